What follows belongs to an exercise in optimizing a design on an open flow for small area, a short achievable clock period and few clock cycles per item; a production flow would make more cautious choices.
The RTL was checked by simulation tests, not by an equivalence proof against the original design.
The runs stand in the order in which they began. Some may have run side by side, so a run need not build on the results above it, and the first need not be the original design.
Some runs may be left out. An edit can pass the tests and still lose a function that they never use.
Power figures rest on the tool's default switching activity, not on a simulated workload.

`flow/run.sh`:
```
#!/bin/bash
# synth_recipe.tcl (not shown) runs the flow's synth.tcl, then flattens the netlist and writes it again
# the make line also repeats each setting of config.mk as NAME=value (left out here)
make -C /OpenROAD-flow-scripts/flow DESIGN_CONFIG=/design/flow/config.mk WORK_HOME=/design/flow/orfs CLKGATE_MAP_FILE= SYNTH_SCRIPT=/design/flow/synth_recipe.tcl finish
```
`flow/config.mk`:
```
export PLATFORM = sky130hd
export DESIGN_NAME = sht_top
export DESIGN_NICKNAME = sht_top
export VERILOG_FILES = /design/flow/design.v
export SDC_FILE = /design/flow/constraint.sdc
export NUM_CORES = 4
export LEC_CHECK = 0
export CAP_MARGIN = 20
export CORE_MARGIN = 2
export CORE_UTILIZATION = 30
export SLEW_MARGIN = 20
```
`flow/constraint.sdc`:
```
create_clock -name core_clock -period 8.0 [get_ports {clk}]
set_input_delay 1.6000 -clock core_clock [delete_from_list [all_inputs] [get_ports {clk}]]
set_output_delay 1.6000 -clock core_clock [all_outputs]
set_load 0.01 [all_outputs]
```
`flow/design.v`:
```
package sht_pkg;
    localparam int ADDR_W       = 48;
    localparam int SEL_W        = 8;
    localparam int DEF_ENTRIES  = 16;
    localparam logic [2:0] OP_CREATE   = 3'd0;
    localparam logic [2:0] OP_GET_KEY  = 3'd1;
    localparam logic [2:0] OP_GET_ID   = 3'd2;
    localparam logic [2:0] OP_GET_ADDR = 3'd3;
    localparam logic [2:0] OP_UPDATE   = 3'd4;
    localparam logic [2:0] OP_READ     = 3'd5;
    localparam logic [1:0] ST_OK       = 2'd0;
    localparam logic [1:0] ST_MISS     = 2'd1;
    localparam logic [1:0] ST_CONFLICT = 2'd2;
    localparam logic [1:0] ST_RANGE    = 2'd3;
    localparam logic [1:0] CMT_NONE    = 2'd0;
    localparam logic [1:0] CMT_ALLOC   = 2'd1;
    localparam logic [1:0] CMT_CLEAR   = 2'd2;
    localparam logic [1:0] CMT_UPDATE  = 2'd3;
    typedef struct packed {
        logic [2:0]        opcode;
        logic              delete_after;
        logic signed [31:0] lookup_value;
        logic [ADDR_W-1:0] address;
        logic signed [31:0] new_segment_id;
        logic [31:0]       new_size;
        logic [SEL_W-1:0]  entry_select;
    } req_t;
    typedef struct packed {
        logic [1:0]        status;
        logic [3:0]        hit_index;
        logic              hit_in_use;
        logic signed [31:0] hit_key;
        logic signed [31:0] hit_segment_id;
        logic [ADDR_W-1:0] hit_address;
        logic [31:0]       hit_size;
        logic [4:0]        used_count;
    } rsp_t;
    typedef struct packed {
        logic              valid;
        req_t              req;
        logic              conflict;
        logic              k_found;
        logic              s_found;
        logic              a_found;
        logic              ff_found;
        logic [SEL_W-1:0]  ff_idx;
        logic [31:0]       ff_id;
        logic [ADDR_W-1:0] ff_addr;
        logic [31:0]       ff_size;
        logic              cap_found;
        logic [SEL_W-1:0]  cap_idx;
        logic              cap_used;
        logic [31:0]       cap_key;
        logic [31:0]       cap_id;
        logic [ADDR_W-1:0] cap_addr;
        logic [31:0]       cap_size;
    } token_t;
    typedef struct packed {
        logic [1:0]        kind;
        logic [SEL_W-1:0]  idx;
        logic [31:0]       key;
        logic [31:0]       id;
        logic [ADDR_W-1:0] addr;
        logic [31:0]       size;
    } commit_t;
endpackage
import sht_pkg::*;
module sht_cell #(
    parameter logic [sht_pkg::SEL_W-1:0] CELL_INDEX = '0
) (
    input  logic             clk,
    input  logic             rst_n,
    input  sht_pkg::token_t  tok_in,
    output sht_pkg::token_t  tok_out,
    input  sht_pkg::commit_t commit
);
    logic              used_reg;
    logic [31:0]       key_reg;
    logic [31:0]       id_reg;
    logic [ADDR_W-1:0] addr_reg;
    logic [31:0]       size_reg;
    sht_pkg::token_t tok_reg;
    sht_pkg::token_t tok_next;
    logic   tok_valid_reg;
    logic match_k;
    logic match_s;
    logic match_a;
    logic take;
    always_comb
    begin
        match_k = (tok_in.req.lookup_value != '0) && (key_reg == tok_in.req.lookup_value);
        match_s = (tok_in.req.lookup_value != '0) && (id_reg == tok_in.req.lookup_value);
        match_a = (tok_in.req.address != '0) && (addr_reg == tok_in.req.address);
        case (tok_in.req.opcode)
            OP_CREATE, OP_GET_KEY: take = match_k;
            OP_GET_ID:             take = match_s;
            OP_GET_ADDR:           take = match_a;
            OP_UPDATE, OP_READ:    take = (tok_in.req.entry_select == CELL_INDEX);
            default:               take = 1'b0;
        endcase
        tok_next = tok_in;
        tok_next.conflict = tok_in.conflict | (match_k & tok_in.k_found)
                          | (match_s & tok_in.s_found) | (match_a & tok_in.a_found);
        tok_next.k_found = tok_in.k_found | match_k;
        tok_next.s_found = tok_in.s_found | match_s;
        tok_next.a_found = tok_in.a_found | match_a;
        if (!tok_in.ff_found && !used_reg)
        begin
            tok_next.ff_found = 1'b1;
            tok_next.ff_idx   = CELL_INDEX;
            tok_next.ff_id    = id_reg;
            tok_next.ff_addr  = addr_reg;
            tok_next.ff_size  = size_reg;
        end
        if (take)
        begin
            tok_next.cap_found = 1'b1;
            tok_next.cap_idx   = CELL_INDEX;
            tok_next.cap_used  = used_reg;
            tok_next.cap_key   = key_reg;
            tok_next.cap_id    = id_reg;
            tok_next.cap_addr  = addr_reg;
            tok_next.cap_size  = size_reg;
        end
    end
    always_ff @(posedge clk or negedge rst_n)
    begin
        if (!rst_n)
        begin
            tok_valid_reg <= 1'b0;
        end
        else
        begin
            tok_valid_reg <= tok_next.valid;
        end
    end
    always_ff @(posedge clk)
    begin
        if (tok_next.valid)
        begin
            tok_reg <= tok_next;
        end
    end
    always_comb
    begin
        tok_out       = tok_reg;
        tok_out.valid = tok_valid_reg;
    end
    always_ff @(posedge clk or negedge rst_n)
    begin
        if (!rst_n)
        begin
            used_reg <= 1'b0;
            key_reg  <= '0;
            id_reg   <= '0;
            addr_reg <= '0;
            size_reg <= '0;
        end
        else if (commit.idx == CELL_INDEX)
        begin
            case (commit.kind)
                CMT_ALLOC:
                begin
                    used_reg <= 1'b1;
                    key_reg  <= commit.key;
                end
                CMT_CLEAR:
                begin
                    used_reg <= 1'b0;
                    key_reg  <= '0;
                    id_reg   <= '0;
                    addr_reg <= '0;
                    size_reg <= '0;
                end
                CMT_UPDATE:
                begin
                    id_reg   <= commit.id;
                    addr_reg <= commit.addr;
                    size_reg <= commit.size;
                end
                default:
                begin
                end
            endcase
        end
    end
endmodule
import sht_pkg::*;
module segment_handle_table_core #(
    parameter int TABLE_ENTRIES = sht_pkg::DEF_ENTRIES
) (
    input  logic            clk,
    input  logic            rst_n,
    input  logic            req_valid,
    output logic            req_ready,
    input  sht_pkg::req_t   req_data,
    output logic            rsp_valid,
    input  logic            rsp_ready,
    output sht_pkg::rsp_t   rsp_data
);
    localparam int CNT_W = $clog2(TABLE_ENTRIES + 1);
    localparam logic [SEL_W:0] ENTRIES_W = (SEL_W + 1)'(TABLE_ENTRIES);
    sht_pkg::token_t  first_tok;
    localparam int TOK_W = $bits(first_tok);
    logic [TABLE_ENTRIES:0][TOK_W-1:0] chain;
    sht_pkg::token_t  last_tok;
    sht_pkg::token_t  done_reg;
    logic    done_valid_reg;
    logic    busy_reg;
    logic    out_valid_reg;
    sht_pkg::rsp_t    out_reg;
    sht_pkg::rsp_t    out_next;
    sht_pkg::commit_t commit;
    logic    [CNT_W-1:0] count_reg;
    logic    [CNT_W-1:0] count_next;
    logic    accept;
    logic    decide;
    assign req_ready = !busy_reg;
    assign accept    = req_valid && !busy_reg;
    assign decide    = done_valid_reg && (!out_valid_reg || rsp_ready);
    always_comb
    begin
        first_tok       = '0;
        first_tok.valid = accept;
        first_tok.req   = req_data;
    end
    assign chain[0] = first_tok;
    assign last_tok = chain[TABLE_ENTRIES];
    for (genvar i = 0; i < TABLE_ENTRIES; i++)
    begin : g_cell
        sht_cell #(
            .CELL_INDEX (SEL_W'(i))
        ) u_cell (
            .clk     (clk),
            .rst_n   (rst_n),
            .tok_in  (chain[i]),
            .tok_out (chain[i+1]),
            .commit  (commit)
        );
    end
    always_comb
    begin
        out_next            = '0;
        commit              = '0;
        commit.kind         = CMT_NONE;
        count_next          = count_reg;
        case (done_reg.req.opcode)
            OP_CREATE, OP_GET_KEY, OP_GET_ID, OP_GET_ADDR:
            begin
                if (done_reg.conflict)
                begin
                    out_next.status = ST_CONFLICT;
                end
                else if (done_reg.cap_found)
                begin
                    out_next.status         = ST_OK;
                    out_next.hit_index      = 4'(done_reg.cap_idx);
                    out_next.hit_in_use     = done_reg.cap_used;
                    out_next.hit_key        = done_reg.cap_key;
                    out_next.hit_segment_id = done_reg.cap_id;
                    out_next.hit_address    = done_reg.cap_addr;
                    out_next.hit_size       = done_reg.cap_size;
                    commit.idx              = done_reg.cap_idx;
                    if (done_reg.req.delete_after)
                    begin
                        commit.kind = CMT_CLEAR;
                        if (done_reg.cap_used)
                        begin
                            count_next = count_reg - CNT_W'(1);
                        end
                    end
                end
                else if (done_reg.req.opcode == OP_CREATE && done_reg.ff_found)
                begin
                    out_next.status         = ST_OK;
                    out_next.hit_index      = 4'(done_reg.ff_idx);
                    out_next.hit_in_use     = 1'b1;
                    out_next.hit_key        = done_reg.req.lookup_value;
                    out_next.hit_segment_id = done_reg.ff_id;
                    out_next.hit_address    = done_reg.ff_addr;
                    out_next.hit_size       = done_reg.ff_size;
                    commit.idx              = done_reg.ff_idx;
                    commit.key              = done_reg.req.lookup_value;
                    if (done_reg.req.delete_after)
                    begin
                        commit.kind = CMT_CLEAR;
                    end
                    else
                    begin
                        commit.kind = CMT_ALLOC;
                        count_next  = count_reg + CNT_W'(1);
                    end
                end
                else
                begin
                    out_next.status = ST_MISS;
                end
            end
            OP_UPDATE, OP_READ:
            begin
                if ({1'b0, done_reg.req.entry_select} >= ENTRIES_W)
                begin
                    out_next.status   = ST_RANGE;
                    out_next.hit_size = 32'(TABLE_ENTRIES);
                end
                else
                begin
                    out_next.status         = ST_OK;
                    out_next.hit_index      = 4'(done_reg.req.entry_select);
                    out_next.hit_in_use     = done_reg.cap_used;
                    out_next.hit_key        = done_reg.cap_key;
                    out_next.hit_segment_id = done_reg.cap_id;
                    out_next.hit_address    = done_reg.cap_addr;
                    out_next.hit_size       = done_reg.cap_size;
                    if (done_reg.req.opcode == OP_UPDATE)
                    begin
                        out_next.hit_segment_id = done_reg.req.new_segment_id;
                        out_next.hit_address    = done_reg.req.address;
                        out_next.hit_size       = done_reg.req.new_size;
                        commit.kind             = CMT_UPDATE;
                        commit.idx              = done_reg.req.entry_select;
                        commit.id               = done_reg.req.new_segment_id;
                        commit.addr             = done_reg.req.address;
                        commit.size             = done_reg.req.new_size;
                    end
                end
            end
            default:
            begin
                out_next.status = ST_MISS;
            end
        endcase
        out_next.used_count = 5'(count_next);
        if (!decide)
        begin
            commit.kind = CMT_NONE;
            count_next  = count_reg;
        end
    end
    always_ff @(posedge clk or negedge rst_n)
    begin
        if (!rst_n)
        begin
            busy_reg       <= 1'b0;
            done_valid_reg <= 1'b0;
            out_valid_reg  <= 1'b0;
            count_reg      <= '0;
        end
        else
        begin
            count_reg <= count_next;
            if (accept)
            begin
                busy_reg <= 1'b1;
            end
            else if (decide)
            begin
                busy_reg <= 1'b0;
            end
            if (last_tok.valid)
            begin
                done_valid_reg <= 1'b1;
            end
            else if (decide)
            begin
                done_valid_reg <= 1'b0;
            end
            if (decide)
            begin
                out_valid_reg <= 1'b1;
            end
            else if (rsp_ready)
            begin
                out_valid_reg <= 1'b0;
            end
        end
    end
    always_ff @(posedge clk)
    begin
        if (last_tok.valid)
        begin
            done_reg <= last_tok;
        end
        if (decide)
        begin
            out_reg <= out_next;
        end
    end
    assign rsp_valid = out_valid_reg;
    assign rsp_data  = out_reg;
endmodule
import sht_pkg::*;
module sht_top (
    input  logic        clk,
    input  logic        rst_n,
    input  logic        req_valid,
    output logic        req_ready,
    input  logic [2:0]  req_opcode,
    input  logic        req_delete_after,
    input  logic [31:0] req_lookup_value,
    input  logic [47:0] req_address,
    input  logic [31:0] req_new_segment_id,
    input  logic [31:0] req_new_size,
    input  logic [7:0]  req_entry_select,
    output logic        rsp_valid,
    input  logic        rsp_ready,
    output logic [1:0]  rsp_status,
    output logic [3:0]  rsp_hit_index,
    output logic        rsp_hit_in_use,
    output logic [31:0] rsp_hit_key,
    output logic [31:0] rsp_hit_segment_id,
    output logic [47:0] rsp_hit_address,
    output logic [31:0] rsp_hit_size,
    output logic [4:0]  rsp_used_count
);
    sht_pkg::req_t req_data;
    sht_pkg::rsp_t rsp_data;
    assign req_data.opcode         = req_opcode;
    assign req_data.delete_after   = req_delete_after;
    assign req_data.lookup_value   = req_lookup_value;
    assign req_data.address        = req_address;
    assign req_data.new_segment_id = req_new_segment_id;
    assign req_data.new_size       = req_new_size;
    assign req_data.entry_select   = req_entry_select;
    segment_handle_table_core #(
        .TABLE_ENTRIES (DEF_ENTRIES)
    ) u_core (
        .clk       (clk),
        .rst_n     (rst_n),
        .req_valid (req_valid),
        .req_ready (req_ready),
        .req_data  (req_data),
        .rsp_valid (rsp_valid),
        .rsp_ready (rsp_ready),
        .rsp_data  (rsp_data)
    );
    assign rsp_status         = rsp_data.status;
    assign rsp_hit_index      = rsp_data.hit_index;
    assign rsp_hit_in_use     = rsp_data.hit_in_use;
    assign rsp_hit_key        = rsp_data.hit_key;
    assign rsp_hit_segment_id = rsp_data.hit_segment_id;
    assign rsp_hit_address    = rsp_data.hit_address;
    assign rsp_hit_size       = rsp_data.hit_size;
    assign rsp_used_count     = rsp_data.used_count;
endmodule
```
==> summary.txt, run 1 <==
Outcome
  • Outcome: timing/DRC/antenna clean

Yosys
  • Post-synth EDFFs: about 7.4k
  • Post-synth top area cell: edfxtp_1
  • Syn. warnings: 17
  • Synthesized area per cell: around 16 um^2
  • Sequential fraction of the synthesis area: 0.738
  • Synthesized area: 380000 um^2
  • Mapped Nets: around 24k
  • Post-Syn Instances: ~24k
  • Synth top area cells: edfxtp_1 58%, dfrtp_1 15%, mux2_2 11%
  • Top cell type's share of synthesized area: 0.584
  • Synthesized flop and latch total: just under 10k
  • Synth cell types: 69
  • Synth async-reset ratio: 0.241
  • Synth Flop Type: edfxtp_1

Die
  • Die Height: 1.13 mm
  • Total die area: 1270000 um^2
  • CORE AREA: 1260000 um^2
  • Die Wd: 1.13 mm
  • Initial Util: 0.301
  • Number of I/O pins: between 300 and 400
  • Site Rows: 413

Global routing
  • First-pass GRT wire length: ~1600 mm
  • Remaining Overflow, GRT: 0
  • Initial antenna violation count: approximately 130
  • Largest net degree at the start of global routing: 174
  • Vias in the first global route: between 150k and 200k
  • GRT Overall Usage: 0.178

Clock network
  • Skew-Pair Late Insertion Delay: between 1000 and 1500 ps
  • Cts repair resizes: 0
  • CTS Hold Bufs: 0
  • CTS Sinks: 9722
  • Clock Path Buffers: 5
  • Num CTS Buffers: around 1.1k
  • Setup Buffers After CTS: 0
  • Worst-path clk slew: 60 ps
  • CTS root buf: clkbuf_16
  • CTS tree: built
  • Htree depth: 7

Final layout
  • Multi-input gate area: about 94000 um^2
  • Area grow syn2layout: 15.6%
  • Storage cell area: approximately 280000 um^2
  • Final nets: 24.3k
  • Fillers: about 120k
  • Fin util: 0.348
  • Largest register FFs: slightly below 7k
  • Share of cells above drive strength 1: 0.242

Power and ir drop
  • Sequential share of power: 0.532
  • Leak: roughly 150 nW
  • Sw Ratio: 0.256
  • Cell Int Power: 97.6 mW
  • Logic gate share of total power: 0.095
  • Psw: between 30 and 40 mW
  • Clk pwr share: 0.372
  • Pwr dens: about 300 nW/um^2
  • Max VDD drop: ~0.24 mV

STA
  • Clk_skew: about 93 ps
  • Max frequency: 0.179 GHz
  • Final setup violation count: 0
  • Relative slew slack: 0.166
  • Minimum clock period: 5570 ps
  • Slew @ Worst Pin: ~1300 ps
  • Hold Vio Cnt, Final: 0
  • Worst Setup Slack, final: approximately 2400 ps
  • Final number of max-transition violations: 0
  • RSZ-0062 raised after global routing: false
  • Final period util: 0.697

Worst setup path
  • R2r startpoint: u_core.done_reg[153]$_DFFE_PP_
  • Slowest cell on the critical path: nand2_1
  • Critical path's most frequent cell: o21ai_0
  • Crit path cell chain: nor4b_4 > nand2b_1 > nor3_1 > o21ai_0 > ha_1 > buf_4 > nor2b_4 > nand2_1 > o21ai_0
  • WP data required: between 9000 and 10000 ps
  • Critical Path AT: between 6000 and 7000 ps
  • CP Max Fanout: 32
  • CP startpoint: u_core.done_reg[153]$_DFFE_PP_
  • Worst path max stage delay: roughly 960 ps
  • Setup crit end kind: flop
  • Kind of critical path: reg2reg
  • CP startpoint kind: flop

Drt
  • DRC viols: 0
  • Wire per inst: ~28 um
  • Antenna viol nets, final: 0
  • Iter 0 DRT Violations: around 19k
  • DR pass1 iterations: 9
  • Routed vias: 198k
  • Final WL: around 1200 mm
  • Average vias per placed instance: between 4 and 5

Job
  • Max-cap viol count: 0

Placed design
  • Pre-CTS setup slack: ~1600 ps
  • Gp weighted congestion: 0.895
  • Detailed placer's ending HPWL: roughly 840 mm
  • Port-buffer cells: 317

Hold path
  • Min-delay worst type: in2async
-- cells by family (layout without fill, tap and decap cells) --
kind of cell	after synthesis	count (layout)	synth area share
other cells	0	86	0
flops	9722	9722	0.738
mux	3860	3860	0.115
fa+ha+maj	4	4	0.000132
buf+inv	1299	2806	0.0154
xor+xnor	1801	1801	0.0415
compound gates	2571	2571	0.0363
simple gates	4245	4245	0.0531
-- cell type report --
| type | count | share of cell area |
|---|---|---|
| Sequential cell | 9722 | 0.638 |
| Multi-Input combinational cell | 12500 | 0.215 |
| Clock buffer | 1455 | 0.0672 |
| Tap cell | 16800 | 0.0479 |
| Timing Repair Buffer | 726 | 0.0179 |
| Clock inverter | 483 | 0.0118 |
| Inverter | 142 | 0.00123 |
| Antenna cell | 86 | 0.000490 |
-- cell usage after synthesis (80+ instances only) --
| master | instances |
|---|---|
| a222oi_1 | 111 |
| and2_1 | 165 |
| buf_2 | 274 |
| buf_4 | 120 |
| clkbuf_1 | 707 |
| dfrtp_1 | 2344 |
| edfxtp_1 | 7378 |
| inv_1 | 142 |
| mux2_2 | 3708 |
| mux2_4 | 95 |
| nand2_1 | 2544 |
| nand4_1 | 280 |
| nor2b_1 | 139 |
| nor4_1 | 769 |
| o21ai_0 | 2261 |
| o21ai_1 | 80 |
| or2_2 | 106 |
| xnor2_1 | 410 |
| xor2_1 | 1391 |
-- metrics by stage --
stage / setup TNS (ps) / cell area, um^2 / power [mW] / cells / hold WS, ps
2_1_floorplan: -3108460 / 380000 / 77.3 / 23500 / 400
4_1_cts: 0 / 438000 / 132 / 41800 / 245
3_3_place_gp: 0 / 404000 / 83.1 / 39900 / 401
3_5_place_dp: 0 / 404000 / 83.4 / 39900 / 405
6_report: 0 / 439000 / 131 / 41900 / 347
5_1_grt: 0 / 439000 / 136 / 41800 / 303
-- placed cells by master, fill, tap and decap left out, drive strengths merged, types with 9 or more instances in the layout --
master	count
a221oi	9
diode	86
nor2	70
buf	410
nor2b	139
nor4b	17
clkinv	339
nand2b	32
o21ai	2347
or2	106
xnor2	410
a22oi	15
and2	165
clkdlybuf4s50	316
nor3	54
clkbuf	1455
inv	196
dfrtp	2344
mux2	3856
nor4	772
nand4b	13
edfxtp	7378
a21oi	17
bufinv	67
xor2	1391
nand2	2546
a22o	32
nand3	10
clkinvlp	23
a222oi	111
nand4	280
-- power by group through the flow --
stage	Combinational [mW]	Sequential, mW	Clock [mW]
after floorplan	4.92	72.4	0
after global placement	12.5	70.6	0
after detailed placement	12.6	70.7	0
after CTS	12.7	69.8	49.8
after global routing	13.4	70.4	51.8
final	12.5	69.8	48.8
-- per-layer routing --
| metal | wire, um | global-route usage | vias to the layer above |
|---|---|---|---|
| met2 | 526000 | 0.278 | 6330 |
| li1 | - | - | 88800 |
| met3 | 62300 | 0.0273 | 1896 |
| met4 | 64400 | 0.0856 | 64 |
| met5 | 394 | 0 | - |
| met1 | 512000 | 0.243 | 100000 |
-- worst max-delay path, delay by kind of cell, from the launching register on --
| kind | cells | cell delay, ps |
|---|---|---|
| adder cells (fa/ha/maj) | 1 | 290 |
| buffers and inverters | 1 | 320 |
| AND/OR/NAND/NOR | 5 | 3360 |
| flip-flops | 1 | 580 |
| AO/OA/AOI/OAI | 2 | 780 |
-- final timing paths --
path	to	slack (ps)	cells past startpoint
min reg2reg	u_core.g_cell[9].u_cell.tok_reg[288]$_DFFE_PP_	350	0
max	u_core.g_cell[1].u_cell.key_reg[0]$_DFFE_PN0P_	2430	9
max reg2reg	u_core.g_cell[1].u_cell.key_reg[0]$_DFFE_PN0P_	2430	9
max in group asynchronous	u_core.g_cell[6].u_cell.key_reg[18]$_DFFE_PN0P_	5290	3
min in group core_clock	u_core.g_cell[9].u_cell.tok_reg[288]$_DFFE_PP_	350	0
min	u_core.g_cell[1].u_cell.tok_valid_reg$_DFF_PN0_	350	1
Testbench counts, summed over its fixed seeds: cycles 57,608, items 3,200.
==> inputs of run 2 (changes only) <==
==> flow/design.v (replaced) <==
package sht_pkg;
    localparam int ADDR_W       = 48;
    localparam int SEL_W        = 8;
    localparam int DEF_ENTRIES  = 16;
    localparam logic [2:0] OP_CREATE   = 3'd0;
    localparam logic [2:0] OP_GET_KEY  = 3'd1;
    localparam logic [2:0] OP_GET_ID   = 3'd2;
    localparam logic [2:0] OP_GET_ADDR = 3'd3;
    localparam logic [2:0] OP_UPDATE   = 3'd4;
    localparam logic [2:0] OP_READ     = 3'd5;
    localparam logic [1:0] ST_OK       = 2'd0;
    localparam logic [1:0] ST_MISS     = 2'd1;
    localparam logic [1:0] ST_CONFLICT = 2'd2;
    localparam logic [1:0] ST_RANGE    = 2'd3;
    localparam int RSP_W = 2 + 4 + 1 + 32 + 32 + ADDR_W + 32 + 5;
endpackage
import sht_pkg::*;
module sht_cell (
    input  logic              clk,
    input  logic              rst_n,
    input  logic              wkey_en,     
    input  logic [31:0]       wkey,
    input  logic              alloc,       
    input  logic              clear,       
    input  logic              upd,         
    input  logic [31:0]       wid,
    input  logic [ADDR_W-1:0] waddr,
    input  logic [31:0]       wsize,
    output logic              used,
    output logic              zd,
    output logic [31:0]       key,
    output logic [31:0]       id,
    output logic [ADDR_W-1:0] addr,
    output logic [31:0]       size
);
    always_ff @(posedge clk or negedge rst_n)
    begin
        if (!rst_n)
        begin
            used <= 1'b0;
            zd   <= 1'b1;
        end
        else
        begin
            if (alloc | clear)
                used <= alloc;
            if (upd | clear)
                zd <= !upd;
        end
    end
    always_ff @(posedge clk)
    begin
        if (wkey_en)
            key <= wkey;
        if (upd)
        begin
            id   <= wid;
            addr <= waddr;
            size <= wsize;
        end
    end
endmodule
import sht_pkg::*;
module segment_handle_table_core #(
    parameter int N = sht_pkg::DEF_ENTRIES
) (
    input  logic              clk,
    input  logic              rst_n,
    input  logic              req_valid,
    output logic              req_ready,
    input  logic [2:0]        req_opcode,
    input  logic              req_delete_after,
    input  logic [31:0]       req_lookup_value,
    input  logic [ADDR_W-1:0] req_address,
    input  logic [31:0]       req_new_segment_id,
    input  logic [31:0]       req_new_size,
    input  logic [SEL_W-1:0]  req_entry_select,
    output logic              rsp_valid,
    input  logic              rsp_ready,
    output logic [RSP_W-1:0]  rsp_data
);
    logic             ready_q;        
    logic             full_q;         
    logic             r2_v, r3_v;
    logic             adv;            
    logic             go;             
    assign adv       = !full_q;
    assign req_ready = ready_q;
    assign go        = r2_v && adv;
    logic              r2_lookup;     
    logic              r2_create;
    logic              r2_upd;        
    logic              r2_ur;         
    logic              r2_rng16;      
    logic              r2_del;
    logic [1:0]        r2_st_base;    
    logic [31:0]       r2_lv;
    logic [ADDR_W-1:0] r2_addr;
    logic [31:0]       r2_nid;
    logic [31:0]       r2_nsize;
    logic [N-1:0]      r2_take, r2_ms, r2_ma, r2_sel;
    logic [N-1:0]        e_used;
    logic [N-1:0]        e_zd;
    logic [N-1:0][31:0]  e_key;
    logic [N-1:0][31:0]  e_id;
    logic [N-1:0][ADDR_W-1:0] e_addr;
    logic [N-1:0][31:0]  e_size;
    logic [N-1:0]        w_key, w_alloc, w_clear, w_upd;
    for (genvar i = 0; i < N; i++)
    begin : g_e
        sht_cell u_cell (
            .clk     (clk),
            .rst_n   (rst_n),
            .wkey_en (w_key[i]),
            .wkey    (r2_lv),
            .alloc   (w_alloc[i]),
            .clear   (w_clear[i]),
            .upd     (w_upd[i]),
            .wid     (r2_nid),
            .waddr   (r2_addr),
            .wsize   (r2_nsize),
            .used    (e_used[i]),
            .zd      (e_zd[i]),
            .key     (e_key[i]),
            .id      (e_id[i]),
            .addr    (e_addr[i]),
            .size    (e_size[i])
        );
    end
    logic [N-1:0] sel_oh;
    logic         lv_nz, ad_nz, eqk, eqs, eqa, sel_rng, tk_k, tk_s, tk_a, tk_new;
    assign lv_nz   = (req_lookup_value != 32'd0);
    assign ad_nz   = (req_address != {ADDR_W{1'b0}});
    assign eqk     = lv_nz && (req_lookup_value == r2_lv);
    assign eqs     = lv_nz && (req_lookup_value == r2_nid);
    assign eqa     = ad_nz && (req_address == r2_addr);
    assign sel_rng = (req_entry_select >= SEL_W'(N));
    assign tk_k    = (req_opcode == OP_CREATE) || (req_opcode == OP_GET_KEY);
    assign tk_s    = (req_opcode == OP_GET_ID);
    assign tk_a    = (req_opcode == OP_GET_ADDR);
    assign tk_new  = (tk_k && eqk);
    logic [N-1:0] eq_k, eq_s, eq_a, en_k, en_s, en_a, ins_t, ins_s, ins_a, kill_sa;
    always_comb
    begin
        for (int i = 0; i < N; i++)
        begin
            eq_k[i]    = (e_key[i] == req_lookup_value);
            eq_s[i]    = (e_id[i] == req_lookup_value);
            eq_a[i]    = (e_addr[i] == req_address);
            sel_oh[i]  = (req_entry_select == SEL_W'(i));
            kill_sa[i] = w_clear[i] | w_upd[i];
            en_k[i]    = lv_nz && e_used[i] && !w_clear[i];
            en_s[i]    = lv_nz && !e_zd[i] && !kill_sa[i];
            en_a[i]    = ad_nz && !e_zd[i] && !kill_sa[i];
            ins_s[i]   = w_upd[i] && eqs;
            ins_a[i]   = w_upd[i] && eqa;
            ins_t[i]   = (w_alloc[i] && tk_new) || (tk_s && ins_s[i]) || (tk_a && ins_a[i]);
        end
    end
    always_ff @(posedge clk)
    begin
        if (adv)
        begin
            r2_lookup  <= !req_opcode[2];
            r2_create  <= (req_opcode == OP_CREATE);
            r2_upd     <= (req_opcode == OP_UPDATE) && !sel_rng;
            r2_ur      <= (req_opcode[2:1] == 2'b10) && !sel_rng;
            r2_rng16   <= (req_opcode[2:1] == 2'b10) && sel_rng;
            r2_st_base <= req_opcode[1] ? ST_MISS : (sel_rng ? ST_RANGE : ST_OK);
            r2_del     <= req_delete_after;
            r2_lv      <= req_lookup_value;
            r2_addr    <= req_address;
            r2_nid     <= req_new_segment_id;
            r2_nsize   <= req_new_size;
            r2_sel     <= sel_oh;
            r2_take    <= (eq_k & en_k & {N{tk_k}}) | (eq_s & en_s & {N{tk_s}})
                        | (eq_a & en_a & {N{tk_a}}) | ins_t;
            r2_ms      <= (eq_s & en_s) | ins_s;
            r2_ma      <= (eq_a & en_a) | ins_a;
        end
    end
    function automatic logic multi(input logic [N-1:0] v);
        logic [7:0] a1, t1;
        logic [3:0] a2, t2;
        logic [1:0] a3, t3;
        for (int i = 0; i < 8; i++)
        begin
            a1[i] = v[2*i] | v[2*i+1];
            t1[i] = v[2*i] & v[2*i+1];
        end
        for (int i = 0; i < 4; i++)
        begin
            a2[i] = a1[2*i] | a1[2*i+1];
            t2[i] = t1[2*i] | t1[2*i+1] | (a1[2*i] & a1[2*i+1]);
        end
        for (int i = 0; i < 2; i++)
        begin
            a3[i] = a2[2*i] | a2[2*i+1];
            t3[i] = t2[2*i] | t2[2*i+1] | (a2[2*i] & a2[2*i+1]);
        end
        multi = t3[0] | t3[1] | (a3[0] & a3[1]);
    endfunction
    logic         conflict, found, anyfree, ok_hit, ok_new, newslot;
    logic [N-1:0] ff, cand;
    logic [4:0]   cnt_q, cnt_next;
    logic         hit_used, cand_used, cand_zd, kshow, dshow, okidx;
    logic [3:0]   cand_idx;
    logic [1:0]   status;
    always_comb
    begin
        conflict = multi(r2_ms) | multi(r2_ma);
        found    = |r2_take;
        ff = '0;
        for (int i = N - 1; i >= 0; i--)
        begin
            if (!e_used[i])
                ff = N'(1) << i;
        end
        anyfree  = !(&e_used);
        newslot  = r2_create && !found && anyfree;
        ok_hit   = found && !conflict;
        ok_new   = newslot && !conflict;
        cand      = r2_take | (ff & {N{newslot}}) | (r2_sel & {N{r2_ur}});
        hit_used  = |(r2_take & e_used);
        cand_used = |(cand & e_used);
        cand_zd   = |(cand & e_zd);
        cand_idx  = '0;
        for (int i = 0; i < N; i++)
        begin
            if (cand[i])
                cand_idx = cand_idx | 4'(i);
        end
        okidx = r2_lookup ? ((found || newslot) && !conflict) : r2_ur;
        kshow = r2_lookup ? (!conflict && (found ? hit_used : newslot)) : (r2_ur && cand_used);
        dshow = r2_lookup ? (!conflict && (found || newslot) && !cand_zd) : (r2_upd || (r2_ur && !cand_zd));
        w_key    = ff & {N{adv}};
        w_alloc  = ff & {N{go && ok_new && !r2_del}};
        w_clear  = ((r2_take & {N{ok_hit}}) | (ff & {N{ok_new}})) & {N{go && r2_del}};
        w_upd    = r2_sel & {N{go && r2_upd}};
        cnt_next = cnt_q;
        if (ok_new && !r2_del)
            cnt_next = cnt_q + 5'd1;
        else if (ok_hit && r2_del && hit_used)
            cnt_next = cnt_q - 5'd1;
        if (r2_lookup)
            status = conflict ? ST_CONFLICT : ((found || newslot) ? ST_OK : ST_MISS);
        else
            status = r2_st_base;
    end
    logic [N-1:0] r3_sel;
    logic         r3_kshow, r3_dshow;
    logic [3:0]   r3_index;
    logic [1:0]   r3_status;
    logic         r3_rng16;
    logic [4:0]   r3_cnt;
    always_ff @(posedge clk)
    begin
        if (adv)
        begin
            r3_sel    <= cand;
            r3_kshow  <= kshow;
            r3_dshow  <= dshow;
            r3_index  <= cand_idx & {4{okidx}};
            r3_status <= status;
            r3_rng16  <= r2_rng16;
            r3_cnt    <= cnt_next;
        end
    end
    logic [N-1:0]      ksel, dsel;
    logic [31:0]       o_key, o_id, o_size;
    logic [ADDR_W-1:0] o_addr;
    always_comb
    begin
        ksel   = r3_sel & {N{r3_kshow}};
        dsel   = r3_sel & {N{r3_dshow}};
        o_key  = '0;
        o_id   = '0;
        o_addr = '0;
        o_size = '0;
        for (int i = 0; i < N; i++)
        begin
            o_key   = o_key  | (e_key[i]  & {32{ksel[i]}});
            o_id    = o_id   | (e_id[i]   & {32{dsel[i]}});
            o_addr  = o_addr | (e_addr[i] & {ADDR_W{dsel[i]}});
            o_size  = o_size | (e_size[i] & {32{dsel[i]}});
        end
        if (r3_rng16)
            o_size = 32'(N);
    end
    logic [RSP_W-1:0] res, out_q, skid_q;
    logic             out_v, push, pop;
    assign res  = {r3_status, r3_index, r3_kshow, o_key, o_id, o_addr, o_size, r3_cnt};
    assign push = r3_v && adv;
    assign pop  = out_v && rsp_ready;
    always_ff @(posedge clk)
    begin
        if (full_q ? pop : (push && (!out_v || rsp_ready)))
            out_q <= full_q ? skid_q : res;
        if (!full_q && push && out_v && !rsp_ready)
            skid_q <= res;
    end
    assign rsp_valid = out_v;
    assign rsp_data  = out_q;
    always_ff @(posedge clk or negedge rst_n)
    begin
        if (!rst_n)
        begin
            ready_q    <= 1'b0;
            full_q     <= 1'b0;
            out_v      <= 1'b0;
            r2_v       <= 1'b0;
            r3_v       <= 1'b0;
            cnt_q      <= 5'd0;
        end
        else
        begin
            full_q  <= full_q ? !pop : (push && out_v && !rsp_ready);
            ready_q <= full_q ? pop : !(push && out_v && !rsp_ready);
            out_v   <= full_q || push || (out_v && !rsp_ready);
            if (adv)
            begin
                r2_v <= req_valid && ready_q;
                r3_v <= r2_v;
            end
            if (go)
                cnt_q <= cnt_next;
        end
    end
endmodule
import sht_pkg::*;
module sht_top (
    input  logic        clk,
    input  logic        rst_n,
    input  logic        req_valid,
    output logic        req_ready,
    input  logic [2:0]  req_opcode,
    input  logic        req_delete_after,
    input  logic [31:0] req_lookup_value,
    input  logic [47:0] req_address,
    input  logic [31:0] req_new_segment_id,
    input  logic [31:0] req_new_size,
    input  logic [7:0]  req_entry_select,
    output logic        rsp_valid,
    input  logic        rsp_ready,
    output logic [1:0]  rsp_status,
    output logic [3:0]  rsp_hit_index,
    output logic        rsp_hit_in_use,
    output logic [31:0] rsp_hit_key,
    output logic [31:0] rsp_hit_segment_id,
    output logic [47:0] rsp_hit_address,
    output logic [31:0] rsp_hit_size,
    output logic [4:0]  rsp_used_count
);
    segment_handle_table_core #(
        .N (DEF_ENTRIES)
    ) u_core (
        .clk                (clk),
        .rst_n              (rst_n),
        .req_valid          (req_valid),
        .req_ready          (req_ready),
        .req_opcode         (req_opcode),
        .req_delete_after   (req_delete_after),
        .req_lookup_value   (req_lookup_value),
        .req_address        (req_address),
        .req_new_segment_id (req_new_segment_id),
        .req_new_size       (req_new_size),
        .req_entry_select   (req_entry_select),
        .rsp_valid          (rsp_valid),
        .rsp_ready          (rsp_ready),
        .rsp_data           ({rsp_status, rsp_hit_index, rsp_hit_in_use, rsp_hit_key,
                              rsp_hit_segment_id, rsp_hit_address, rsp_hit_size,
                              rsp_used_count})
    );
endmodule
--- a/flow/config.mk
+++ b/flow/config.mk
@@ -7,5 +7,6 @@
 export LEC_CHECK = 0
 export CAP_MARGIN = 20
 export CORE_MARGIN = 2
-export CORE_UTILIZATION = 30
+export CORE_UTILIZATION = 50
+export SETUP_SLACK_MARGIN = 4.7
 export SLEW_MARGIN = 20
==> summary.txt, run 2 <==
Outcome
  • Outcome: finished with violations
  • Layout Check Fails: capacitance limit

Clock network
  • CTS Sinks: approximately 2.9k
  • Htree depth: 5
  • Clock Path Buffers: 4
  • Worst-path clk slew: 60 ps
  • Skew-Pair Late Insertion Delay: approximately 1000 ps
  • Num CTS Buffers: roughly 320
  • CTS root buf: clkbuf_16
  • CTS tree: built
  • CTS Hold Bufs: 0

Yosys
  • Synth async-reset ratio: 0.0145
  • Syn. warnings: 2
  • Synth Flop Type: edfxtp_1
  • Post-Syn Instances: between 8k and 9k
  • Mapped Nets: between 8k and 9k
  • Top cell type's share of synthesized area: 0.678
  • Sequential fraction of the synthesis area: 0.686
  • Synthesized flop and latch total: between 2k and 3k
  • Synthesized area per cell: approximately 15 um^2
  • Top post-synthesis cells by count: 2862 x edfxtp_1, 1133 x xor2_1, 697 x xnor2_1, 566 x a221oi_1, 564 x a22o_1
  • Post-synth EDFFs: 2862
  • Synth cell types: a little over 80
  • Synthesized area: about 130000 um^2
  • Synth top area cells: edfxtp_1 68%, xor2_1 7.8%, xnor2_1 4.8%
  • Most frequent cell after synthesis: edfxtp_1
  • Post-synth top area cell: edfxtp_1

Job
  • Max-cap viol count: 1

Global routing
  • Initial antenna violation count: roughly 50
  • Largest net degree at the start of global routing: 123
  • GRT Overall Usage: 0.508
  • Remaining Overflow, GRT: 0
  • Vias in the first global route: between 80k and 90k
  • First-pass GRT wire length: 858 mm

Power and ir drop
  • Sequential share of power: 0.426
  • Cell Int Power: around 33 mW
  • Logic gate share of total power: 0.279
  • Psw: ~18 mW
  • Clk pwr share: 0.296
  • Max VDD drop: 0.322 mV
  • Leak: between 50 and 60 nW
  • Pwr dens: between 300 and 400 nW/um^2
  • Overall Power: 50.2 mW
  • Sw Ratio: 0.349

STA
  • Clk_skew: roughly 90 ps
  • Slew @ Worst Pin: 1480 ps
  • Hold Vio Cnt, Final: 0
  • Min Hold Slack: roughly 440 ps
  • RSZ-0062 raised after global routing: true
  • Final number of max-transition violations: 0
  • Relative slew slack: 0.00488
  • Setup TNS: 0 ps
  • Final setup violation count: 0
  • Final period util: 0.468
  • Minimum clock period: about 3700 ps
  • Max frequency: ~0.27 GHz

Final layout
  • Fin util: 0.615
  • Multi-input gate area: about 42000 um^2
  • Largest register FFs: between 700 and 800
  • Final nets: roughly 9.2k
  • Storage cell area: a little under 90000 um^2
  • Fillers: 18.7k
  • Commonest cells after routing, fill and taps aside: 2862 x edfxtp_1, 1061 x xor2_1, 605 x xnor2_1
  • Share of cells above drive strength 1: 0.214
  • Area grow syn2layout: 22.1%
  • Most common cell after layout, fill and taps aside: edfxtp_1

Worst setup path
  • CP bufs+invs: 4
  • CP Max Fanout: 7
  • Worst path max stage delay: 610 ps
  • Top Family by Delay on Critical Path: simple AND/OR/NAND/NOR gates
  • CP startpoint kind: primary input
  • Crit path cell chain: buf_12 > buf_12 > buf_4 > xor2_1 > nor4_2 > nand4_1 > nor4_4 > buf_4 > a22oi_2 > or4_1 > nand4_1
  • Slowest cell on the critical path: nor4_4
  • WP data required: slightly below 9000 ps
  • Critical Path AT: roughly 4600 ps
  • Kind of critical path: in2reg
  • Setup crit end kind: flop

Drt
  • Routed vias: about 95k
  • DRC viols: 0
  • Antenna viol nets, final: 0
  • Average vias per placed instance: ~7.5
  • Iter 0 DRT Violations: 19.5k
  • Final WL: 668 mm
  • DR pass1 iterations: 7
  • Wire per inst: ~53 um

Die
  • Die Wd: a little over 500 um
  • Initial Util: 0.503
  • Die Height: ~500 um
  • CORE AREA: about 250000 um^2
  • Total die area: 258000 um^2
  • Number of I/O pins: about 320
  • Site Rows: 184

Placed design
  • Gp weighted congestion: 1.13
  • Detailed placer's ending HPWL: ~450 mm
  • Port-buffer cells: about 320

Hold path
  • Min-delay worst type: reg2reg
-- run 2: cell count changes after synthesis, sizes merged, moves of 388 or more --
cell and change:
edfxtp -4516, mux2 -3698, nand2 -2479, dfrtp -2318, o21ai -2316, a221oi +557, a22o +532, clkbuf -425
nor4 -388
-- run 2: cell type report --
cell class | instances | share of cell area
sequential | 2904 | 0.562
multi-input combinational | 4625 | 0.269
timing repair buffer | 1067 | 0.0721
clock buffer | 399 | 0.0550
tap | 3348 | 0.0270
clock inverter | 162 | 0.0107
inverter | 102 | 0.00331
antenna | 44 | 0.000711
timing repair inverter | 7 | 0.000267
-- run 2: cell families after synthesis --
logic type                 count (synthesis)  synth area share
DFF                                     2904             0.686
xor gates and xnor gates                1830             0.126
AOI/OAI and AO/OA                       1486            0.0984
and+or+nand+nor                         1147            0.0535
buffers and inverters                    654            0.0212
muxes                                    159            0.0141
adders and majority gates                  2          0.000197
-- run 2: layer usage --
metal | global-route usage | vias up | routed length [um]
met3 | 0.152 | 2722 | 88400
met5 | 0.00148 | - | 97
met4 | 0.493 | 14 | 84100
met1 | 0.597 | 47400 | 211000
li1 | - | 34400 | -
met2 | 0.738 | 10100 | 284000
-- run 2: repair_timing --
item	CTS	global route
endpoints found under the hold margin	0	0
setup buffers	275	125
cloned	23	6
gates resized for setup	1216	269
pin swaps	149	104
endpoints found under the setup margin	1748	228
-- run 2: path summary, 6_finish.rpt --
kind / start / endpoint / slack [ps] / depth (start not counted)
hold / removal: u_core.r3_index[3]$_DFFE_PN_ / u_core.skid_q[153]$_DFFE_PP_ / 440 / 0
hold reg to reg: u_core.r3_index[3]$_DFFE_PN_ / u_core.skid_q[153]$_DFFE_PP_ / 440 / 0
setup / recovery: req_address[6] / u_core.r2_take[11]$_DFFE_PN_ / 4250 / 11
max in group asynchronous: rst_n / u_core.g_e[0].u_cell.used$_DFFE_PN0P_ / 6640 / 2
setup reg to reg: u_core.r3_dshow$_DFFE_PN_ / u_core.out_q[84]$_DFFE_PP_ / 4430 / 9
min in group asynchronous: rst_n / u_core.ready_q$_DFF_PN0_ / 710 / 2
-- run 2: power groups by stage --
stage | Sequential, mW | Combinational, mW | Clock [mW]
final | 21.4 | 14.0 | 14.8
after global routing | 21.5 | 13.8 | 15.3
after CTS | 21.3 | 13.1 | 14.7
after detailed placement | 21.6 | 12.5 | 0
after global placement | 21.5 | 12.4 | 0
after floorplan | 21.3 | 5.60 | 0
-- run 2: through the flow --
stage / std cells / setup slack (ps) / area [um^2]
after floorplan: 8182 / 2280 / 128000
after global placement: 11600 / 1750 / 135000
after detailed placement: 11600 / 1680 / 135000
after CTS: 12500 / 4390 / 152000
after global routing: 12600 / 4380 / 155000
final: 12700 / 4250 / 155000
Testbench counts for the RTL of run 2, summed over its fixed seeds: cycles 3,224, items 3,200.
==> inputs of run 3 (changes only) <==
--- a/flow/design.v
+++ b/flow/design.v
@@ -89,6 +89,9 @@
     assign go        = r2_v && adv;
     logic              r2_lookup;     
     logic              r2_create;
+    logic              r2_tk_k;       
+    logic              r2_tk_s;       
+    logic              r2_tk_a;       
     logic              r2_upd;        
     logic              r2_ur;         
     logic              r2_rng16;      
@@ -98,7 +101,7 @@
     logic [ADDR_W-1:0] r2_addr;
     logic [31:0]       r2_nid;
     logic [31:0]       r2_nsize;
-    logic [N-1:0]      r2_take, r2_ms, r2_ma, r2_sel;
+    logic [N-1:0]      r2_mk, r2_ms, r2_ma, r2_sel;
     logic [N-1:0]        e_used;
     logic [N-1:0]        e_zd;
     logic [N-1:0][31:0]  e_key;
@@ -128,7 +131,7 @@
         );
     end
     logic [N-1:0] sel_oh;
-    logic         lv_nz, ad_nz, eqk, eqs, eqa, sel_rng, tk_k, tk_s, tk_a, tk_new;
+    logic         lv_nz, ad_nz, eqk, eqs, eqa, sel_rng, tk_k, tk_s, tk_a;
     assign lv_nz   = (req_lookup_value != 32'd0);
     assign ad_nz   = (req_address != {ADDR_W{1'b0}});
     assign eqk     = lv_nz && (req_lookup_value == r2_lv);
@@ -138,8 +141,7 @@
     assign tk_k    = (req_opcode == OP_CREATE) || (req_opcode == OP_GET_KEY);
     assign tk_s    = (req_opcode == OP_GET_ID);
     assign tk_a    = (req_opcode == OP_GET_ADDR);
-    assign tk_new  = (tk_k && eqk);
-    logic [N-1:0] eq_k, eq_s, eq_a, en_k, en_s, en_a, ins_t, ins_s, ins_a, kill_sa;
+    logic [N-1:0] eq_k, eq_s, eq_a, en_k, en_s, en_a, ins_k, ins_s, ins_a, kill_sa;
     always_comb
     begin
         for (int i = 0; i < N; i++)
@@ -154,7 +156,7 @@
             en_a[i]    = ad_nz && !e_zd[i] && !kill_sa[i];
             ins_s[i]   = w_upd[i] && eqs;
             ins_a[i]   = w_upd[i] && eqa;
-            ins_t[i]   = (w_alloc[i] && tk_new) || (tk_s && ins_s[i]) || (tk_a && ins_a[i]);
+            ins_k[i]   = w_alloc[i] && eqk;
         end
     end
     always_ff @(posedge clk)
@@ -163,6 +165,9 @@
         begin
             r2_lookup  <= !req_opcode[2];
             r2_create  <= (req_opcode == OP_CREATE);
+            r2_tk_k    <= tk_k;
+            r2_tk_s    <= tk_s;
+            r2_tk_a    <= tk_a;
             r2_upd     <= (req_opcode == OP_UPDATE) && !sel_rng;
             r2_ur      <= (req_opcode[2:1] == 2'b10) && !sel_rng;
             r2_rng16   <= (req_opcode[2:1] == 2'b10) && sel_rng;
@@ -173,8 +178,7 @@
             r2_nid     <= req_new_segment_id;
             r2_nsize   <= req_new_size;
             r2_sel     <= sel_oh;
-            r2_take    <= (eq_k & en_k & {N{tk_k}}) | (eq_s & en_s & {N{tk_s}})
-                        | (eq_a & en_a & {N{tk_a}}) | ins_t;
+            r2_mk      <= (eq_k & en_k) | ins_k;
             r2_ms      <= (eq_s & en_s) | ins_s;
             r2_ma      <= (eq_a & en_a) | ins_a;
         end
@@ -201,7 +205,7 @@
         multi = t3[0] | t3[1] | (a3[0] & a3[1]);
     endfunction
     logic         conflict, found, anyfree, ok_hit, ok_new, newslot;
-    logic [N-1:0] ff, cand;
+    logic [N-1:0] ff, cand, take;
     logic [4:0]   cnt_q, cnt_next;
     logic         hit_used, cand_used, cand_zd, kshow, dshow, okidx;
     logic [3:0]   cand_idx;
@@ -209,7 +213,8 @@
     always_comb
     begin
         conflict = multi(r2_ms) | multi(r2_ma);
-        found    = |r2_take;
+        take     = (r2_mk & {N{r2_tk_k}}) | (r2_ms & {N{r2_tk_s}}) | (r2_ma & {N{r2_tk_a}});
+        found    = (r2_tk_k && (|r2_mk)) || (r2_tk_s && (|r2_ms)) || (r2_tk_a && (|r2_ma));
         ff = '0;
         for (int i = N - 1; i >= 0; i--)
         begin
@@ -220,8 +225,8 @@
         newslot  = r2_create && !found && anyfree;
         ok_hit   = found && !conflict;
         ok_new   = newslot && !conflict;
-        cand      = r2_take | (ff & {N{newslot}}) | (r2_sel & {N{r2_ur}});
-        hit_used  = |(r2_take & e_used);
+        cand      = take | (ff & {N{newslot}}) | (r2_sel & {N{r2_ur}});
+        hit_used  = |(take & e_used);
         cand_used = |(cand & e_used);
         cand_zd   = |(cand & e_zd);
         cand_idx  = '0;
@@ -235,7 +240,7 @@
         dshow = r2_lookup ? (!conflict && (found || newslot) && !cand_zd) : (r2_upd || (r2_ur && !cand_zd));
         w_key    = ff & {N{adv}};
         w_alloc  = ff & {N{go && ok_new && !r2_del}};
-        w_clear  = ((r2_take & {N{ok_hit}}) | (ff & {N{ok_new}})) & {N{go && r2_del}};
+        w_clear  = ((take & {N{ok_hit}}) | (ff & {N{ok_new}})) & {N{go && r2_del}};
         w_upd    = r2_sel & {N{go && r2_upd}};
         cnt_next = cnt_q;
         if (ok_new && !r2_del)
--- a/flow/config.mk
+++ b/flow/config.mk
@@ -8,5 +8,7 @@
 export CAP_MARGIN = 20
 export CORE_MARGIN = 2
 export CORE_UTILIZATION = 50
+export CTS_CLUSTER_DIAMETER = 100
+export CTS_CLUSTER_SIZE = 20
 export SETUP_SLACK_MARGIN = 4.7
 export SLEW_MARGIN = 20
==> summary.txt, run 3 <==
Power and ir drop
  • Pwr dens: just over 300 nW/um^2
  • Psw: roughly 16 mW
  • Logic gate share of total power: 0.311
  • Sw Ratio: 0.371
  • Leak: around 46 nW
  • Max VDD drop: about 0.25 mV
  • Clk pwr share: 0.209
  • Cell Int Power: around 28 mW
  • Sequential share of power: 0.480
  • Overall Power: 44.4 mW

Final layout
  • Post-Layout Cell Count: between 10k and 15k
  • Final nets: approximately 8.7k
  • Storage cell area: 87100 um^2
  • Finished Cell Area: roughly 140000 um^2
  • Fillers: between 15k and 20k
  • Most common cell after layout, fill and taps aside: edfxtp_1
  • Commonest cells after routing, fill and taps aside: 2865 x edfxtp_1, 1235 x xor2_1, 582 x xnor2_1
  • Multi-input gate area: ~40000 um^2
  • Area grow syn2layout: 13.8%
  • Share of cells above drive strength 1: 0.147
  • Largest register FFs: ~770

Drt
  • Average vias per placed instance: 7.48
  • Antenna viol nets, final: 0
  • Routed vias: around 90k
  • DR pass1 iterations: 10
  • Final WL: just over 600 mm
  • Iter 0 DRT Violations: between 15k and 20k
  • DRC viols: 0
  • Wire per inst: approximately 51 um

Yosys
  • Top post-synthesis cells by count: 2865 x edfxtp_1, 1256 x xor2_1, 609 x xnor2_1, 563 x a221oi_1, 553 x a22o_1
  • Sequential fraction of the synthesis area: 0.688
  • Top cell type's share of synthesized area: 0.680
  • Most frequent cell after synthesis: edfxtp_1
  • Synth top area cells: edfxtp_1 68%, xor2_1 8.7%, xnor2_1 4.2%
  • Synthesized flop and latch total: between 2k and 3k
  • Post-synth EDFFs: between 2k and 3k
  • Post-Syn Instances: between 8k and 9k
  • Synthesized area: around 130000 um^2
  • Mapped Nets: just over 8k
  • Synth Flop Type: edfxtp_1
  • Synthesized area per cell: between 15 and 20 um^2
  • Synth async-reset ratio: 0.0144
  • Synth cell types: between 60 and 70
  • Syn. warnings: 2
  • Post-synth top area cell: edfxtp_1

STA
  • Hold Vio Cnt, Final: 0
  • Final setup violation count: 0
  • Clk_skew: just over 80 ps
  • RSZ-0062 raised after global routing: true
  • Final number of max-transition violations: 0
  • Minimum clock period: ~3600 ps
  • Relative slew slack: 0.117
  • Max frequency: roughly 0.28 GHz
  • Slew @ Worst Pin: between 1000 and 1500 ps
  • Setup TNS: 0 ps
  • Final period util: 0.449
  • Worst Setup Slack, final: ~4400 ps

Worst setup path
  • CP startpoint kind: flop
  • Critical Path AT: between 4000 and 5000 ps
  • WP data required: about 8600 ps
  • Kind of critical path: reg2reg
  • CP Max Fanout: 57
  • Setup crit end kind: flop

Die
  • Total die area: 257000 um^2
  • Initial Util: 0.503
  • Site Rows: roughly 180
  • Die Height: about 510 um
  • Die Wd: between 500 and 600 um
  • CORE AREA: 252000 um^2
  • Number of I/O pins: approximately 320

Outcome
  • Outcome: timing/DRC/antenna clean

Placed design
  • Detailed placer's ending HPWL: 419 mm
  • Dpl cell area: between 100000 and 150000 um^2
  • Port-buffer cells: 317
  • Pre-CTS setup slack: about 2100 ps
  • Placed Cells: approximately 12k
  • Gp weighted congestion: 1.13

Global routing
  • GRT Overall Usage: 0.465
  • Largest net degree at the start of global routing: between 100 and 150
  • Vias in the first global route: roughly 82k
  • Initial antenna violation count: 60
  • First-pass GRT wire length: ~790 mm
  • Remaining Overflow, GRT: 0

Clock network
  • CTS tree: built
  • CTS root buf: clkbuf_16
  • Clock Path Buffers: 3
  • Htree depth: 4
  • CTS Hold Bufs: 0
  • Skew-Pair Late Insertion Delay: approximately 930 ps
  • Num CTS Buffers: about 170
  • CTS Sinks: between 2k and 3k
  • Worst-path clk slew: approximately 90 ps

Hold path
  • Min-delay worst type: reg2reg

Job
  • Max-cap viol count: 0
-- run 3: final cells by class --
class / instances / share of cell area
clock inverters: 28 / 0.00404
inverters: 83 / 0.00270
diodes: 30 / 0.000521
repair buffers: 815 / 0.0542
multi-input cells: 4608 / 0.275
clock buffers: 181 / 0.0297
flip-flops and latches: 2907 / 0.605
well taps: 3348 / 0.0291
-- run 3: final timing paths --
kind | startpoint | to | slack, ps | cells past startpoint
max in group asynchronous | rst_n | u_core.g_e[0].u_cell.used$_DFFE_PN0P_ | 6710 | 2
setup reg to reg | u_core.r3_dshow$_DFFE_PN_ | u_core.out_q[113]$_DFFE_PP_ | 4410 | 9
min in group asynchronous | rst_n | u_core.out_v$_DFF_PN0_ | 790 | 2
hold / removal | u_core.r2_rng16$_DFFE_PN_ | u_core.r3_rng16$_DFFE_PN_ | 430 | 0
setup / recovery | u_core.r3_dshow$_DFFE_PN_ | u_core.out_q[113]$_DFFE_PP_ | 4410 | 9
hold reg to reg | u_core.r2_rng16$_DFFE_PN_ | u_core.r3_rng16$_DFFE_PN_ | 430 | 0
-- run 3: cells by family (layout without fill, tap and decap cells) --
logic type / Yosys count / in the layout / synth area share
AO/OA/AOI/OAI: 1455 / 1455 / 0.0966
adder cells (fa/ha/maj): 2 / 2 / 0.000198
multiplexers: 157 / 157 / 0.0140
other: 0 / 30 / 0
buffers and inverters: 646 / 1107 / 0.0192
flip-flops: 2907 / 2907 / 0.688
XOR/XNOR: 1865 / 1865 / 0.129
AND/OR/NAND/NOR: 1124 / 1129 / 0.0528
-- run 3: through the flow --
| stage | utilization | hold WS, ps |
|---|---|---|
| 2_1_floorplan | - | 400 |
| 6_report | 0.573 | 426 |
| 3_3_place_gp | 0.535 | 402 |
| 4_1_cts | 0.566 | 428 |
| 3_5_place_dp | 0.536 | 407 |
| 5_1_grt | 0.572 | 463 |
-- run 3: per-layer routing --
layer  part of all wire  routed length (um)  global-route usage
met1               0.35              218000               0.611
met2               0.41              254000               0.658
met3               0.15               91200               0.165
met4              0.084               51900               0.294
met5             0.0010                 635             0.00333
-- run 3: timing repair --
| item | CTS | global route |
|---|---|---|
| gates cloned | 8 | 11 |
| setup buffers | 89 | 70 |
| hold endpoints to repair | 0 | 0 |
| endpoints found under the setup margin | 899 | 138 |
| pin swaps | 86 | 54 |
| resized for setup | 593 | 180 |
-- run 3: worst max-delay path: stages, from the launching register on --
cell      delay (ps)
edfxtp_1         420
buf_12           170
buf_4            140
and2_4           330
buf_12           290
a22o_1           420
a221oi_2         430
nand4_1          170
buf_4            250
mux2_2           290
-- run 3: power by group through the flow --
stage                     logic [mW]  clock network, mW  registers, mW
after detailed placement        12.6                  0           21.6
after global routing            13.7               9.70           21.4
after CTS                       13.1               9.24           21.2
after global placement          12.6                  0           21.6
after floorplan                 5.57                  0           21.3
final                           13.8               9.27           21.3
Testbench counts for the RTL of run 3, summed over its fixed seeds: cycles 3,224, items 3,200.
==> inputs of run 4 (changes only) <==
--- a/flow/config.mk
+++ b/flow/config.mk
@@ -5,10 +5,11 @@
 export SDC_FILE = /design/flow/constraint.sdc
 export NUM_CORES = 4
 export LEC_CHECK = 0
-export CAP_MARGIN = 20
+export CAP_MARGIN = 30
 export CORE_MARGIN = 2
 export CORE_UTILIZATION = 50
 export CTS_CLUSTER_DIAMETER = 100
-export CTS_CLUSTER_SIZE = 20
+export CTS_CLUSTER_SIZE = 25
+export PLACE_DENSITY = 0.72
 export SETUP_SLACK_MARGIN = 4.7
 export SLEW_MARGIN = 20
==> summary.txt, run 4 <==
STA
  • Final setup violation count: 0
  • Worst Setup Slack, final: 4380 ps
  • Minimum clock period: approximately 3600 ps
  • Setup TNS: 0 ps
  • Slew @ Worst Pin: between 1000 and 1500 ps
  • Relative slew slack: 0.151
  • Max frequency: between 0.2 and 0.3 GHz
  • Final number of max-transition violations: 0
  • Hold Vio Cnt, Final: 0
  • Final period util: 0.453
  • Clk_skew: roughly 100 ps
  • RSZ-0062 raised after global routing: true

Yosys
  • Post-Syn Instances: about 8k
  • Post-synth top area cell: edfxtp_1
  • Sequential fraction of the synthesis area: 0.688
  • Most frequent cell after synthesis: edfxtp_1
  • Top post-synthesis cells by count: 2865 x edfxtp_1, 1256 x xor2_1, 609 x xnor2_1, 563 x a221oi_1, 553 x a22o_1
  • Post-synth EDFFs: roughly 2.9k
  • Synth top area cells: edfxtp_1 68%, xor2_1 8.7%, xnor2_1 4.2%
  • Top cell type's share of synthesized area: 0.680
  • Syn. warnings: 2
  • Synth Flop Type: edfxtp_1
  • Mapped Nets: between 8k and 9k
  • Synth cell types: 64
  • Synthesized area per cell: roughly 16 um^2
  • Synthesized flop and latch total: 2907
  • Synthesized area: between 100000 and 150000 um^2
  • Synth async-reset ratio: 0.0144

Worst setup path
  • CP startpoint kind: primary input
  • WP data required: just under 9000 ps
  • Worst path max stage delay: about 570 ps
  • Critical Path AT: ~4400 ps
  • Crit path cell chain: buf_2 > buf_6 > xor2_1 > nor3_2 > nand4_1 > nor4_4 > buf_4 > a32o_1
  • Setup crit end kind: flop
  • Slowest cell on the critical path: nor4_4
  • CP Max Fanout: 14
  • R2r setup slk: roughly 4500 ps
  • Kind of critical path: in2reg

Placed design
  • Gp weighted congestion: approximately 1.1
  • Detailed placer's ending HPWL: roughly 440 mm
  • Pre-CTS setup slack: about 2400 ps
  • Placed Cells: about 12k
  • Port-buffer cells: between 300 and 400

Drt
  • Final WL: about 650 mm
  • DR pass1 iterations: 7
  • Wire per inst: about 54 um
  • Antenna viol nets, final: 0
  • Iter 0 DRT Violations: 20.0k
  • Average vias per placed instance: ~7.6
  • DRC viols: 0
  • Routed vias: between 90k and 100k

Final layout
  • Multi-input gate area: between 30000 and 40000 um^2
  • Most common cell after layout, fill and taps aside: edfxtp_1
  • Fillers: roughly 20k
  • Post-Layout Cell Count: ~12k
  • Share of cells above drive strength 1: 0.161
  • Storage cell area: between 80000 and 90000 um^2
  • Final nets: between 8k and 9k
  • Fin util: 0.576
  • Largest register FFs: roughly 770
  • Area grow syn2layout: 14.5%
  • Commonest cells after routing, fill and taps aside: 2865 x edfxtp_1, 1234 x xor2_1, 594 x xnor2_1

Clock network
  • CTS tree: built
  • Num CTS Buffers: between 100 and 150
  • Htree depth: 4
  • Clock Path Buffers: 3
  • Skew-Pair Late Insertion Delay: around 930 ps
  • CTS root buf: clkbuf_16
  • CTS Sinks: approximately 2.9k
  • Worst-path clk slew: about 110 ps

Job
  • Max-cap viol count: 0

Global routing
  • First-pass GRT wire length: between 800 and 900 mm
  • Vias in the first global route: approximately 83k
  • Remaining Overflow, GRT: 0
  • GRT Overall Usage: 0.490
  • Initial antenna violation count: between 60 and 70
  • Largest net degree at the start of global routing: 115

Die
  • Die Height: roughly 500 um
  • Number of I/O pins: around 320
  • Initial Util: 0.503
  • Total die area: 257000 um^2
  • Site Rows: about 180
  • CORE AREA: between 200000 and 300000 um^2
  • Die Wd: 507 um

Power and ir drop
  • Max VDD drop: roughly 0.24 mV
  • Leak: approximately 47 nW
  • Pwr dens: just over 300 nW/um^2

Outcome
  • Outcome: timing/DRC/antenna clean

Hold path
  • Min-delay worst type: reg2reg
[run 4: cell count changes in the layout (fill, tap and decap cells not counted), moves of 10 or more]
cell,before,now
buf_6,53,73
clkbuf_16,176,151
buf_8,9,19
buf_16,1,11
a221oi_1,553,538
diode_2,30,59
xnor2_1,582,594
a221oi_2,8,20
buf_2,28,46
buf_4,382,427
[run 4: final timing paths]
path                            depth (start not counted)                       from                                    end
worst max register to register                          6  u_core.r3_dshow$_DFFE_PN_             u_core.out_q[48]$_DFFE_PP_
min in group asynchronous                               2                      rst_n            u_core.cnt_q[3]$_DFFE_PN0P_
max in group asynchronous                               2                      rst_n  u_core.g_e[0].u_cell.used$_DFFE_PN0P_
worst min-delay path                                    0  u_core.r2_rng16$_DFFE_PN_              u_core.r3_rng16$_DFFE_PN_
worst min register to register                          0  u_core.r2_rng16$_DFFE_PN_              u_core.r3_rng16$_DFFE_PN_
worst max-delay path                                    8             req_address[4]              u_core.r2_ma[0]$_DFFE_PN_
[run 4: per-stage QoR]
stage	hold WS, ps	total power, mW	cell area (um^2)
2_1_floorplan	400	26.9	127000
3_3_place_gp	402	34.3	135000
3_5_place_dp	422	34.4	135000
4_1_cts	441	43.4	143000
5_1_grt	456	44.8	145000
6_report	436	44.5	145000
[run 4: worst max-delay path, delay by kind of cell]
kind	cells	cell delay, ps
compound gates	1	160
simple gates	3	1210
buf+inv	3	1050
xor+xnor	1	350
[run 4: timing repair]
item,CTS,global route
resized for setup,619,250
pin swaps,95,83
gates cloned,12,7
setup buffers,143,70
setup endpoints to repair,861,240
hold buffers,0,0
[run 4: kinds of logic after synthesis]
| kind of cell | after synthesis | share of synthesized area |
|---|---|---|
| buffers and inverters | 646 | 0.0192 |
| adder cells (fa/ha/maj) | 2 | 0.000198 |
| multiplexers | 157 | 0.0140 |
| AND/OR/NAND/NOR | 1124 | 0.0528 |
| AO/OA/AOI/OAI | 1455 | 0.0966 |
| XOR/XNOR | 1865 | 0.129 |
| flip-flops | 2907 | 0.688 |
[run 4: layout make-up]
cell class                 count  share of cell area
clock buffer                 152              0.0251
sequential                  2907               0.601
antenna                       59             0.00102
inverter                      83             0.00253
tap                         3348              0.0289
timing repair buffer         923              0.0614
multi-input combinational   4609               0.275
clock inverter                42             0.00522
[run 4: per-layer routing]
| metal | up-vias | global-route usage | wire, um |
|---|---|---|---|
| li1 | 33400 | - | - |
| met1 | 47400 | 0.633 | 223000 |
| met2 | 9822 | 0.687 | 265000 |
| met3 | 2054 | 0.184 | 101000 |
| met4 | 52 | 0.331 | 58500 |
| met5 | - | 0.00315 | 1050 |
[run 4: power breakdown]
group / leakage (nW) / switching (mW) / internal (mW)
clock network: 2.10 / 5.32 / 3.50
logic: 17.8 / 9.99 / 4.34
registers: 26.8 / 1.62 / 19.8
==> inputs of run 5 (changes only) <==
--- a/flow/design.v
+++ b/flow/design.v
@@ -84,6 +84,8 @@
     logic             r2_v, r3_v;
     logic             adv;            
     logic             go;             
+    logic             go_q;           
+    logic             full_next, r2_v_next;
     assign adv       = !full_q;
     assign req_ready = ready_q;
     assign go        = r2_v && adv;
@@ -238,10 +240,10 @@
         okidx = r2_lookup ? ((found || newslot) && !conflict) : r2_ur;
         kshow = r2_lookup ? (!conflict && (found ? hit_used : newslot)) : (r2_ur && cand_used);
         dshow = r2_lookup ? (!conflict && (found || newslot) && !cand_zd) : (r2_upd || (r2_ur && !cand_zd));
-        w_key    = ff & {N{adv}};
-        w_alloc  = ff & {N{go && ok_new && !r2_del}};
-        w_clear  = ((take & {N{ok_hit}}) | (ff & {N{ok_new}})) & {N{go && r2_del}};
-        w_upd    = r2_sel & {N{go && r2_upd}};
+        w_key    = ff & {N{go_q}};
+        w_alloc  = ff & {N{go_q && ok_new && !r2_del}};
+        w_clear  = ((take & {N{ok_hit}}) | (ff & {N{ok_new}})) & {N{go_q && r2_del}};
+        w_upd    = r2_sel & {N{go_q && r2_upd}};
         cnt_next = cnt_q;
         if (ok_new && !r2_del)
             cnt_next = cnt_q + 5'd1;
@@ -252,8 +254,8 @@
         else
             status = r2_st_base;
     end
-    logic [N-1:0] r3_sel;
-    logic         r3_kshow, r3_dshow;
+    logic [N-1:0] r3_ksel, r3_dsel;   
+    logic         r3_kshow;
     logic [3:0]   r3_index;
     logic [1:0]   r3_status;
     logic         r3_rng16;
@@ -262,32 +264,29 @@
     begin
         if (adv)
         begin
-            r3_sel    <= cand;
+            r3_ksel   <= cand & {N{kshow}};
+            r3_dsel   <= cand & {N{dshow}};
             r3_kshow  <= kshow;
-            r3_dshow  <= dshow;
             r3_index  <= cand_idx & {4{okidx}};
             r3_status <= status;
             r3_rng16  <= r2_rng16;
             r3_cnt    <= cnt_next;
         end
     end
-    logic [N-1:0]      ksel, dsel;
     logic [31:0]       o_key, o_id, o_size;
     logic [ADDR_W-1:0] o_addr;
     always_comb
     begin
-        ksel   = r3_sel & {N{r3_kshow}};
-        dsel   = r3_sel & {N{r3_dshow}};
         o_key  = '0;
         o_id   = '0;
         o_addr = '0;
         o_size = '0;
         for (int i = 0; i < N; i++)
         begin
-            o_key   = o_key  | (e_key[i]  & {32{ksel[i]}});
-            o_id    = o_id   | (e_id[i]   & {32{dsel[i]}});
-            o_addr  = o_addr | (e_addr[i] & {ADDR_W{dsel[i]}});
-            o_size  = o_size | (e_size[i] & {32{dsel[i]}});
+            o_key   = o_key  | (e_key[i]  & {32{r3_ksel[i]}});
+            o_id    = o_id   | (e_id[i]   & {32{r3_dsel[i]}});
+            o_addr  = o_addr | (e_addr[i] & {ADDR_W{r3_dsel[i]}});
+            o_size  = o_size | (e_size[i] & {32{r3_dsel[i]}});
         end
         if (r3_rng16)
             o_size = 32'(N);
@@ -304,6 +303,8 @@
         if (!full_q && push && out_v && !rsp_ready)
             skid_q <= res;
     end
+    assign full_next = full_q ? !pop : (push && out_v && !rsp_ready);
+    assign r2_v_next = adv ? (req_valid && ready_q) : r2_v;
     assign rsp_valid = out_v;
     assign rsp_data  = out_q;
     always_ff @(posedge clk or negedge rst_n)
@@ -312,6 +313,7 @@
         begin
             ready_q    <= 1'b0;
             full_q     <= 1'b0;
+            go_q       <= 1'b0;
             out_v      <= 1'b0;
             r2_v       <= 1'b0;
             r3_v       <= 1'b0;
@@ -319,14 +321,13 @@
         end
         else
         begin
-            full_q  <= full_q ? !pop : (push && out_v && !rsp_ready);
+            full_q  <= full_next;
+            go_q    <= r2_v_next && !full_next;
             ready_q <= full_q ? pop : !(push && out_v && !rsp_ready);
             out_v   <= full_q || push || (out_v && !rsp_ready);
+            r2_v <= r2_v_next;
             if (adv)
-            begin
-                r2_v <= req_valid && ready_q;
                 r3_v <= r2_v;
-            end
             if (go)
                 cnt_q <= cnt_next;
         end
==> summary.txt, run 5 <==
Worst setup path
  • WP data required: about 8700 ps
  • CP bufs+invs: 4
  • CP startpoint: req_lookup_value[9]
  • CP Max Fanout: 10
  • Reg2Reg Depth: 6
  • Critical Path AT: 4280 ps
  • Crit. path cell count: 9
  • RR Endpoint: u_core.out_q[97]$_DFFE_PP_
  • R2r setup slk: between 4000 and 5000 ps
  • Kind of critical path: in2reg
  • Setup crit end kind: flop
  • End point of the critical path: u_core.r2_ms[0]$_DFFE_PN_
  • R2r startpoint: u_core.r3_dsel[8]$_DFFE_PN_
  • Crit path cell chain: buf_4 > buf_12 > buf_16 > xnor2_1 > nand4_1 > nor4_2 > buf_4 > nand4_1 > o22ai_1
  • Top Family by Delay on Critical Path: simple AND/OR/NAND/NOR gates
  • CP startpoint kind: primary input
  • Slowest cell on the critical path: nand4_1
  • Worst path max stage delay: roughly 560 ps

Final layout
  • Multi-input gate area: approximately 40000 um^2
  • Post-Layout Cell Count: between 10k and 15k
  • Finished Cell Area: around 150000 um^2
  • Fillers: approximately 20k
  • Largest register FFs: around 770
  • Area grow syn2layout: 15.5%
  • Most common cell after layout, fill and taps aside: edfxtp_1
  • Commonest cells after routing, fill and taps aside: 2880 x edfxtp_1, 1202 x xnor2_1, 533 x nand4_1
  • Share of cells above drive strength 1: 0.161
  • Final nets: between 8k and 9k
  • Storage cell area: 87600 um^2

Hold path
  • Hold path cells: 0
  • Min-delay worst type: reg2reg

Clock network
  • Htree depth: 4
  • CTS root buf: clkbuf_16
  • Skew-Pair Late Insertion Delay: between 800 and 900 ps
  • Num CTS Buffers: between 100 and 150
  • CTS tree: built
  • CTS Sinks: ~3k
  • Clock Path Buffers: 3
  • Worst-path clk slew: 120 ps

Drt
  • DR pass1 iterations: 7
  • DRC viols: 0
  • Routed vias: ~90k
  • Final WL: 636 mm
  • Iter 0 DRT Violations: a little under 20k
  • Antenna viol nets, final: 0
  • Wire per inst: 52.1 um
  • Average vias per placed instance: roughly 7.5

Yosys
  • Top cell type's share of synthesized area: 0.681
  • Post-Syn Instances: just over 8k
  • Synth async-reset ratio: 0.0147
  • Synthesized area per cell: 15.5 um^2
  • Top post-synthesis cells by count: 2880 x edfxtp_1, 1327 x xnor2_1, 533 x nand4_1, 532 x xor2_1, 530 x a221oi_1
  • Synthesized flop and latch total: a little under 3k
  • Post-synth top area cell: edfxtp_1
  • Synth cell types: 78
  • Synth Flop Type: edfxtp_1
  • Mapped Nets: about 8.4k
  • Post-synth EDFFs: between 2k and 3k
  • Synthesized area: 127000 um^2
  • Synth top area cells: edfxtp_1 68%, xnor2_1 9.1%, xor2_1 3.7%
  • Most frequent cell after synthesis: edfxtp_1
  • Syn. warnings: 2
  • Sequential fraction of the synthesis area: 0.689

Die
  • Total die area: ~260000 um^2
  • Die Height: about 510 um
  • Site Rows: 185
  • Die Wd: just over 500 um
  • Initial Util: 0.501
  • CORE AREA: ~250000 um^2
  • Number of I/O pins: 318

Outcome
  • Outcome: timing/DRC/antenna clean

STA
  • Clk_skew: 77.0 ps
  • Hold Vio Cnt, Final: 0
  • Slew @ Worst Pin: approximately 1300 ps
  • Setup TNS: 0 ps
  • Final setup violation count: 0
  • Minimum clock period: between 3000 and 4000 ps
  • Final period util: 0.447
  • Relative slew slack: 0.132
  • Max frequency: roughly 0.28 GHz
  • RSZ-0062 raised after global routing: true
  • Final number of max-transition violations: 0

Global routing
  • First-pass GRT wire length: approximately 800 mm
  • Remaining Overflow, GRT: 0
  • Initial antenna violation count: 52
  • Largest net degree at the start of global routing: 101
  • GRT Overall Usage: 0.481
  • Vias in the first global route: 82.9k

Placed design
  • Gp weighted congestion: between 1 and 1.5
  • Dpl cell area: between 100000 and 150000 um^2
  • Placed Cells: around 12k
  • Detailed placer's ending HPWL: 433 mm
  • Port-buffer cells: between 300 and 400

Power and ir drop
  • Max VDD drop: roughly 0.35 mV
  • Pwr dens: around 300 nW/um^2
  • Leak: 45.8 nW

Job
  • Max-cap viol count: 0
-- run 5: changes by cell type in the layout (fill, tap and decap cells not counted), moves of 28 or more --
cell | before | now
xor2_1 | 1234 | 512
xnor2_1 | 594 | 1202
nand4_1 | 367 | 533
nor4_1 | 234 | 127
a22oi_1 | 80 | 158
xnor2_2 | 13 | 89
a22o_1 | 552 | 508
nand2_1 | 72 | 111
nor2_1 | 57 | 94
diode_2 | 59 | 24
xnor2_4 | 2 | 36
buf_6 | 73 | 44
buf_12 | 62 | 90
-- run 5: worst min path at each step --
stage / from / end / slack [ps]
2_1_floorplan: u_core.r2_rng16$_DFFE_PN_ / u_core.r3_rng16$_DFFE_PN_ / 400
3_3_place_gp: u_core.r2_rng16$_DFFE_PN_ / u_core.r3_rng16$_DFFE_PN_ / 410
3_5_place_dp: u_core.r2_rng16$_DFFE_PN_ / u_core.r3_rng16$_DFFE_PN_ / 420
4_1_cts: u_core.r2_rng16$_DFFE_PN_ / u_core.r3_rng16$_DFFE_PN_ / 440
5_1_grt: u_core.r2_rng16$_DFFE_PN_ / u_core.r3_rng16$_DFFE_PN_ / 460
6_report: u_core.r2_rng16$_DFFE_PN_ / u_core.r3_rng16$_DFFE_PN_ / 440
-- run 5: per-stage QoR --
step / power, mW / utilization / hold WS, ps / setup WS [ps]
floorplan: 27.3 / - / 400 / 1870
global placement: 35.0 / 0.534 / 409 / 1940
detailed placement: 35.1 / 0.536 / 418 / 2380
CTS: 43.9 / 0.572 / 441 / 4140
global route: 45.3 / 0.579 / 455 / 4570
finish: 45.0 / 0.579 / 439 / 4430
-- run 5: repair_timing --
action,in CTS,in global routing
pin swaps,109,94
resized for setup,863,188
gates cloned,12,6
endpoints found under the setup margin,1840,404
setup buffers,162,61
hold buffers,0,0
-- run 5: cell families after synthesis --
kind of cell | synth area share
DFF | 0.689
xor gates and xnor gates | 0.128
AOI/OAI and AO/OA | 0.0962
and+or+nand+nor | 0.0552
buffers and inverters | 0.0185
muxes | 0.0124
adders and majority gates | 0.000197
-- run 5: layout make-up --
type                       count  share of cell area
timing repair inverter         2            0.000119
tap                         3366              0.0287
clock inverter                57             0.00523
sequential                  2923               0.597
antenna                       24            0.000409
inverter                      83             0.00370
timing repair buffer         914              0.0638
multi-input combinational   4680               0.276
clock buffer                 168              0.0255
-- run 5: routing by layer --
layer	vias up	global-route usage	routed length [um]	share of wire
met1	47000	0.637	225000	0.35
met3	1861	0.186	101000	0.16
li1	33600	-	-	-
met2	9392	0.661	256000	0.40
met5	-	0.00907	816	0.0013
met4	42	0.300	53600	0.084
-- run 5: where the power goes --
| group | leakage [nW] | switching, mW | internal (mW) |
|---|---|---|---|
| combinational | 16.9 | 10.5 | 4.34 |
| clock | 2.15 | 5.38 | 3.57 |
| sequential | 26.8 | 1.70 | 19.5 |
| total | 45.8 | 17.6 | 27.4 |
-- run 5: worst reg2reg max path, delay by kind of cell (launching register included) --
kind	cells	cell delay, ps
muxes	1	400
buffers and inverters	2	740
AOI/OAI and AO/OA	2	1340
DFF	1	460
and+or+nand+nor	1	380
Testbench counts for the RTL of run 5, summed over its fixed seeds: cycles 3,224, items 3,200.
==> inputs of run 6 (changes only) <==
--- a/flow/design.v
+++ b/flow/design.v
@@ -79,15 +79,12 @@
     input  logic              rsp_ready,
     output logic [RSP_W-1:0]  rsp_data
 );
-    logic             ready_q;        
-    logic             full_q;         
+    logic             out_v;          
     logic             r2_v, r3_v;
     logic             adv;            
     logic             go;             
-    logic             go_q;           
-    logic             full_next, r2_v_next;
-    assign adv       = !full_q;
-    assign req_ready = ready_q;
+    assign adv       = !out_v || rsp_ready;
+    assign req_ready = adv;
     assign go        = r2_v && adv;
     logic              r2_lookup;     
     logic              r2_create;
@@ -240,10 +237,10 @@
         okidx = r2_lookup ? ((found || newslot) && !conflict) : r2_ur;
         kshow = r2_lookup ? (!conflict && (found ? hit_used : newslot)) : (r2_ur && cand_used);
         dshow = r2_lookup ? (!conflict && (found || newslot) && !cand_zd) : (r2_upd || (r2_ur && !cand_zd));
-        w_key    = ff & {N{go_q}};
-        w_alloc  = ff & {N{go_q && ok_new && !r2_del}};
-        w_clear  = ((take & {N{ok_hit}}) | (ff & {N{ok_new}})) & {N{go_q && r2_del}};
-        w_upd    = r2_sel & {N{go_q && r2_upd}};
+        w_key    = ff & {N{go}};
+        w_alloc  = ff & {N{go && ok_new && !r2_del}};
+        w_clear  = ((take & {N{ok_hit}}) | (ff & {N{ok_new}})) & {N{go && r2_del}};
+        w_upd    = r2_sel & {N{go && r2_upd}};
         cnt_next = cnt_q;
         if (ok_new && !r2_del)
             cnt_next = cnt_q + 5'd1;
@@ -291,29 +288,19 @@
         if (r3_rng16)
             o_size = 32'(N);
     end
-    logic [RSP_W-1:0] res, out_q, skid_q;
-    logic             out_v, push, pop;
-    assign res  = {r3_status, r3_index, r3_kshow, o_key, o_id, o_addr, o_size, r3_cnt};
-    assign push = r3_v && adv;
-    assign pop  = out_v && rsp_ready;
+    logic [RSP_W-1:0] res, out_q;
+    assign res = {r3_status, r3_index, r3_kshow, o_key, o_id, o_addr, o_size, r3_cnt};
     always_ff @(posedge clk)
     begin
-        if (full_q ? pop : (push && (!out_v || rsp_ready)))
-            out_q <= full_q ? skid_q : res;
-        if (!full_q && push && out_v && !rsp_ready)
-            skid_q <= res;
+        if (adv && r3_v)
+            out_q <= res;
     end
-    assign full_next = full_q ? !pop : (push && out_v && !rsp_ready);
-    assign r2_v_next = adv ? (req_valid && ready_q) : r2_v;
     assign rsp_valid = out_v;
     assign rsp_data  = out_q;
     always_ff @(posedge clk or negedge rst_n)
     begin
         if (!rst_n)
         begin
-            ready_q    <= 1'b0;
-            full_q     <= 1'b0;
-            go_q       <= 1'b0;
             out_v      <= 1'b0;
             r2_v       <= 1'b0;
             r3_v       <= 1'b0;
@@ -321,13 +308,12 @@
         end
         else
         begin
-            full_q  <= full_next;
-            go_q    <= r2_v_next && !full_next;
-            ready_q <= full_q ? pop : !(push && out_v && !rsp_ready);
-            out_v   <= full_q || push || (out_v && !rsp_ready);
-            r2_v <= r2_v_next;
             if (adv)
-                r3_v <= r2_v;
+            begin
+                out_v <= r3_v;
+                r3_v  <= r2_v;
+                r2_v  <= req_valid;
+            end
             if (go)
                 cnt_q <= cnt_next;
         end
==> summary.txt, run 6 <==
Clock network
  • CTS tree: built
  • Skew-Pair Late Insertion Delay: between 800 and 900 ps
  • Clock Path Buffers: 3
  • CTS Sinks: 2764
  • CTS Hold Bufs: 0
  • CTS root buf: clkbuf_16
  • Htree depth: 4
  • Worst-path clk slew: 100 ps
  • Num CTS Buffers: between 100 and 150

Yosys
  • Xor/xnor share of the synthesized area: 0.134
  • Synth cell types: 82
  • Largest family of logic cells by synthesized area: XOR/XNOR gates
  • Multiplexer share of the synthesized area: 0.000260
  • Synth Flop Type: edfxtp_1
  • Sequential fraction of the synthesis area: 0.688
  • Top post-synthesis cells by count: 2724 x edfxtp_1, 1223 x xnor2_1, 620 x xor2_1, 568 x a221oi_1, 555 x a22o_1
  • Synth top area cells: edfxtp_1 68%, xnor2_1 8.9%, xor2_1 4.5%
  • Synthesized area: ~120000 um^2
  • Mapped Nets: roughly 8k
  • Compound-gate portion of the synthesized area: 0.103
  • Synth async-reset ratio: 0.0145
  • Adder-Cell Fraction of Synth Area: 0.000208
  • Most frequent cell after synthesis: edfxtp_1
  • Synthesized area per cell: approximately 15 um^2
  • Post-synth top area cell: edfxtp_1
  • Post-Syn Instances: 7820
  • Post-synth EDFFs: 2724
  • Post-synthesis simple-gate area fraction: 0.0553
  • Top cell type's share of synthesized area: 0.679
  • Syn. warnings: 2
  • Synthesized flop and latch total: between 2k and 3k

Worst setup path
  • Kind of critical path: in2out
  • Crit path cell chain: buf_6 > nand2b_4 > buf_12
  • Critical Path AT: about 2100 ps
  • Crit. path cell count: 3
  • Setup crit end kind: output pin
  • Slowest cell on the critical path: nand2b_4
  • CP bufs+invs: 2
  • CP startpoint: rsp_ready
  • Reg2Reg Depth: 5
  • Top Family by Delay on Critical Path: buffers and inverters
  • WP data required: 6400 ps
  • RR Endpoint: u_core.out_q[106]$_DFFE_PP_
  • R2r setup slk: between 4000 and 5000 ps
  • Worst path max stage delay: ~210 ps
  • End point of the critical path: req_ready
  • CP startpoint kind: primary input
  • CP Max Fanout: 4
  • R2r startpoint: u_core.r3_dsel[0]$_DFFE_PN_

Global routing
  • Met3 usage: 0.226
  • Met2 GRT Util: 0.646
  • Vias in the first global route: roughly 79k
  • Most used routing layer: met1
  • GR Layer Usage met1: 0.665
  • Largest net degree at the start of global routing: between 100 and 150
  • Remaining Overflow, GRT: 0
  • Initial antenna violation count: between 60 and 70
  • First-pass GRT wire length: around 800 mm
  • GRT Overall Usage: 0.484

Placed design
  • Detailed placer's ending HPWL: 410 mm
  • Gp weighted congestion: roughly 1.1
  • Port-buffer cells: about 320
  • Pre-CTS setup slack: approximately 2400 ps

STA
  • Minimum clock period: 3710 ps
  • Setup TNS: 0 ps
  • Slew @ Worst Pin: around 1300 ps
  • Clk_skew: around 47 ps
  • Worst Setup Slack, final: between 4000 and 5000 ps
  • RSZ-0062 raised after global routing: true
  • Final period util: 0.464
  • Max frequency: ~0.27 GHz
  • Relative slew slack: 0.104
  • Min Hold Slack: between 400 and 500 ps
  • Final setup violation count: 0
  • Final number of max-transition violations: 0
  • Hold Vio Cnt, Final: 0

Drt
  • Routed vias: between 80k and 90k
  • Average vias per placed instance: 7.63
  • Antenna viol nets, final: 0
  • Final WL: between 600 and 700 mm
  • Iter 0 DRT Violations: a little under 20k
  • DR pass1 iterations: 8
  • DRC viols: 0
  • Wire per inst: between 50 and 60 um

Power and ir drop
  • Sw Ratio: 0.327
  • Cell Int Power: around 22 mW
  • Leak: approximately 43 nW
  • Logic gate share of total power: 0.212
  • Sequential share of power: 0.538
  • Clk pwr share: 0.250
  • Pwr dens: roughly 240 nW/um^2
  • Psw: between 10 and 15 mW
  • Max VDD drop: 0.217 mV

Die
  • Initial Util: 0.502
  • CORE AREA: 240000 um^2
  • Number of I/O pins: between 300 and 400
  • Site Rows: 180
  • Total die area: about 240000 um^2
  • Die Wd: 495 um
  • Die Height: between 400 and 500 um

Final layout
  • Commonest cells after routing, fill and taps aside: 2724 x edfxtp_1, 1130 x xnor2_1, 594 x xor2_1
  • Fin util: 0.576
  • Largest register FFs: 768
  • Most common cell after layout, fill and taps aside: edfxtp_1
  • Share of cells above drive strength 1: 0.150
  • Fillers: ~19k
  • Final nets: 8494
  • Area grow syn2layout: 14.8%

Job
  • Max-cap viol count: 0

Outcome
  • Outcome: timing/DRC/antenna clean

Hold path
  • Min-delay src: u_core.r3_status[0]$_DFFE_PN_
  • Min-delay worst type: reg2reg
[run 6: cell types whose count changed after synthesis, sizes merged, moves of 17 or more]
cell / change
edfxtp: -156
mux2: -137
xnor2: -104
xor2: +88
a22oi: -75
nand4: -52
a22o: +47
a221oi: +39
nand2: -31
nor4: +24
a31oi: +23
clkbuf: -20
and3: +19
inv: +17
[run 6: metal layers]
metal	share of wire	vias up
met1	0.36	45200
met2	0.39	9421
li1	-	32100
met3	0.18	1569
met5	0.0020	-
met4	0.062	70
[run 6: kinds of logic after synthesis]
group | after synthesis
flip-flops | 2764
XOR/XNOR | 1843
AO/OA/AOI/OAI | 1471
AND/OR/NAND/NOR | 1128
buffers and inverters | 609
multiplexers | 3
adder cells (fa/ha/maj) | 2
[run 6: cell type report]
cell class / count / area (um^2) / area share
diodes: 18 / 45.0 / 0.000326
multi-input cells: 4449 / 38200 / 0.276
clock buffers: 146 / 3450 / 0.0249
well taps: 3185 / 3990 / 0.0288
inverters: 99 / 458 / 0.00331
clock inverters: 43 / 671 / 0.00485
repair inverters: 3 / 15.0 / 0.000109
flip-flops and latches: 2764 / 82800 / 0.599
repair buffers: 879 / 8680 / 0.0627
[run 6: per-stage QoR]
step           total power [mW]  std cells  instance area (um^2)
2_1_floorplan              20.9       7820                121000
3_3_place_gp               24.5      11100                128000
3_5_place_dp               24.6      11100                129000
4_1_cts                    32.7      11500                136000
5_1_grt                    33.6      11600                138000
6_report                   33.3      11600                138000
[run 6: power by group through the flow]
stage               clock, mW  combinational (mW)  sequential (mW)
global route             8.70                6.95             17.9
CTS                      8.26                6.58             17.9
floorplan                   0                2.95             17.9
finish                   8.33                7.07             17.9
detailed placement          0                6.39             18.2
global placement            0                6.39             18.1
[run 6: worst min path at each step]
stage / to / depth (start not counted)
after detailed placement: u_core.out_q[151]$_DFFE_PP_ / 0
final: u_core.out_q[154]$_DFFE_PP_ / 0
after global placement: u_core.out_q[150]$_DFFE_PP_ / 0
after global routing: u_core.out_q[149]$_DFFE_PP_ / 0
after floorplan: u_core.out_q[0]$_DFFE_PP_ / 0
after CTS: u_core.out_q[154]$_DFFE_PP_ / 0
[run 6: timing repair]
action	4_1_cts	5_1_grt
gates resized for setup	743	211
setup buffers	126	77
hold endpoints to repair	0	0
setup endpoints to repair	2171	225
pin swaps	64	77
gates cloned	15	3
Testbench counts for the RTL of run 6, summed over its fixed seeds: cycles 3,224, items 3,200.
==> inputs of run 7 (changes only) <==
==> flow/config.mk (replaced) <==
export PLATFORM = sky130hd
export DESIGN_NAME = sht_top
export DESIGN_NICKNAME = sht_top
export VERILOG_FILES = /design/flow/design.v
export SDC_FILE = /design/flow/constraint.sdc
export NUM_CORES = 4
export LEC_CHECK = 0
export CAP_MARGIN = 20
export CORE_MARGIN = 2
export CORE_UTILIZATION = 50
export CTS_CLUSTER_DIAMETER = 100
export CTS_CLUSTER_SIZE = 20
export SETUP_SLACK_MARGIN = 4.7
export SLEW_MARGIN = 20
==> summary.txt, run 7 <==
Worst setup path
  • R2r startpoint: u_core.r3_dsel[11]$_DFFE_PN_
  • End point of the critical path: req_ready
  • WP data required: around 6400 ps
  • R2r setup slk: between 4000 and 5000 ps
  • Setup crit end kind: output pin
  • Reg2Reg Depth: 5
  • CP startpoint kind: primary input
  • CP startpoint: rsp_ready
  • Kind of critical path: in2out
  • RR Endpoint: u_core.out_q[23]$_SDFFCE_PP0P_
  • Critical Path AT: between 2000 and 2500 ps
  • CP Max Fanout: 3

Drt
  • Antenna viol nets, final: 0
  • Met3 WL: between 100 and 150 mm
  • Routed vias: a little under 90k
  • DR pass1 iterations: 9
  • Average vias per placed instance: ~7.6
  • Met2 wire len: between 200 and 250 mm
  • DR top layer: met5
  • Wl on met1: 217 mm
  • Iter 0 DRT Violations: ~19k
  • Final WL: between 500 and 600 mm
  • DRC viols: 0
  • Wire per inst: 51.9 um

STA
  • Final setup violation count: 0
  • Hold Vio Cnt, Final: 0
  • RSZ-0062 raised after global routing: true
  • Min Hold Slack: 401 ps
  • Setup TNS: 0 ps
  • Final period util: 0.465
  • Minimum clock period: between 3000 and 4000 ps
  • Relative slew slack: 0.0900
  • Final number of max-transition violations: 0
  • Clk_skew: ~60 ps
  • Slew @ Worst Pin: between 1000 and 1500 ps
  • Max frequency: 0.269 GHz

Clock network
  • CTS root buf: clkbuf_16
  • Num CTS Buffers: between 150 and 200
  • Worst-path clk slew: roughly 90 ps
  • CTS Sinks: approximately 2.8k
  • Clock Path Buffers: 3
  • Skew-Pair Late Insertion Delay: a little over 900 ps
  • Htree depth: 4
  • CTS tree: built

Yosys
  • Synth top area cells: edfxtp_1 68%, xnor2_1 8.9%, xor2_1 4.5%
  • Synth Flop Type: edfxtp_1
  • Post-Syn Instances: 7820
  • Synthesized area per cell: between 15 and 20 um^2
  • Multiplexer share of the synthesized area: 0.000260
  • Post-synth top area cell: edfxtp_1
  • Top post-synthesis cells by count: 2724 x edfxtp_1, 1223 x xnor2_1, 620 x xor2_1, 568 x a221oi_1, 555 x a22o_1
  • Largest family of logic cells by synthesized area: XOR/XNOR gates
  • Synth async-reset ratio: 0.0145
  • Post-synth EDFFs: about 2.7k
  • Sequential fraction of the synthesis area: 0.688
  • Post-synthesis simple-gate area fraction: 0.0553
  • Adder-Cell Fraction of Synth Area: 0.000208
  • Xor/xnor share of the synthesized area: 0.134
  • Synthesized flop and latch total: 2764
  • Compound-gate portion of the synthesized area: 0.103
  • Mapped Nets: roughly 8k
  • Syn. warnings: 2
  • Most frequent cell after synthesis: edfxtp_1
  • Synthesized area: about 120000 um^2
  • Synth cell types: a little over 80
  • Top cell type's share of synthesized area: 0.679

Placed design
  • Detailed placer's ending HPWL: 402 mm
  • Dpl cell area: 128000 um^2
  • Gp weighted congestion: 1.19
  • Port-buffer cells: between 300 and 400

Die
  • Initial Util: 0.502
  • Die Height: 495 um
  • Site Rows: 180
  • CORE AREA: ~240000 um^2
  • Total die area: 245000 um^2
  • Die Wd: about 500 um
  • Number of I/O pins: between 300 and 400

Global routing
  • Initial antenna violation count: between 60 and 70
  • Vias in the first global route: 79.0k
  • First-pass GRT wire length: 773 mm
  • Largest net degree at the start of global routing: between 90 and 100
  • GRT Overall Usage: 0.479
  • Remaining Overflow, GRT: 0

Final layout
  • Most common cell after layout, fill and taps aside: edfxtp_1
  • Share of cells above drive strength 1: 0.139
  • Area grow syn2layout: 14.8%
  • Finished Cell Area: 138000 um^2
  • Final nets: about 8.5k
  • Fillers: roughly 19k
  • Largest register FFs: roughly 770
  • Commonest cells after routing, fill and taps aside: 2724 x edfxtp_1, 1134 x xnor2_1, 597 x xor2_1

Power and ir drop
  • Leak: 43.1 nW
  • Max VDD drop: 0.233 mV
  • Pwr dens: about 240 nW/um^2

Job
  • Max-cap viol count: 0

Hold path
  • Min-delay worst type: reg2reg

Outcome
  • Outcome: timing/DRC/antenna clean
-- run 7: logic make-up after synthesis --
| family | Yosys count |
|---|---|
| compound gates | 1471 |
| mux | 3 |
| simple gates | 1128 |
| fa+ha+maj | 2 |
| xor+xnor | 1843 |
| flops | 2764 |
| buf+inv | 609 |
-- run 7: power by group --
part | internal, mW | leakage [nW] | switching [mW] | total (mW)
combinational | 2.01 | 15.6 | 5.03 | 7.04
sequential | 17.0 | 25.3 | 0.857 | 17.9
clock | 3.78 | 2.22 | 5.09 | 8.87
total | 22.8 | 43.1 | 11.0 | 33.8
-- run 7: critical path: stages --
cell      delay (ps)
buf_8             90
nand2b_4         210
buf_12           190
-- run 7: worst min-delay path by stage --
stage / to / start / cells after the start
after detailed placement: u_core.out_q[151]$_DFFE_PP_ / u_core.r3_index[1]$_DFFE_PN_ / 0
after global placement: u_core.out_q[150]$_DFFE_PP_ / u_core.r3_index[0]$_DFFE_PN_ / 0
after floorplan: u_core.out_q[0]$_DFFE_PP_ / u_core.r3_cnt[0]$_DFFE_PN_ / 0
after global routing: u_core.out_q[151]$_DFFE_PP_ / u_core.r3_index[1]$_DFFE_PN_ / 0
final: u_core.out_q[2]$_DFFE_PP_ / u_core.r3_cnt[2]$_DFFE_PN_ / 0
after CTS: u_core.out_q[2]$_DFFE_PP_ / u_core.r3_cnt[2]$_DFFE_PN_ / 0
-- run 7: cell type report --
| class | instances | area [um^2] | area share |
|---|---|---|---|
| Antenna cell | 32 | 80.1 | 0.000579 |
| Clock buffer | 181 | 4100 | 0.0297 |
| Clock inverter | 25 | 537 | 0.00388 |
| Inverter | 99 | 447 | 0.00323 |
| Multi-Input combinational cell | 4450 | 38100 | 0.276 |
| Sequential cell | 2764 | 82800 | 0.599 |
| Tap cell | 3185 | 3990 | 0.0288 |
| Timing Repair Buffer | 811 | 8200 | 0.0593 |
| Timing Repair inverter | 2 | 15.0 | 0.000109 |
-- run 7: repair_timing --
action / in CTS / in global routing
gates resized for setup: 749 / 173
gates cloned: 14 / 6
pin swaps: 79 / 51
endpoints found under the setup margin: 2779 / 283
hold buffers: 0 / 0
setup buffers: 132 / 52
-- run 7: routing by layer --
| metal | track usage | up-vias |
|---|---|---|
| li1 | - | 32000 |
| met1 | 0.649 | 45400 |
| met2 | 0.646 | 9241 |
| met3 | 0.236 | 1582 |
| met4 | 0.208 | 90 |
| met5 | 0.0153 | - |
-- run 7: metrics by stage --
step | util | std cells | power [mW] | setup WS, ps
after floorplan | - | 7820 | 20.9 | 2300
final | 0.576 | 11500 | 33.8 | 4280
after CTS | 0.570 | 11500 | 33.2 | 4260
after detailed placement | 0.535 | 11100 | 24.5 | 2370
after global routing | 0.576 | 11500 | 34.1 | 4290
after global placement | 0.535 | 11100 | 24.5 | 2360
==> inputs of run 8 (changes only) <==
--- a/flow/design.v
+++ b/flow/design.v
@@ -100,7 +100,9 @@
     logic [ADDR_W-1:0] r2_addr;
     logic [31:0]       r2_nid;
     logic [31:0]       r2_nsize;
-    logic [N-1:0]      r2_mk, r2_ms, r2_ma, r2_sel;
+    logic [N-1:0]      r2_sel;
+    logic [N-1:0]      r2_mk_lo, r2_mk_hi, r2_ms_lo, r2_ms_hi, r2_ma_lo, r2_ma_hi;
+    logic [N-1:0]      r2_mk, r2_ms, r2_ma;
     logic [N-1:0]        e_used;
     logic [N-1:0]        e_zd;
     logic [N-1:0][31:0]  e_key;
@@ -140,14 +142,18 @@
     assign tk_k    = (req_opcode == OP_CREATE) || (req_opcode == OP_GET_KEY);
     assign tk_s    = (req_opcode == OP_GET_ID);
     assign tk_a    = (req_opcode == OP_GET_ADDR);
-    logic [N-1:0] eq_k, eq_s, eq_a, en_k, en_s, en_a, ins_k, ins_s, ins_a, kill_sa;
+    logic [N-1:0] eq_k_lo, eq_k_hi, eq_s_lo, eq_s_hi, eq_a_lo, eq_a_hi;
+    logic [N-1:0] en_k, en_s, en_a, ins_k, ins_s, ins_a, kill_sa;
     always_comb
     begin
         for (int i = 0; i < N; i++)
         begin
-            eq_k[i]    = (e_key[i] == req_lookup_value);
-            eq_s[i]    = (e_id[i] == req_lookup_value);
-            eq_a[i]    = (e_addr[i] == req_address);
+            eq_k_lo[i] = (e_key[i][15:0] == req_lookup_value[15:0]);
+            eq_k_hi[i] = (e_key[i][31:16] == req_lookup_value[31:16]);
+            eq_s_lo[i] = (e_id[i][15:0] == req_lookup_value[15:0]);
+            eq_s_hi[i] = (e_id[i][31:16] == req_lookup_value[31:16]);
+            eq_a_lo[i] = (e_addr[i][23:0] == req_address[23:0]);
+            eq_a_hi[i] = (e_addr[i][47:24] == req_address[47:24]);
             sel_oh[i]  = (req_entry_select == SEL_W'(i));
             kill_sa[i] = w_clear[i] | w_upd[i];
             en_k[i]    = lv_nz && e_used[i] && !w_clear[i];
@@ -177,11 +183,17 @@
             r2_nid     <= req_new_segment_id;
             r2_nsize   <= req_new_size;
             r2_sel     <= sel_oh;
-            r2_mk      <= (eq_k & en_k) | ins_k;
-            r2_ms      <= (eq_s & en_s) | ins_s;
-            r2_ma      <= (eq_a & en_a) | ins_a;
+            r2_mk_lo   <= (eq_k_lo & en_k) | ins_k;
+            r2_mk_hi   <= eq_k_hi | ins_k;
+            r2_ms_lo   <= (eq_s_lo & en_s) | ins_s;
+            r2_ms_hi   <= eq_s_hi | ins_s;
+            r2_ma_lo   <= (eq_a_lo & en_a) | ins_a;
+            r2_ma_hi   <= eq_a_hi | ins_a;
         end
     end
+    assign r2_mk = r2_mk_lo & r2_mk_hi;
+    assign r2_ms = r2_ms_lo & r2_ms_hi;
+    assign r2_ma = r2_ma_lo & r2_ma_hi;
     function automatic logic multi(input logic [N-1:0] v);
         logic [7:0] a1, t1;
         logic [3:0] a2, t2;
==> summary.txt, run 8 <==
Power and ir drop
  • Logic gate share of total power: 0.200
  • Max VDD drop: about 0.22 mV
  • Sw Ratio: 0.318
  • Clk pwr share: 0.257
  • Overall Power: ~34 mW
  • Leak: approximately 44 nW
  • Cell Int Power: between 20 and 25 mW
  • Pwr dens: around 250 nW/um^2
  • Psw: approximately 11 mW
  • Sequential share of power: 0.542

Yosys
  • Synth async-reset ratio: 0.0142
  • Top post-synthesis cells by count: 2772 x edfxtp_1, 1254 x xor2_1, 658 x xnor2_1, 548 x a221oi_1, 548 x a22o_1
  • Post-Syn Instances: between 7k and 8k
  • Most frequent cell after synthesis: edfxtp_1
  • Sequential fraction of the synthesis area: 0.689
  • Synth top area cells: edfxtp_1 68%, xor2_1 9.0%, xnor2_1 4.7%
  • Mapped Nets: 8135
  • Post-synth top area cell: edfxtp_1
  • Synthesized flop and latch total: 2812
  • Synth cell types: 82
  • Post-synth EDFFs: roughly 2.8k
  • Synthesized area per cell: 15.3 um^2
  • Synth Flop Type: edfxtp_1
  • Syn. warnings: 2
  • Top cell type's share of synthesized area: 0.681
  • Synthesized area: 122000 um^2

STA
  • Min Hold Slack: roughly 430 ps
  • Max frequency: between 0.2 and 0.3 GHz
  • RSZ-0062 raised after global routing: true
  • Setup TNS: 0 ps
  • Final number of max-transition violations: 0
  • Final period util: 0.461
  • Slew @ Worst Pin: roughly 1200 ps
  • Clk_skew: about 36 ps
  • Final setup violation count: 0
  • Relative slew slack: 0.177
  • Minimum clock period: 3690 ps
  • Worst Setup Slack, final: around 4300 ps
  • Hold Vio Cnt, Final: 0

Final layout
  • Largest register FFs: about 770
  • Final nets: roughly 8.4k
  • Share of cells above drive strength 1: 0.100
  • Area grow syn2layout: 11.9%
  • Commonest cells after routing, fill and taps aside: 2772 x edfxtp_1, 1250 x xor2_1, 649 x xnor2_1
  • Fin util: 0.563
  • Fillers: between 15k and 20k
  • Most common cell after layout, fill and taps aside: edfxtp_1

Die
  • Die Wd: approximately 500 um
  • CORE AREA: 243000 um^2
  • Total die area: between 200000 and 250000 um^2
  • Initial Util: 0.503
  • Die Height: 499 um
  • Site Rows: 181
  • Number of I/O pins: 318

Clock network
  • Worst-path clk slew: roughly 90 ps
  • CTS tree: built
  • Clock Path Buffers: 3
  • CTS root buf: clkbuf_16
  • Htree depth: 4
  • CTS Sinks: roughly 2.8k
  • Skew-Pair Late Insertion Delay: 900 ps
  • Num CTS Buffers: 160
  • CTS Hold Bufs: 0

Drt
  • Average vias per placed instance: ~7
  • Iter 0 DRT Violations: ~15k
  • Routed vias: about 83k
  • DR pass1 iterations: 9
  • DRC viols: 0
  • Final WL: between 500 and 600 mm
  • Wire per inst: 44.9 um
  • Antenna viol nets, final: 0

Placed design
  • Port-buffer cells: about 320
  • Gp weighted congestion: a little over 1
  • Pre-CTS setup slack: 2550 ps
  • Detailed placer's ending HPWL: around 330 mm

Global routing
  • Initial antenna violation count: 28
  • Largest net degree at the start of global routing: 108
  • GRT Overall Usage: 0.407
  • Vias in the first global route: 77.0k
  • Remaining Overflow, GRT: 0
  • First-pass GRT wire length: 691 mm

Worst setup path
  • Critical Path AT: approximately 2100 ps
  • Worst path max stage delay: 190 ps
  • Setup crit end kind: output pin
  • WP data required: about 6400 ps
  • CP Max Fanout: 3
  • CP startpoint kind: primary input
  • Critical path's most frequent cell: buf_12
  • Crit path cell chain: buf_12 > nand2b_4 > buf_12
  • Kind of critical path: in2out
  • Slowest cell on the critical path: nand2b_4

Hold path
  • Min-delay worst type: reg2reg

Outcome
  • Outcome: timing/DRC/antenna clean

Job
  • Max-cap viol count: 0
run 8: changes by cell type after synthesis, moves of 20 or more:
cell      delta
and3_1      +22
edfxtp_1    +48
buf_1       +33
buf_2       -36
nand4_1     -63
a221oi_1    -20
nand2_1     +59
xor2_1     +634
nor4_1     +112
nand3_1     +36
xnor2_1    -565
inv_1       -71
o21ai_0     +65
o22ai_1     -60
run 8: final timing paths:
kind	startpoint	to	slack [ps]	depth (start not counted)
worst max-delay path	rsp_ready	req_ready	4310	3
worst max register to register	u_core.r3_dsel[11]$_DFFE_PN_	u_core.out_q[5]$_SDFFCE_PP0P_	4630	5
worst min register to register	u_core.r3_cnt[2]$_DFFE_PN_	u_core.out_q[2]$_DFFE_PP_	430	0
min in group asynchronous	rst_n	u_core.g_e[14].u_cell.used$_DFFE_PN0P_	860	2
worst min-delay path	u_core.r3_cnt[2]$_DFFE_PN_	u_core.out_q[2]$_DFFE_PP_	430	0
max in group asynchronous	rst_n	u_core.g_e[10].u_cell.used$_DFFE_PN0P_	6610	2
run 8: through the flow:
| stage | std cells | cell area, um^2 |
|---|---|---|
| after floorplan | 7973 | 122000 |
| after global placement | 11200 | 130000 |
| after detailed placement | 11200 | 130000 |
| after CTS | 11500 | 136000 |
| after global routing | 11500 | 137000 |
| final | 11500 | 137000 |
run 8: metal layers:
layer / vias up / track usage / share of wire
met5: - / 0 / 0.00021
met4: 16 / 0.224 / 0.068
met3: 1127 / 0.0773 / 0.11
met2: 6646 / 0.610 / 0.44
met1: 42700 / 0.561 / 0.38
li1: 32100 / - / -
run 8: timing repair:
action	4_1_cts	5_1_grt
setup buffers	37	55
pin swaps	35	22
setup endpoints to repair	2915	355
gates resized for setup	442	151
cloned	12	1
run 8: cell families after synthesis:
group,Yosys count,synth area share
AO/OA/AOI/OAI,1414,0.0960
buffers and inverters,540,0.0170
XOR/XNOR,1912,0.137
flip-flops,2812,0.689
AND/OR/NAND/NOR,1291,0.0607
multiplexers,2,0.000174
adder cells (fa/ha/maj),2,0.000205
run 8: worst max-delay path, delay by kind of cell:
kind                   cells  cell delay [ps]
buffers and inverters      2              280
AND/OR/NAND/NOR            1              190
run 8: cell type report:
| cell class | count | area (um^2) | area share |
|---|---|---|---|
| diodes | 9 | 22.5 | 0.000165 |
| clock buffers | 184 | 4090 | 0.0299 |
| clock inverters | 21 | 457 | 0.00334 |
| inverters | 27 | 161 | 0.00118 |
| multi-input cells | 4623 | 37300 | 0.272 |
| flip-flops and latches | 2812 | 84300 | 0.616 |
| well taps | 3202 | 4010 | 0.0293 |
| repair buffers | 653 | 6540 | 0.0478 |
| repair inverters | 5 | 30.0 | 0.000219 |
run 8: power by group through the flow:
stage | Clock (mW) | Combinational (mW) | Sequential, mW
2_1_floorplan | 0 | 3.25 | 18.5
3_3_place_gp | 0 | 6.55 | 18.8
3_5_place_dp | 0 | 6.51 | 18.9
4_1_cts | 8.81 | 6.62 | 18.5
5_1_grt | 9.27 | 6.94 | 18.6
6_report | 8.81 | 6.85 | 18.6
Testbench counts for the RTL of run 8, summed over its fixed seeds: cycles 3,224, items 3,200.
==> inputs of run 9 (changes only) <==
--- a/flow/design.v
+++ b/flow/design.v
@@ -83,9 +83,12 @@
     logic             r2_v, r3_v;
     logic             adv;            
     logic             go;             
+    logic             out_nv_q;       
+    logic             s2_free_q;      
+    logic             out_v_next, r2_v_next, r3_v_next;
     assign adv       = !out_v || rsp_ready;
-    assign req_ready = adv;
-    assign go        = r2_v && adv;
+    assign req_ready = out_nv_q || rsp_ready;
+    assign go        = s2_free_q || (r2_v && rsp_ready);
     logic              r2_lookup;     
     logic              r2_create;
     logic              r2_tk_k;       
@@ -307,6 +310,9 @@
         if (adv && r3_v)
             out_q <= res;
     end
+    assign out_v_next = adv ? r3_v : out_v;
+    assign r3_v_next  = adv ? r2_v : r3_v;
+    assign r2_v_next  = adv ? req_valid : r2_v;
     assign rsp_valid = out_v;
     assign rsp_data  = out_q;
     always_ff @(posedge clk or negedge rst_n)
@@ -314,18 +320,19 @@
         if (!rst_n)
         begin
             out_v      <= 1'b0;
+            out_nv_q   <= 1'b1;
+            s2_free_q  <= 1'b0;
             r2_v       <= 1'b0;
             r3_v       <= 1'b0;
             cnt_q      <= 5'd0;
         end
         else
         begin
-            if (adv)
-            begin
-                out_v <= r3_v;
-                r3_v  <= r2_v;
-                r2_v  <= req_valid;
-            end
+            out_v     <= out_v_next;
+            out_nv_q  <= !out_v_next;
+            s2_free_q <= r2_v_next && !out_v_next;
+            r3_v      <= r3_v_next;
+            r2_v      <= r2_v_next;
             if (go)
                 cnt_q <= cnt_next;
         end
==> summary.txt, run 9 <==
Worst setup path
  • Crit path cell chain: buf_8 > or2_4 > buf_6
  • Worst path max stage delay: around 230 ps
  • Slowest cell on the critical path: or2_4
  • Setup crit end kind: output pin
  • CP startpoint kind: primary input
  • WP data required: approximately 6400 ps
  • CP Max Fanout: 3
  • Kind of critical path: in2out
  • Critical Path AT: approximately 2100 ps

Final layout
  • Most common cell after layout, fill and taps aside: edfxtp_1
  • Area grow syn2layout: 12.6%
  • Final nets: roughly 8.6k
  • Share of cells above drive strength 1: 0.112
  • Commonest cells after routing, fill and taps aside: 2772 x edfxtp_1, 1414 x xor2_1, 561 x a22o_1
  • Largest register FFs: around 770

Die
  • Initial Util: 0.503
  • Die Wd: between 400 and 500 um
  • Site Rows: between 150 and 200
  • Total die area: ~250000 um^2
  • CORE AREA: about 240000 um^2
  • Die Height: 499 um
  • Number of I/O pins: around 320

Global routing
  • Remaining Overflow, GRT: 0
  • Met2 GRT Util: 0.608
  • Largest net degree at the start of global routing: 126
  • GRT Overall Usage: 0.401
  • GR Layer Usage met1: 0.541
  • Most used routing layer: met2
  • Met3 usage: 0.0719
  • Initial antenna violation count: 21
  • Vias in the first global route: a little under 80k
  • First-pass GRT wire length: a little under 700 mm

Drt
  • Routed vias: between 80k and 90k
  • Wire per inst: 43.9 um
  • Antenna viol nets, final: 0
  • Final WL: ~500 mm
  • Iter 0 DRT Violations: 15.0k
  • Average vias per placed instance: just over 7
  • DR pass1 iterations: 6
  • DRC viols: 0

Yosys
  • Syn. warnings: 2
  • Post-synth top area cell: edfxtp_1
  • Synth top area cells: edfxtp_1 68%, xor2_1 10%, a22o_1 4.0%
  • Mapped Nets: around 8.1k
  • Synthesized area: about 120000 um^2
  • Sequential fraction of the synthesis area: 0.689
  • Synth Flop Type: edfxtp_1
  • Synth async-reset ratio: 0.0149
  • Synth cell types: 78
  • Top post-synthesis cells by count: 2772 x edfxtp_1, 1425 x xor2_1, 561 x a22o_1, 549 x a221oi_1, 487 x xnor2_1
  • Post-Syn Instances: 7967
  • Synthesized flop and latch total: roughly 2.8k
  • Most frequent cell after synthesis: edfxtp_1
  • Post-synth EDFFs: between 2k and 3k
  • Synthesized area per cell: between 15 and 20 um^2
  • Top cell type's share of synthesized area: 0.680

Clock network
  • Htree depth: 4
  • CTS Hold Bufs: 0
  • Skew-Pair Late Insertion Delay: about 910 ps
  • Num CTS Buffers: roughly 160
  • Clock Path Buffers: 3
  • CTS root buf: clkbuf_16
  • CTS Sinks: 2814
  • Worst-path clk slew: ~80 ps
  • CTS tree: built

Placed design
  • Gp weighted congestion: around 1.1
  • Port-buffer cells: between 300 and 400
  • Pre-CTS setup slack: 2630 ps
  • Detailed placer's ending HPWL: roughly 330 mm

STA
  • Worst Setup Slack, final: 4350 ps
  • Slew @ Worst Pin: about 1300 ps
  • RSZ-0062 raised after global routing: true
  • Min Hold Slack: 424 ps
  • Final number of max-transition violations: 0
  • Final period util: 0.456
  • Clk_skew: around 52 ps
  • Setup TNS: 0 ps
  • Max frequency: 0.274 GHz
  • Minimum clock period: between 3000 and 4000 ps
  • Relative slew slack: 0.150
  • Hold Vio Cnt, Final: 0
  • Final setup violation count: 0

Hold path
  • Min-delay worst type: reg2reg

Power and ir drop
  • Overall Power: roughly 34 mW
  • Pwr dens: 248 nW/um^2
  • Max VDD drop: roughly 0.21 mV
  • Leak: around 44 nW

Outcome
  • Outcome: timing/DRC/antenna clean

Job
  • Max-cap viol count: 0
## run 9: cell count changes in the layout (fill, tap and decap cells not counted), moves of 19 or more
cell,previous run,this run
buf_4,218,354
nor4_1,285,329
xor2_1,1250,1414
o21ai_0,89,59
nand2_1,125,92
nand4_1,420,368
nand3_1,71,90
xnor2_1,649,487
## run 9: what timing repair did
item / CTS / global route
hold endpoints to repair: 0 / 0
resized for setup: 399 / 184
setup buffers: 49 / 144
endpoints found under the setup margin: 2250 / 245
gates cloned: 8 / 4
pin swaps: 36 / 26
## run 9: area by class of cell
type,instances,area (um^2)
antenna,21,52.6
clock buffer,190,4150
clock inverter,20,422
fill,19400,106000
inverter,34,270
multi-input combinational,4608,37200
sequential,2814,84300
tap,3202,4010
timing repair buffer,778,7330
timing repair inverter,3,25.0
## run 9: where the power goes
part           internal (mW)  leakage (nW)  total [mW]  switching (mW)
Sequential              17.5          25.8        18.5           0.941
Clock                   3.75          2.20        8.78            5.03
Combinational           2.03          16.4        6.93            4.90
## run 9: critical path, delay by kind of cell
kind	cells	cell delay (ps)
simple gates	1	230
buf+inv	2	220
## run 9: per-stage QoR
stage	cell area, um^2	std cells	utilization
final	138000	11700	0.566
after global routing	138000	11700	0.566
after CTS	136000	11500	0.558
after detailed placement	130000	11200	0.535
after global placement	130000	11200	0.535
after floorplan	123000	7967	-
## run 9: metal layers
layer | up-vias | part of all wire
met4 | 18 | 0.076
met5 | - | 0.00024
li1 | 32400 | -
met2 | 6426 | 0.45
met3 | 1131 | 0.11
met1 | 42600 | 0.37
## run 9: final timing paths
kind	depth (start not counted)	slack, ps	end	start
max reg2reg	8	4710	u_core.r3_index[3]$_DFFE_PN_	u_core.g_e[2].u_cell.used$_DFFE_PN0P_
max in group asynchronous	2	6610	u_core.g_e[0].u_cell.used$_DFFE_PN0P_	rst_n
min	0	420	u_core.out_q[2]$_DFFE_PP_	u_core.r3_cnt[2]$_DFFE_PN_
min in group asynchronous	2	810	u_core.cnt_q[4]$_DFFE_PN0P_	rst_n
min reg2reg	0	420	u_core.out_q[2]$_DFFE_PP_	u_core.r3_cnt[2]$_DFFE_PN_
max	3	4350	req_ready	rsp_ready
## run 9: kinds of logic after synthesis
family | synth area share
AOI/OAI and AO/OA | 0.0990
xor gates and xnor gates | 0.137
adders and majority gates | 0.000204
buffers and inverters | 0.0172
DFF | 0.689
muxes | 0.000358
and+or+nand+nor | 0.0578
Testbench counts for the RTL of run 9, summed over its fixed seeds: cycles 3,224, items 3,200.
==> inputs of run 10 (changes only) <==
--- a/flow/config.mk
+++ b/flow/config.mk
@@ -10,5 +10,5 @@
 export CORE_UTILIZATION = 50
 export CTS_CLUSTER_DIAMETER = 100
 export CTS_CLUSTER_SIZE = 20
-export SETUP_SLACK_MARGIN = 4.7
+export SETUP_SLACK_MARGIN = 4.85
 export SLEW_MARGIN = 20
==> summary.txt, run 10 <==
STA
  • Final setup violation count: 0
  • Hold Vio Cnt, Final: 0
  • Final number of max-transition violations: 0
  • Worst Setup Slack, final: between 4000 and 5000 ps
  • Final period util: 0.456
  • Clk_skew: between 50 and 60 ps
  • Slew @ Worst Pin: between 1000 and 1500 ps
  • Minimum clock period: approximately 3600 ps
  • Relative slew slack: 0.232
  • Max frequency: 0.274 GHz
  • Setup TNS: 0 ps
  • RSZ-0062 raised after global routing: true

Outcome
  • Outcome: timing/DRC/antenna clean

Global routing
  • GR Layer Usage met1: 0.542
  • Vias in the first global route: roughly 78k
  • GRT Overall Usage: 0.402
  • First-pass GRT wire length: between 600 and 700 mm
  • Met2 GRT Util: 0.610
  • Met3 usage: 0.0722
  • Remaining Overflow, GRT: 0
  • Initial antenna violation count: 18
  • Most used routing layer: met2
  • Largest net degree at the start of global routing: roughly 130

Yosys
  • Synthesized area per cell: between 15 and 20 um^2
  • Mapped Nets: 8129
  • Synthesized flop and latch total: between 2k and 3k
  • Most frequent cell after synthesis: edfxtp_1
  • Synth top area cells: edfxtp_1 68%, xor2_1 10%, a22o_1 4.0%
  • Synth async-reset ratio: 0.0149
  • Synth Flop Type: edfxtp_1
  • Synth cell types: a little under 80
  • Post-synth top area cell: edfxtp_1
  • Post-synth EDFFs: between 2k and 3k
  • Sequential fraction of the synthesis area: 0.689
  • Post-Syn Instances: ~8.0k
  • Top cell type's share of synthesized area: 0.680
  • Top post-synthesis cells by count: 2772 x edfxtp_1, 1425 x xor2_1, 561 x a22o_1, 549 x a221oi_1, 487 x xnor2_1
  • Synthesized area: ~120000 um^2
  • Syn. warnings: 2

Power and ir drop
  • Leak: ~45 nW
  • Overall Power: about 34 mW
  • Pwr dens: between 200 and 250 nW/um^2
  • Sequential share of power: 0.538
  • Clk pwr share: 0.256
  • Max VDD drop: approximately 0.21 mV
  • Sw Ratio: 0.319
  • Cell Int Power: ~23 mW
  • Logic gate share of total power: 0.207
  • Psw: around 11 mW

Clock network
  • Worst-path clk slew: 90 ps
  • Htree depth: 4
  • CTS Hold Bufs: 0
  • CTS root buf: clkbuf_16
  • Num CTS Buffers: about 160
  • CTS Sinks: ~2.8k
  • Clock Path Buffers: 3
  • CTS tree: built
  • Skew-Pair Late Insertion Delay: 910 ps

Worst setup path
  • Worst path max stage delay: about 230 ps
  • Crit path cell chain: buf_8 > or2_4 > buf_6
  • WP data required: between 6000 and 7000 ps
  • CP startpoint kind: primary input
  • CP Max Fanout: 3
  • Kind of critical path: in2out
  • Setup crit end kind: output pin
  • Slowest cell on the critical path: or2_4
  • Critical Path AT: 2050 ps

Die
  • Die Wd: about 500 um
  • Die Height: 499 um
  • Total die area: between 200000 and 250000 um^2
  • Number of I/O pins: about 320
  • Initial Util: 0.503
  • Site Rows: approximately 180
  • CORE AREA: 243000 um^2

Placed design
  • Detailed placer's ending HPWL: between 300 and 400 mm
  • Port-buffer cells: between 300 and 400
  • Pre-CTS setup slack: 2630 ps
  • Placed Cells: between 10k and 15k
  • Gp weighted congestion: 1.06

Final layout
  • Fillers: roughly 19k
  • Area grow syn2layout: 13.5%
  • Most common cell after layout, fill and taps aside: edfxtp_1
  • Final nets: approximately 8.6k
  • Share of cells above drive strength 1: 0.137
  • Commonest cells after routing, fill and taps aside: 2772 x edfxtp_1, 1412 x xor2_1, 561 x a22o_1
  • Post-Layout Cell Count: roughly 12k
  • Largest register FFs: roughly 770

Drt
  • DR pass1 iterations: 8
  • Iter 0 DRT Violations: 14.8k
  • Routed vias: approximately 83k
  • Average vias per placed instance: about 7.1
  • Wire per inst: 43.8 um
  • Final WL: a little over 500 mm
  • Antenna viol nets, final: 0
  • DRC viols: 0

Hold path
  • Min-delay worst type: reg2reg

Job
  • Max-cap viol count: 0
[run 10: cell counts after synthesis]
No cell type changed its count.
[run 10: final cells by class]
type	instances	area, um^2	share of cell area
antenna	27	67.6	0.000486
timing repair buffer	850	8000	0.0576
timing repair inverter	3	25.0	0.000180
clock buffer	190	4150	0.0299
sequential	2814	84300	0.607
tap	3202	4010	0.0288
inverter	34	262	0.00188
multi-input combinational	4609	37600	0.271
clock inverter	20	422	0.00304
[run 10: worst paths after layout]
path	startpoint	to	slack (ps)	cells after the start
hold reg to reg	u_core.r3_index[3]$_DFFE_PN_	u_core.out_q[153]$_DFFE_PP_	420	0
hold / removal	u_core.r3_index[3]$_DFFE_PN_	u_core.out_q[153]$_DFFE_PP_	420	0
setup reg to reg	u_core.g_e[7].u_cell.used$_DFFE_PN0P_	u_core.r3_dsel[11]$_DFFE_PN_	4830	9
setup / recovery	rsp_ready	req_ready	4350	3
min in group asynchronous	rst_n	u_core.cnt_q[4]$_DFFE_PN0P_	800	2
max in group asynchronous	rst_n	u_core.g_e[8].u_cell.used$_DFFE_PN0P_	6640	2
[run 10: power by group through the flow]
| stage | Sequential [mW] | Combinational [mW] | Clock [mW] |
|---|---|---|---|
| 2_1_floorplan | 18.5 | 3.19 | 0 |
| 3_3_place_gp | 18.8 | 6.53 | 0 |
| 3_5_place_dp | 18.8 | 6.50 | 0 |
| 4_1_cts | 18.4 | 6.74 | 8.81 |
| 5_1_grt | 18.5 | 7.18 | 9.29 |
| 6_report | 18.5 | 7.10 | 8.79 |
[run 10: worst max-delay path: cells and delay by family]
kind                   cells  cell delay, ps
AND/OR/NAND/NOR            1             230
buffers and inverters      2             220
[run 10: per-stage QoR]
step / area [um^2] / utilization / hold WS [ps]
after floorplan: 123000 / - / 400
after global placement: 130000 / 0.535 / 404
after detailed placement: 130000 / 0.535 / 405
after CTS: 137000 / 0.562 / 425
after global routing: 139000 / 0.570 / 432
final: 139000 / 0.571 / 424
[run 10: cell families (layout without fill, tap and decap cells)]
group	count (synthesis)	after routing	share of synthesized area
compound gates	1454	1454	0.0990
xor+xnor	1912	1912	0.137
fa+ha+maj	2	2	0.000204
buf+inv	549	1097	0.0172
flops	2814	2814	0.689
mux	4	4	0.000358
other cells	0	27	0
simple gates	1232	1237	0.0578
[run 10: metal layers]
| layer | wire length, um | part of all wire | up-vias |
|---|---|---|---|
| met5 | 72 | 0.00014 | - |
| met4 | 40000 | 0.078 | 12 |
| met3 | 55700 | 0.11 | 1199 |
| met2 | 229000 | 0.44 | 6569 |
| met1 | 190000 | 0.37 | 42800 |
| li1 | - | - | 32500 |
[run 10: what timing repair did]
action | in CTS | in global routing
gates cloned | 8 | 7
setup buffers | 95 | 167
gates resized for setup | 874 | 191
pin swaps | 47 | 53
endpoints found under the setup margin | 2551 | 554

==> what the ideal ports hide <==
How much do the figures lean on ideal ports? The routed layouts below were timed once more, with nothing changed but the port constraints.
Step 1 assumes that a clkbuf_16 drives the clock port and a buf_2 every other input.
Step 2 also shifts input and output timing later by t, the mid clock arrival at the registers, as if the neighbouring blocks saw the same clock.
Slacks: no drivers / after step 1 / after step 2; pairs: no drivers / after step 1.
run | t (ns) | setup WS [ns] | slew at the worst register clock pin (ns)
run 1 | 1.347 | 2.428 / 2.428 / 1.467 | 0.07 / 0.07
run 2 | 1.099 | 4.254 / 4.321 / 3.222 | 0.07 / 0.07
run 3 | 0.993 | 4.407 / 4.407 / 3.535 | 0.11 / 0.11
run 4 | 0.982 | 4.377 / 4.450 / 3.468 | 0.11 / 0.11
run 5 | 0.964 | 4.425 / 4.411 / 3.447 | 0.12 / 0.12
run 6 | 0.967 | 4.285 / 4.250 / 3.560 | 0.12 / 0.12
run 7 | 0.994 | 4.278 / 4.237 / 3.540 | 0.11 / 0.11
run 8 | 0.974 | 4.310 / 4.258 / 3.588 | 0.10 / 0.10
run 9 | 0.984 | 4.352 / 4.309 / 3.581 | 0.10 / 0.10
run 10 | 0.975 | 4.352 / 4.309 / 3.754 | 0.10 / 0.10
The setup slack of run 2, which loses most, moves by +0.067 ns with the drivers and by -1.032 ns with both steps.
